Background: an optimization exercise with open tools, aiming at small area, a short achievable clock period and few clock cycles per item. Do not read the settings as production practice.
At most, simulation tests tie the RTL to the original design; equivalence was not proved.
Runs are listed by start time; runs that overlapped did not see each other's results, and the first one shown may already differ from the original design.
Not every run is shown, and edits may drop behaviour that the tests do not exercise.
For runs 2 and 3, only the layout was checked, not whether the RTL still works.

$ cat design/flow/design.v
package dmem_pkg;
    typedef enum logic [1:0] {IDLE, WAIT, RESP} dmem_state_t;
    localparam int unsigned WORD_BYTES = 4;
    function automatic logic addr_err(input logic [31:0] addr, input int unsigned depth);
        addr_err = ((addr % WORD_BYTES) != 0) || ((addr / WORD_BYTES) >= depth);
    endfunction
endpackage
module dmem_array #(
    parameter int unsigned DEPTH  = 64,
    parameter int unsigned DATA_W = 32,
    parameter int unsigned IDX_W  = 6
) (
    input  logic              clk,
    input  logic              we,
    input  logic [IDX_W-1:0]  idx,
    input  logic [DATA_W-1:0] wdata,
    output logic [DATA_W-1:0] rdata
);
    logic [DATA_W-1:0] mem [DEPTH];
    always_ff @(posedge clk) begin
        if (we) begin
            mem[idx] <= wdata;
        end
    end
    assign rdata = mem[idx];
endmodule
import dmem_pkg::*;
module dmem_responder #(
    parameter int unsigned DEPTH       = 64,
    parameter int unsigned WAIT_CYCLES = 2,
    parameter int unsigned DATA_W      = 32
) (
    input  logic              clk,
    input  logic              reset,
    input  logic              req_valid,
    output logic              req_ready,
    input  logic              req_we,
    input  logic [31:0]       req_addr,
    input  logic [DATA_W-1:0] req_wdata,
    output logic              rsp_valid,
    input  logic              rsp_ready,
    output logic [DATA_W-1:0] rsp_rdata,
    output logic              rsp_err
);
    localparam int unsigned IDX_W = (DEPTH > 1) ? $clog2(DEPTH) : 1;
    localparam int unsigned CNT_W = (WAIT_CYCLES > 0) ? $clog2(WAIT_CYCLES + 1) : 1;
    dmem_pkg::dmem_state_t state;
    dmem_pkg::dmem_state_t state_next;
    logic              we_q, err_q;
    logic [IDX_W-1:0]  idx_q;
    logic [DATA_W-1:0] wdata_q;
    logic [CNT_W-1:0]  cnt_q;
    logic              accept, enter_resp, mem_we;
    logic              acc_we, acc_err;
    logic [IDX_W-1:0]  acc_idx;
    logic [DATA_W-1:0] acc_wdata, mem_rdata;
    logic              req_err;
    assign req_err = (req_addr[1:0] != 2'b00) || (req_addr[31:2] >= DEPTH);
    always_ff @(posedge clk or negedge reset) begin
        if (!reset) begin
            state <= IDLE;
        end else begin
            state <= state_next;
        end
    end
    always_comb begin
        state_next = state;
        case (state)
            IDLE:    if (req_valid) state_next = (WAIT_CYCLES == 0) ? RESP : WAIT;
            WAIT:    if (cnt_q == CNT_W'(1)) state_next = RESP;
            RESP:    if (rsp_ready) state_next = IDLE;
            default: state_next = IDLE;
        endcase
    end
    always_comb begin
        req_ready = (state == IDLE);
        rsp_valid = (state == RESP);
    end
    assign accept     = req_valid & req_ready;
    assign enter_resp = (state != RESP) && (state_next == RESP);
    always_comb begin
        acc_we    = we_q;
        acc_err   = err_q;
        acc_idx   = idx_q;
        acc_wdata = wdata_q;
        if (state == IDLE) begin
            acc_we    = req_we;
            acc_err   = req_err;
            acc_idx   = req_addr[IDX_W+1:2];
            acc_wdata = req_wdata;
        end
    end
    assign mem_we = enter_resp & acc_we & ~acc_err;
    dmem_array #(
        .DEPTH  (DEPTH),
        .DATA_W (DATA_W),
        .IDX_W  (IDX_W)
    ) u_array (
        .clk   (clk),
        .we    (mem_we),
        .idx   (acc_idx),
        .wdata (acc_wdata),
        .rdata (mem_rdata)
    );
    always_ff @(posedge clk or negedge reset) begin
        if (!reset) begin
            we_q      <= 1'b0;
            err_q     <= 1'b0;
            idx_q     <= '0;
            wdata_q   <= '0;
            cnt_q     <= '0;
            rsp_rdata <= '0;
            rsp_err   <= 1'b0;
        end else begin
            if (accept) begin
                we_q    <= req_we;
                err_q   <= req_err;
                idx_q   <= req_addr[IDX_W+1:2];
                wdata_q <= req_wdata;
                if (WAIT_CYCLES != 0) begin
                    cnt_q <= CNT_W'(WAIT_CYCLES);
                end
            end else if (state == WAIT) begin
                cnt_q <= cnt_q - CNT_W'(1);
            end
            if (enter_resp) begin
                rsp_rdata <= (!acc_we && !acc_err) ? mem_rdata : '0;
                rsp_err   <= acc_err;
            end
        end
    end
endmodule
$ cat design/flow/run.sh
#!/bin/bash
# synth_recipe.tcl (not shown) runs the flow's synth.tcl, then flattens the netlist and writes it again
# the make line also repeats each setting of config.mk as NAME=value (left out here)
make -C /OpenROAD-flow-scripts/flow DESIGN_CONFIG=/design/flow/config.mk WORK_HOME=/design/flow/orfs CLKGATE_MAP_FILE= SYNTH_SCRIPT=/design/flow/synth_recipe.tcl finish
$ cat design/flow/config.mk
export PLATFORM = sky130hd
export DESIGN_NAME = dmem_responder
export DESIGN_NICKNAME = dmem_responder
export VERILOG_FILES = /design/flow/design.v
export SDC_FILE = /design/flow/constraint.sdc
export NUM_CORES = 4
export LEC_CHECK = 0
export CAP_MARGIN = 20
export CORE_MARGIN = 2
export CORE_UTILIZATION = 40
export SLEW_MARGIN = 20
$ cat design/flow/constraint.sdc
create_clock -name core_clock -period 4.0 [get_ports {clk}]
set_input_delay 0.8000 -clock core_clock [delete_from_list [all_inputs] [get_ports {clk}]]
set_output_delay 0.8000 -clock core_clock [all_outputs]
set_load 0.01 [all_outputs]
==> notes.md, run 1 <==
Clock tree:
- Counting along the longest clock path gives a buffer depth of 3.
- The CTS root buffer is sky130_fd_sc_hd__clkbuf_16.
- After clock tree synthesis, the clock-pin slew on the worst setup and hold paths is 0.06 ns.
- After clock tree synthesis, the repair step resized 0 gates.
- The number of post-CTS setup repair buffers is 0.
- Buffers inserted during clock tree synthesis total 203.
- The later-pin clock latency in the skew report is 0.87 ns.
- The clock sink count is 2,125.
- The quantity of hold-fixing buffers added after cts is 0.
- The clock tree from TritonCTS is built.
- The H-tree depth is 4.

Final layout:
- In the layout the commonest cells are sky130_fd_sc_hd__edfxtp_1, sky130_fd_sc_hd__nand2_1, sky130_fd_sc_hd__o22ai_1.
- The library cell used most frequently in the layout, excluding fill and tap cells, is sky130_fd_sc_hd__edfxtp_1.
- In the final layout, the share of cells above drive strength 1 is 15.2%.
- The number of fill cells in the layout is 16,800.
- The final net count is 5,723.
- The area growth from synthesis to layout is 19.3%.

Timing:
- After layout, the worst path uses 94.6% of the clock period.
- The total negative setup slack is 0 ns.
- The final critical-path required period is 3.78 ns.
- The number of hold violations in the final report is 0.
- The upper clock frequency limit is 264 MHz.
- Setup violations remaining at the end of the flow were counted as 0.
- Clock skew on the completed layout was measured at 0.0451 ns.
- The worst pin sits at a relative slew slack of 24.5%.
- At the pin with the least slew margin, the transition time is 1.13 ns.
- The max-slew violation total from the final report is 0.
- Setup repair after global routing left no endpoint under its margin.

Synth:
- The number of warnings reported in the yosys synthesis log is 2.
- The post-synthesis cell type count is 77.
- Yosys mapped a number of flops with a built-in enable equal to 2,048.
- The total of flip-flops plus latches after synthesis is 2,125.
- Counting every net in the synthesized netlist gives 5,329.
- The biggest area contributor in the post-synthesis netlist is sky130_fd_sc_hd__edfxtp_1.
- In the post-synthesis netlist, the biggest area contributors are sky130_fd_sc_hd__edfxtp_1, sky130_fd_sc_hd__nand2_1, sky130_fd_sc_hd__o22ai_1, sky130_fd_sc_hd__dfrtp_1, sky130_fd_sc_hd__a31oi_1.
- The fraction of synthesis flops using an asynchronous set or reset pin is 3.62%.
- Sequential cells were found to cover 79.4% of the synthesized design area.
- In the synthesized netlist the dominant register cell turns out to be sky130_fd_sc_hd__edfxtp_1.
- The cell count after synthesis is 5,259.
- The area share of the leading cell type in the synthesized netlist is 77.0%.
- The synthesized netlist occupies a cell area of 79,800 µm².
- In this run the mean area of a mapped cell was 15.2 µm².

Worst setup path:
- The worst setup path is captured at a flip-flop.
- The signal on the critical path passes through or2_2 > buf_4 > a31oi_1 > nand2b_4 > nor2_1 > a31oi_1 > buf_4 > o21ai_0 > nor4_1 > a22o_1.
- In this design, the largest share of critical-path delay is due to simple AND/OR/NAND/NOR gates.
- The critical path starts at state[1].
- At the worst endpoint, the required time is 4.79 ns.
- Together, buffers and inverters on the worst path number 2.
- The type of the worst setup path is reg2reg.
- The worst path arrival time is 4.58 ns.
- In this run the critical register-to-register path is launched from state[1].
- The launching element type of the critical path is a flip-flop.
- The maximum fanout along the worst path is 12.
- The largest single stage delay on the critical path is 0.80 ns.
- The slowest stage of the critical path is the sky130_fd_sc_hd__nor4_1 cell.

Detailed routing:
- For this run, the detailed router's first-pass iteration total came to 6.
- The routed wire length is 311 mm.
- The detail route stage leaves a number of antenna-violating nets equal to 0.
- Dividing the detail-routed via count by the number of cells gives 6.46.
- The detailed-route DRC error count is 0.
- The wire length per cell after detailed routing is 36.7 µm.
- After the first detailed-routing iteration, the DRC count stood at 9,978.
- Summing over every cut layer, the via total after detailed routing is 54,700.

Min path:
- The worst hold path belongs to the class in2async.

Die:
- In this run the count of I/O pins placed on the die edge is 104.
- The width of the die is 451 µm.
- The area of the die is 203,000 µm².
- The cell row count is 163.
- The floorplan die height is 451 µm.
- The core region is 198,000 µm².
- The initial utilization of the core area, before any placement, comes to 40.4%.

GRT:
- The total routing usage reported by global routing is 29.8%.
- The pin count of the biggest net entering global routing is 65.
- The initial antenna violation count is 10.
- The final global-route overflow total is 0.
- The via count of the first global-routing pass is 51,100.
- The wire length of the first global-routing pass is 420 mm.

Flow run:
- The count of max-cap constraint violations is 0.

Placed design:
- The post-detailed-placement half-perimeter wirelength is 176 mm.
- The global placer's final weighted congestion is 0.908.
- Input and output buffers added on the ports amount to 103.

Status:
- The flow ran to the end and the layout has no timing, DRC or antenna violations.
[Yosys cell counts, types with 45 or more instances]
master and instances:
sky130_fd_sc_hd__edfxtp_1 2048, sky130_fd_sc_hd__nand2_1 938, sky130_fd_sc_hd__o22ai_1 490, sky130_fd_sc_hd__a21oi_1 279, sky130_fd_sc_hd__nor2_1 251, sky130_fd_sc_hd__a31oi_1 231
sky130_fd_sc_hd__buf_2 170, sky130_fd_sc_hd__nand3_1 124, sky130_fd_sc_hd__clkbuf_1 107, sky130_fd_sc_hd__a32oi_1 86, sky130_fd_sc_hd__dfrtp_1 77, sky130_fd_sc_hd__nor3_1 75
sky130_fd_sc_hd__mux2_2 49, sky130_fd_sc_hd__nor4_1 48, sky130_fd_sc_hd__buf_1 45
[area by class of cell]
cell class	instances	area [µm²]	share of cell area, %
antenna	2	5.00	0.00526
clock buffer	250	5320	5.58
clock inverter	131	1160	1.22
inverter	10	42.5	0.0447
multi-input combinational	2787	15600	16.4
sequential	2125	63400	66.6
tap	2640	3300	3.47
timing repair buffer	526	6380	6.70
[worst register-to-register path, delay by kind of cell (launching register included)]
family / cells / cell delay [ns]
buf+inv: 2 / 0.44
simple gates: 4 / 1.86
flops: 1 / 0.38
compound gates: 4 / 1.04
[kinds of logic (layout without fill, tap and decap cells)]
family	Yosys count	after routing	synth area share (%)
flops	2125	2125	79.4
simple gates	1478	1478	7.62
compound gates	1231	1231	9.91
buf+inv	347	917	1.99
mux	77	77	1.04
fa+ha+maj	1	1	0.0157
other cells	0	2	0
[through the flow]
| stage | utilization [%] | hold WS (ns) | instances | worst slack, ns | instance area, µm² |
|---|---|---|---|---|---|
| 2_1_floorplan | - | 0.458 | 5259 | -0.255 | 79800 |
| 3_3_place_gp | 44.9 | 0.463 | 8087 | -0.346 | 88700 |
| 3_5_place_dp | 44.9 | 0.477 | 8087 | -0.273 | 88700 |
| 4_1_cts | 48.1 | 0.0367 | 8468 | 0.169 | 95200 |
| 5_1_grt | 48.1 | 0.0750 | 8469 | 0.128 | 95200 |
| 6_report | 48.1 | 0.0971 | 8471 | 0.216 | 95200 |
[worst paths after layout]
path,to,slack (ns),depth (start not counted)
setup reg to reg,rsp_rdata[19],0.22,10
min in group core_clock,cnt_q[1],0.49,1
setup / recovery,rsp_rdata[19],0.22,10
hold / removal,state[0],0.1,1
max in group asynchronous,rsp_rdata[18],3.04,2
hold reg to reg,cnt_q[1],0.49,1
[routing by layer]
| layer | GRT usage (%) | wire [µm] | part of all wire (%) | vias up |
|---|---|---|---|---|
| li1 | - | - | - | 21300 |
| met1 | 40.1 | 112000 | 36 | 27700 |
| met2 | 44.7 | 137000 | 44 | 4755 |
| met3 | 8.26 | 45300 | 15 | 895 |
| met4 | 14.3 | 17700 | 5.7 | 10 |
| met5 | 0 | 65 | 0.021 | - |
[sequential cells by signal, indices dropped and copies added (netlist names)]
name         count
cnt_q            2
state            2
rsp_err          1
err_q            1
wdata_q         32
idx_q            6
rsp_rdata       32
we_q             1
u_array.mem   2048
Testbench counts, summed over its fixed seeds: cycles 48,000, items 12,000.
Power of run 1 is not shown: the default activity estimate is doubtful for this run.
==> run 2, diff against run 1 <==
==> design/flow/design.v (replaced) <==
package dmem_pkg;
    localparam int unsigned WORD_BYTES = 4;
    function automatic logic addr_err(input logic [31:0] addr, input int unsigned depth);
        addr_err = ((addr % WORD_BYTES) != 0) || ((addr / WORD_BYTES) >= depth);
    endfunction
endpackage
module dmem_array #(
    parameter int unsigned DEPTH  = 64,
    parameter int unsigned DATA_W = 32
) (
    input  logic              clk,
    input  logic [DEPTH-1:0]  sel,      
    input  logic              we,       
    input  logic [DATA_W-1:0] wdata,
    output logic [DATA_W-1:0] rdata
);
    logic [DATA_W-1:0] mem [DEPTH];
    for (genvar w = 0; w < DEPTH; w++) begin : g_word
        always_ff @(posedge clk) begin
            if (we && sel[w]) begin
                mem[w] <= wdata;
            end
        end
    end
    always_comb begin
        rdata = '0;
        for (int w = 0; w < DEPTH; w++) begin
            rdata = rdata | (mem[w] & {DATA_W{sel[w]}});
        end
    end
endmodule
import dmem_pkg::*;
module dmem_responder #(
    parameter int unsigned DEPTH  = 64,
    parameter int unsigned DATA_W = 32
) (
    input  logic              clk,
    input  logic              reset,
    input  logic              req_valid,
    output logic              req_ready,
    input  logic              req_we,
    input  logic [31:0]       req_addr,
    input  logic [DATA_W-1:0] req_wdata,
    output logic              rsp_valid,
    input  logic              rsp_ready,
    output logic [DATA_W-1:0] rsp_rdata,
    output logic              rsp_err
);
    localparam int unsigned IDX_W = $clog2(DEPTH);
    logic              a_valid, a_new, a_hold;
    logic              a_we;
    logic [3:0]        a_errp;
    logic [DEPTH-1:0]  a_sel;
    logic [DATA_W-1:0] a_wdata;
    logic              b_valid, s_valid;
    logic [DATA_W-1:0] s_rdata;
    logic              s_err;
    logic              accept, a_err, a_wr, a_move, take;
    logic [DEPTH-1:0]  req_sel;
    logic [3:0]        req_errp;
    logic [DATA_W-1:0] rd, res_rdata;
    assign accept = req_valid & req_ready;
    assign req_errp[0] = (req_addr[1:0] != 2'b00) | (req_addr[12:8] != 5'd0);
    assign req_errp[1] = (req_addr[19:13] != 7'd0);
    assign req_errp[2] = (req_addr[25:20] != 6'd0);
    assign req_errp[3] = (req_addr[31:26] != 6'd0);
    always_comb begin
        req_sel = '0;
        req_sel[req_addr[IDX_W+1:2]] = 1'b1;
    end
    always_ff @(posedge clk or negedge reset) begin
        if (!reset) begin
            a_valid <= 1'b0;
            a_new   <= 1'b0;
        end else begin
            a_valid <= a_hold | req_valid;
            a_new   <= accept;
        end
    end
    always_ff @(posedge clk) begin
        if (!a_hold) begin
            a_we   <= req_we;
            a_errp <= req_errp;
            a_sel  <= req_sel;
        end
        a_wdata <= req_wdata;
    end
    assign a_err  = |a_errp;
    assign a_wr   = a_new & a_we & ~a_err;
    assign a_move = a_valid & ~a_hold;
    dmem_array #(
        .DEPTH  (DEPTH),
        .DATA_W (DATA_W)
    ) u_array (
        .clk   (clk),
        .sel   (a_sel),
        .we    (a_wr),
        .wdata (a_wdata),
        .rdata (rd)
    );
    assign res_rdata = (a_we | a_err) ? '0 : rd;
    assign take = b_valid & rsp_ready;
    logic b_valid_n, s_valid_n, a_valid_n;
    always_comb begin
        a_valid_n = a_hold | req_valid;
        b_valid_n = b_valid;
        s_valid_n = s_valid;
        if (!b_valid || take) begin
            b_valid_n = s_valid | a_move;
            s_valid_n = 1'b0;
        end else if (a_move) begin
            s_valid_n = 1'b1;
        end
    end
    always_ff @(posedge clk or negedge reset) begin
        if (!reset) begin
            b_valid   <= 1'b0;
            s_valid   <= 1'b0;
            a_hold    <= 1'b0;
            req_ready <= 1'b1;
        end else begin
            b_valid   <= b_valid_n;
            s_valid   <= s_valid_n;
            a_hold    <= a_valid_n & b_valid_n & s_valid_n;
            req_ready <= ~(a_valid_n & b_valid_n & s_valid_n);
        end
    end
    always_ff @(posedge clk) begin
        if (!b_valid || take) begin
            if (s_valid) begin
                rsp_rdata <= s_rdata;
                rsp_err   <= s_err;
            end else begin
                rsp_rdata <= res_rdata;
                rsp_err   <= a_err;
            end
        end
        if (b_valid && !take && !s_valid) begin
            s_rdata <= res_rdata;
            s_err   <= a_err;
        end
    end
    assign rsp_valid = b_valid;
endmodule
==> run 2 against run 1 <==
Die area decreased by 0.74%. Via count decreased by 21%. Sequential share of layout area increased by 5.8 points. Worst hold slack improved by 0.094 ns. Critical path type unchanged. Critical endpoint is now rsp_rdata[29].
==> notes.md, run 2 <==
Status:
- The run finished with no timing, DRC or antenna violations.

Clock tree:
- The CTS root buffer is sky130_fd_sc_hd__clkbuf_16.
- The clock tree synthesis step divided the H-tree into 4 levels.
- The number of CTS-inserted buffers is 217.
- Clock tree synthesis found a total of 2,221 sinks.
- The number of post-CTS setup repair buffers is 0.
- For this design, the CTS-stage hold fixing added 0 buffers.
- In this run the deepest clock path goes through 3 buffers.
- The CTS clock-pin slew for the worst setup and hold paths is 0.07 ns.
- The clock tree from TritonCTS is built.
- The later pin in the worst-skew pair is clocked with a latency of 0.88 ns.
- Once the clock tree was built, the resizer swapped 0 gates to a different size.

GRT:
- The total overflow left after global routing is 0.
- The initial antenna violation count is 16.
- The total routing usage reported by global routing is 22.5%.
- The via count of the first global-routing pass is 41,200.
- The first global-routing pass estimated 323 mm of wire.
- The pin count of the biggest net entering global routing is 65.

Placed design:
- The minimum setup slack after placement is 0.464 ns.
- Routability-driven placement finished with a final weighted congestion of 0.905.
- During placement, the flow inserted port buffers numbering 103.
- The placed cell area is 85,100 µm².
- Detailed placement finished with a half-perimeter wire length of 150 mm.
- Once placement completed, the tool counted placed cells totaling 6,711.

Worst setup path:
- The depth of the worst register-to-register path is 6.
- The highest cell delay on the worst timing path is 0.82 ns.
- For flop-to-flop paths, the worst setup slack is 0.43 ns.
- The worst register-to-register path ends at rsp_rdata[29].
- The slowest stage cell on the critical path is sky130_fd_sc_hd__edfxtp_1.
- The worst path arrival time is 4.15 ns.
- The required time of the critical path is 4.59 ns.
- The launching element type of the critical path is a flip-flop.
- The combined buffer and inverter count along the critical path is 1.
- The dominant delay contributor by cell family on the critical path is simple AND/OR/NAND/NOR gates.
- The critical path starts at a_sel[8].
- The reg-to-reg startpoint is a_sel[8].
- Walking the worst path, the cells encountered are buf_4 > a22o_1 > a221oi_1 > nand4_1 > nor4_2 > o21ai_1.
- The critical path is of the reg2reg type.
- The worst setup path is captured at a flip-flop.
- Along the worst path, the maximum fanout reaches 18.

Timing:
- After routing, the total negative slack on setup checks comes to 0 ns.
- The max-slew violation total from the final report is 0.
- The number of hold violations in the final report is 0.
- Setup slack closes at 0.430 ns.
- At the pin with the least slew margin, the transition time is 1.19 ns.
- Subtracting the final worst setup slack from the clock period gives 3.57 ns.
- Setup violations remaining at the end of the flow were counted as 0.
- Static timing analysis puts the maximum clock frequency at 280 MHz.
- The share of the cycle needed by the critical path after routing is 89.2%.
- Setup repair after global routing left no endpoint under its margin.
- The worst clock skew is 0.0446 ns.
- Measured against its own limit, the worst slew margin works out to 20.8%.

Final layout:
- In the final layout, the registers with the most flip-flops are u_array.mem x2048, a_sel x64.
- The most common cell after layout, fill and taps aside is sky130_fd_sc_hd__edfxtp_1.
- The finished layout holds 7,118 standard cells, fillers aside.
- The register with the most flip-flops is u_array.mem.
- The net count of the finished layout is 4,364.
- The layout cell share with drive strength beyond 1 is 15.3%.
- The area growth from synthesis to layout is 15.8%.
- After filler insertion, the fill cell instance count of the layout stands at 16,300.
- The flip-flop count of the largest register, all copies and words added is 2,048.
- The cell area after layout is 91,800 µm².
- The library cells used most frequently in the layout, excluding fill and tap cells, are sky130_fd_sc_hd__edfxtp_1, sky130_fd_sc_hd__a22o_1, sky130_fd_sc_hd__a221oi_1.

Die:
- After floorplanning, the core was divided into 163 placement rows.
- The floorplan step set the die width to 449 µm.
- The I/O pin count is 104.
- The core area is 197,000 µm².
- The area of the die is 202,000 µm².
- The floorplan step set the die height to 449 µm.
- The effective utilization at floorplan is 40.2%.

Synth:
- The area share of the leading cell type in the synthesized netlist is 82.7%.
- The total of flip-flops plus latches after synthesis is 2,221.
- In the post-synthesis netlist, the cell with the most instances is sky130_fd_sc_hd__edfxtp_1.
- After synthesis, the cell types taking the most area are sky130_fd_sc_hd__edfxtp_1, sky130_fd_sc_hd__a221oi_1, sky130_fd_sc_hd__a22o_1, sky130_fd_sc_hd__nand4_1, sky130_fd_sc_hd__clkbuf_1.
- When the netlist entered floorplanning its net count stood at 4,050.
- The mean area per synthesized cell is 19.9 µm².
- The synthesized design contains 2,183 enable-type register cells.
- The sequential area share after synthesis is 83.7%.
- The number of warnings reported in the yosys synthesis log is 3.
- The most used flip-flop cell after synthesis is sky130_fd_sc_hd__edfxtp_1.
- Of all flip-flops after synthesis, the portion carrying an async set or reset was 0.270%.
- The cell area after synthesis is 79,300 µm².
- The cell count after synthesis is 3,977.
- The post-synthesis cell type count is 41.
- By count the netlist is led by sky130_fd_sc_hd__edfxtp_1, sky130_fd_sc_hd__a221oi_1, sky130_fd_sc_hd__a22o_1, sky130_fd_sc_hd__clkbuf_1, sky130_fd_sc_hd__nand4_1.
- The dominant cell type by area after synthesis is sky130_fd_sc_hd__edfxtp_1.

Detailed routing:
- The average via count per standard cell is 6.04.
- The routed wire length is 232 mm.
- The violation count after the first detailed-route iteration is 6,132.
- The wire length per cell after detailed routing is 32.6 µm.
- The via total after detailed routing is 43,000.
- The count of nets left with antenna violations once routing finished came out at 0.
- The length of the first detailed-routing pass in iterations is 6.
- The detailed-route DRC error count is 0.

Min path:
- The classification of the worst-slack hold path is in2async.

Flow run:
- The count of max-cap constraint violations is 0.
-- run 2: layer usage --
metal | GRT usage, % | part of all wire [%] | up-vias
met3 | 3.90 | 8.7 | 310
met1 | 31.3 | 40 | 22700
met4 | 8.84 | 4.0 | 2
met2 | 35.5 | 47 | 2307
li1 | - | - | 17700
met5 | 0 | 0.0030 | -
-- run 2: worst max path at each step --
stage | end | cells past startpoint | slack (ns)
4_1_cts | rsp_rdata[29] | 6 | 0.44
5_1_grt | rsp_rdata[29] | 6 | 0.35
3_5_place_dp | rsp_rdata[29] | 6 | 0.46
2_1_floorplan | s_err | 2 | 0.39
3_3_place_gp | rsp_rdata[29] | 6 | 0.49
6_report | rsp_rdata[29] | 6 | 0.43
-- run 2: kinds of logic (layout without fill, tap and decap cells) --
family / after synthesis / in the layout / share of synthesized area, %
buffers and inverters: 281 / 777 / 1.61
multiplexers: 1 / 1 / 0.0142
AO/OA/AOI/OAI: 1057 / 1057 / 11.5
AND/OR/NAND/NOR: 406 / 406 / 2.99
XOR/XNOR: 7 / 7 / 0.0868
flip-flops: 2221 / 2221 / 83.7
other: 0 / 5 / 0
adder cells (fa/ha/maj): 4 / 4 / 0.0631
-- run 2: layout make-up --
type | instances | area [µm²] | area share, %
Antenna cell | 5 | 12.5 | 0.0136
Tap cell | 2640 | 3300 | 3.60
Clock inverter | 127 | 1020 | 1.11
Multi-Input combinational cell | 1475 | 11700 | 12.8
Clock buffer | 274 | 5670 | 6.17
Timing Repair Buffer | 372 | 3650 | 3.97
Sequential cell | 2221 | 66400 | 72.4
Inverter | 4 | 15.0 | 0.0164
-- run 2: stage by stage --
| step | hold WS, ns | utilization [%] |
|---|---|---|
| 2_1_floorplan | 0.452 | - |
| 3_3_place_gp | 0.478 | 43.1 |
| 3_5_place_dp | 0.483 | 43.1 |
| 4_1_cts | 0.149 | 46.5 |
| 5_1_grt | 0.194 | 46.5 |
| 6_report | 0.191 | 46.5 |
-- run 2: worst register-to-register path: stages (launching register included) --
cell	delay, ns
sky130_fd_sc_hd__edfxtp_1	0.82
sky130_fd_sc_hd__buf_4	0.38
sky130_fd_sc_hd__a22o_1	0.20
sky130_fd_sc_hd__a221oi_1	0.60
sky130_fd_sc_hd__nand4_1	0.66
sky130_fd_sc_hd__nor4_2	0.50
sky130_fd_sc_hd__o21ai_1	0.12
Power of run 2 is not shown: the default activity estimate is doubtful for this run.
==> run 3, diff against run 2 <==
==> design/flow/design.v (replaced) <==
package dmem_pkg;
    localparam int unsigned WORD_BYTES = 4;
    function automatic logic addr_err(input logic [31:0] addr, input int unsigned depth);
        addr_err = ((addr % WORD_BYTES) != 0) || ((addr / WORD_BYTES) >= depth);
    endfunction
endpackage
module dmem_array #(
    parameter int unsigned DEPTH  = 64,
    parameter int unsigned DATA_W = 32
) (
    input  logic              clk,
    input  logic [DEPTH-1:0]  sel,      
    input  logic              we,       
    input  logic [DATA_W-1:0] wdata,
    output logic [DATA_W-1:0] rdata
);
    logic [DATA_W-1:0] word_q [DEPTH];
    logic [DATA_W-1:0] word_rd [DEPTH];
    for (genvar w = 0; w < DEPTH; w++) begin : g_word
        always_ff @(posedge clk) begin
            if (we && sel[w]) begin
                word_q[w] <= wdata;
            end
        end
        assign word_rd[w] = word_q[w] & {DATA_W{sel[w]}};
    end
    always_comb begin
        rdata = '0;
        for (int w = 0; w < DEPTH; w++) begin
            rdata = rdata | word_rd[w];
        end
    end
endmodule
import dmem_pkg::*;
module dmem_responder #(
    parameter int unsigned DEPTH  = 64,
    parameter int unsigned DATA_W = 32
) (
    input  logic              clk,
    input  logic              reset,
    input  logic              req_valid,
    output logic              req_ready,
    input  logic              req_we,
    input  logic [31:0]       req_addr,
    input  logic [DATA_W-1:0] req_wdata,
    output logic              rsp_valid,
    input  logic              rsp_ready,
    output logic [DATA_W-1:0] rsp_rdata,
    output logic              rsp_err
);
    localparam int unsigned IDX_W = $clog2(DEPTH);
    logic              b_valid, s_valid;
    logic [DATA_W-1:0] s_rdata;
    logic              s_err;
    logic              accept, b_load, req_err;
    logic [IDX_W-1:0]  idx;
    logic [DEPTH-1:0]  sel;
    logic [DATA_W-1:0] rd, res_rdata;
    assign req_err = (req_addr[1:0] != 2'b00) || (req_addr[31:2] >= DEPTH);
    assign accept = req_valid & req_ready;
    assign idx = req_addr[IDX_W+1:2];
    logic [7:0] sel_hi, sel_lo;
    for (genvar i = 0; i < 8; i++) begin : g_pre
        assign sel_hi[i] = (idx[5:3] == 3'(i));
        assign sel_lo[i] = (idx[2:0] == 3'(i));
    end
    for (genvar w = 0; w < DEPTH; w++) begin : g_sel
        assign sel[w] = sel_hi[w / 8] & sel_lo[w % 8];
    end
    dmem_array #(
        .DEPTH  (DEPTH),
        .DATA_W (DATA_W)
    ) u_array (
        .clk   (clk),
        .sel   (sel),
        .we    (accept & req_we & ~req_err),
        .wdata (req_wdata),
        .rdata (rd)
    );
    assign res_rdata = (req_we | req_err) ? '0 : rd;
    assign b_load = ~b_valid | rsp_ready;
    always_ff @(posedge clk or negedge reset) begin
        if (!reset) begin
            b_valid   <= 1'b0;
            s_valid   <= 1'b0;
            req_ready <= 1'b1;
        end else begin
            if (b_load) begin
                b_valid   <= s_valid | accept;
                s_valid   <= 1'b0;
                req_ready <= 1'b1;
            end else begin
                s_valid   <= s_valid | accept;
                req_ready <= ~(s_valid | accept);
            end
        end
    end
    always_ff @(posedge clk) begin
        if (b_load) begin
            if (s_valid) begin
                rsp_rdata <= s_rdata;
                rsp_err   <= s_err;
            end else begin
                rsp_rdata <= res_rdata;
                rsp_err   <= req_err;
            end
        end
        if (!s_valid) begin
            s_rdata <= res_rdata;
            s_err   <= req_err;
        end
    end
    assign rsp_valid = b_valid;
endmodule
==> design/flow/flow/run.sh (new file) <==
#!/bin/bash
# The standard layout (standard.sh), with one change: synthesis maps the logic with
# Yosys's usual area-recovering ABC script (flow/abc_speed.script) instead of ORFS's
# delay-first script. Everything else is ORFS's own scripts, unchanged.
set -euo pipefail
here=$(pwd)
rm -rf "$here/scripts_mod"
mkdir -p "$here/scripts_mod"
for f in "$FLOW_HOME"/scripts/*; do
    ln -s "$f" "$here/scripts_mod/"
done
rm "$here/scripts_mod/abc_speed.script"
cp "$here/flow/abc_speed.script" "$here/scripts_mod/abc_speed.script"
bash standard.sh SCRIPTS_DIR="$here/scripts_mod" finish > "$here/make_finish.log" 2>&1
==> design/flow/flow/abc_speed.script (new file) <==
strash
&get -n
&fraig -x
&put
dc2
strash
&get -n
&dch -f
&nf -D 2500
&put
==> design/flow/standard.sh (new file) <==
#!/bin/bash
# synth_recipe.tcl (not shown) runs the flow's synth.tcl, then flattens the netlist and writes it again
# the make line also repeats each setting of config.mk as NAME=value (left out here)
make -C /OpenROAD-flow-scripts/flow DESIGN_CONFIG=/design/flow/config.mk WORK_HOME=/design/flow/orfs CLKGATE_MAP_FILE= SYNTH_SCRIPT=/design/flow/synth_recipe.tcl "${@:-finish}"
--- a/design/flow/config.mk
+++ b/design/flow/config.mk
@@ -8,4 +8,6 @@
 export CAP_MARGIN = 20
 export CORE_MARGIN = 2
-export CORE_UTILIZATION = 40
+export CORE_UTILIZATION = 60
+export SETUP_SLACK_MARGIN = 1.9
 export SLEW_MARGIN = 20
+export TNS_END_PERCENT = 100
removed: design/flow/run.sh
==> run 3 against run 2 <==
The flow now stops in 5_1_grt. Synthesized cell count decreased by 11%. Synthesized area is 7.2% lower.
==> notes.md, run 3 <==
GRT:
- Global routing used 77.5% of the available tracks across all layers.
- The pin count of the biggest net entering global routing is 65.
- After global routing the overflow that remains totals 8.

Synth:
- The total of flip-flops plus latches after synthesis is 2,117.
- The prevailing post-synth register cell is sky130_fd_sc_hd__edfxtp_1.
- The number of synthesized flops with an enable pin is 2,081.
- The synthesized net count is 3,611.
- The mapped netlist covers 73,500 µm².
- The sequential area share after synthesis is 86.0%.
- By area the synthesized netlist is led by sky130_fd_sc_hd__edfxtp_1, sky130_fd_sc_hd__a22oi_1, sky130_fd_sc_hd__a222oi_1, sky130_fd_sc_hd__nand4_1, sky130_fd_sc_hd__dfxtp_1.
- sky130_fd_sc_hd__edfxtp_1 takes more of the synthesized area than any other cell.
- The netlist uses 25 different library cells.
- After synthesis, the largest area contributor takes up 85.0% of total cell area.
- The fraction of synthesis flops using an asynchronous set or reset pin is 0.142%.
- In this run the mean area of a mapped cell was 20.8 µm².
- In the post-synthesis netlist, the cell with the most instances is sky130_fd_sc_hd__edfxtp_1.
- The number of warnings reported in the yosys synthesis log is 4.
- After synthesis, the most frequently instantiated cells are sky130_fd_sc_hd__edfxtp_1, sky130_fd_sc_hd__a22oi_1, sky130_fd_sc_hd__a222oi_1, sky130_fd_sc_hd__nand4_1, sky130_fd_sc_hd__nor3_1.
- Synthesis produced 3,542 cells.

Status:
- The stopping stage is 5_1_grt.
- The tool reported: "[ERROR GRT-0232] Routing congestion too high. Check the congestion heatmap in the GUI".
- The run stopped with a tool error.

Die:
- The width of the die is 354 µm.
- Measured along the y axis, the die boundary spans 354 µm.
- The cell row count is 128.
- Once the floorplan was initialized, standard cells occupied 60.4% of the core.
- In this run the count of I/O pins placed on the die edge is 104.

Clock tree:
- The clock sink count is 2,117.
- The number of hold buffers added after CTS was 0.
- Clock tree synthesis inserted a total of 199 buffers.
- The H-tree was split into 4 levels.
- Counting along the longest clock path gives a buffer depth of 3.
- Clock tree synthesis selected as its root buffer the cell sky130_fd_sc_hd__clkbuf_16.

Placed design:
- The count of buffers added on input and output ports is 103.
- The post-detailed-placement half-perimeter wirelength is 176 mm.
- The global placer's final weighted congestion is 0.958.
- OpenSTA, run right after detailed placement, puts the worst setup slack at -0.292 ns.
-- run 3: changes by cell type after synthesis, moves of 102 or more --
cell and delta:
sky130_fd_sc_hd__a22oi_1 +493, sky130_fd_sc_hd__a222oi_1 +342, sky130_fd_sc_hd__a22o_1 -478, sky130_fd_sc_hd__edfxtp_1 -102, sky130_fd_sc_hd__clkbuf_1 -178, sky130_fd_sc_hd__a221oi_1 -512
-- run 3: per-stage QoR --
stage	hold slack, ns	utilization, %	std cells	cell area [µm²]
after CTS	0.133	82.5	6711	100000
after detailed placement	0.449	68.1	5737	82900
after global placement	0.435	67.9	5724	82600
after floorplan	0.426	-	3542	73600
-- run 3: worst max path at each step --
stage,startpoint,end,slack [ns],cells past startpoint
detailed placement,req_addr[2],rsp_rdata[26],-0.29,12
floorplan,req_addr[15],u_array.word_q[11][0],-1.78,5
CTS,req_addr[4],rsp_rdata[11],1.31,10
global placement,req_addr[2],rsp_rdata[26],-0.45,12
-- run 3: repair_timing --
item,CTS
endpoints found under the setup margin,2147
pin swaps,310
hold endpoints to repair,0
setup buffers,450
cloned,155
resized for setup,993
-- run 3: logic make-up after synthesis --
logic type / synth area share, %
flip-flops: 86.0
AO/OA/AOI/OAI: 10.1
AND/OR/NAND/NOR: 3.87
buffers and inverters: 0.0153
-- run 3: layer usage --
metal	overflow	GRT usage (%)
met1	0	78.7
met2	4	88.2
met3	0	70.0
met4	4	69.0
met5	0	53.6
==> run 4, diff against run 3 <==
--- a/design/flow/design.v
+++ b/design/flow/design.v
@@ -50,21 +50,42 @@
 );
     localparam int unsigned IDX_W = $clog2(DEPTH);
+    logic              accept, req_err;
+    logic [IDX_W-1:0]  idx;
+    logic [DEPTH-1:0]  req_sel;
+    logic              a_valid, a_hold, a_wr, a_we, a_err;
+    logic [DEPTH-1:0]  a_sel;
+    logic [DATA_W-1:0] a_wdata;
     logic              b_valid, s_valid;
     logic [DATA_W-1:0] s_rdata;
     logic              s_err;
-    logic              accept, b_load, req_err;
-    logic [IDX_W-1:0]  idx;
-    logic [DEPTH-1:0]  sel;
+    logic              a_move, take;
     logic [DATA_W-1:0] rd, res_rdata;
     assign req_err = (req_addr[1:0] != 2'b00) || (req_addr[31:2] >= DEPTH);
     assign accept = req_valid & req_ready;
-    assign idx = req_addr[IDX_W+1:2];
+    assign idx    = req_addr[IDX_W+1:2];
     logic [7:0] sel_hi, sel_lo;
     for (genvar i = 0; i < 8; i++) begin : g_pre
-        assign sel_hi[i] = (idx[5:3] == 3'(i));
+        assign sel_hi[i] = (idx[5:3] == 3'(i)) & ~req_err;
         assign sel_lo[i] = (idx[2:0] == 3'(i));
     end
     for (genvar w = 0; w < DEPTH; w++) begin : g_sel
-        assign sel[w] = sel_hi[w / 8] & sel_lo[w % 8];
+        assign req_sel[w] = sel_hi[w / 8] & sel_lo[w % 8];
+    end
+    always_ff @(posedge clk or negedge reset) begin
+        if (!reset) begin
+            a_valid <= 1'b0;
+            a_wr    <= 1'b0;
+        end else begin
+            a_valid <= a_hold | req_valid;
+            a_wr    <= accept & req_we & ~req_err;
+        end
+    end
+    always_ff @(posedge clk) begin
+        if (!a_hold) begin
+            a_sel <= req_sel;
+            a_we  <= req_we;
+            a_err <= req_err;
+        end
+        a_wdata <= req_wdata;
     end
     dmem_array #(
@@ -73,40 +94,55 @@
     ) u_array (
         .clk   (clk),
-        .sel   (sel),
-        .we    (accept & req_we & ~req_err),
-        .wdata (req_wdata),
+        .sel   (a_sel),
+        .we    (a_wr),
+        .wdata (a_wdata),
         .rdata (rd)
     );
-    assign res_rdata = (req_we | req_err) ? '0 : rd;
-    assign b_load = ~b_valid | rsp_ready;
+    assign res_rdata = a_we ? '0 : rd;
+    assign a_move    = a_valid & ~a_hold;
+    assign take = b_valid & rsp_ready;
+    logic a_valid_n, b_valid_n, s_valid_n, full_n;
+    always_comb begin
+        a_valid_n = a_hold | req_valid;
+        b_valid_n = b_valid;
+        s_valid_n = s_valid;
+        if (!b_valid || take) begin
+            b_valid_n = s_valid | a_move;
+            s_valid_n = 1'b0;
+        end else if (a_move) begin
+            s_valid_n = 1'b1;
+        end
+        full_n = a_valid_n & b_valid_n & s_valid_n;
+    end
     always_ff @(posedge clk or negedge reset) begin
         if (!reset) begin
             b_valid   <= 1'b0;
             s_valid   <= 1'b0;
+            a_hold    <= 1'b0;
             req_ready <= 1'b1;
         end else begin
-            if (b_load) begin
-                b_valid   <= s_valid | accept;
-                s_valid   <= 1'b0;
-                req_ready <= 1'b1;
-            end else begin
-                s_valid   <= s_valid | accept;
-                req_ready <= ~(s_valid | accept);
-            end
+            b_valid   <= b_valid_n;
+            s_valid   <= s_valid_n;
+            a_hold    <= full_n;
+            req_ready <= ~full_n;
         end
     end
+    logic              b_load, b_hold, b_from_s, b_from_a;
+    logic [DATA_W-1:0] b_rdata_d;
+    logic              b_err_d;
+    assign b_load     = ~b_valid | rsp_ready;
+    assign b_hold     = ~b_load;
+    assign b_from_s   = b_load & s_valid;
+    assign b_from_a   = b_load & ~s_valid;
+    assign b_rdata_d  = ({DATA_W{b_hold}} & rsp_rdata)
+                      | ({DATA_W{b_from_s}} & s_rdata)
+                      | ({DATA_W{b_from_a}} & res_rdata);
+    assign b_err_d    = (b_hold & rsp_err) | (b_from_s & s_err) | (b_from_a & a_err);
     always_ff @(posedge clk) begin
-        if (b_load) begin
-            if (s_valid) begin
-                rsp_rdata <= s_rdata;
-                rsp_err   <= s_err;
-            end else begin
-                rsp_rdata <= res_rdata;
-                rsp_err   <= req_err;
-            end
-        end
+        rsp_rdata <= b_rdata_d;
+        rsp_err   <= b_err_d;
         if (!s_valid) begin
             s_rdata <= res_rdata;
-            s_err   <= req_err;
+            s_err   <= a_err;
         end
     end
==> design/flow/flow/run.sh (replaced) <==
#!/bin/bash
# The standard layout (standard.sh) with these changes, all passed as ORFS make variables:
#  - synthesis maps the logic with an area-recovering ABC mapping followed by
#    delay-driven sizing (flow/abc_speed.script) instead of ORFS's delay-first script;
#  - the port buffers are buf_4 cells (buffer_ports -buffer_cell) rather than the
#    default pick, a slow delay buffer on this platform;
#  - timing repair may resize cells across footprints (MATCH_CELL_FOOTPRINT=0).
# Everything else is ORFS's own scripts, unchanged. make's output goes to make_finish.log,
# and each ORFS step writes its own log under orfs/logs.
set -euo pipefail
here=$(pwd)
rm -rf "$here/scripts_mod"
mkdir -p "$here/scripts_mod"
for f in "$FLOW_HOME"/scripts/*; do
    ln -s "$f" "$here/scripts_mod/"
done
rm "$here/scripts_mod/abc_speed.script"
cp "$here/flow/abc_speed.script" "$here/scripts_mod/abc_speed.script"
bash standard.sh SCRIPTS_DIR="$here/scripts_mod" \
    "BUFFER_PORTS_ARGS=-buffer_cell sky130_fd_sc_hd__buf_4" \
    MATCH_CELL_FOOTPRINT=0 \
    finish > "$here/make_finish.log" 2>&1
==> design/flow/flow/abc_speed.script (replaced) <==
strash
&get -n
&fraig -x
&put
dc2
strash
&get -n
&dch -f
&nf
&put
buffer -p
upsize -D 1500
dnsize -D 1500
--- a/design/flow/config.mk
+++ b/design/flow/config.mk
@@ -8,6 +8,9 @@
 export CAP_MARGIN = 20
 export CORE_MARGIN = 2
-export CORE_UTILIZATION = 60
-export SETUP_SLACK_MARGIN = 1.9
+export CORE_UTILIZATION = 45
+export CTS_BUF_LIST = sky130_fd_sc_hd__clkbuf_16
+export CTS_CLUSTER_DIAMETER = 100
+export CTS_CLUSTER_SIZE = 25
+export SETUP_SLACK_MARGIN = 1.7
 export SLEW_MARGIN = 20
 export TNS_END_PERCENT = 100
==> run 4 against run 3 <==
The run now finishes clean. Synthesized cell count rose by 13%. Synthesized area rose by 5.9%.
==> notes.md, run 4 <==
Status:
- The run finished with no timing, DRC or antenna violations.

Worst setup path:
- The slowest stage cell on the critical path is sky130_fd_sc_hd__a22oi_2.
- The required time of the critical path is 4.68 ns.
- The launching element type of the critical path is a flip-flop.
- The maximum fanout along the worst path is 3.
- In this run the critical register-to-register path is launched from a_sel[14].
- The kind of end point of the critical path is a flip-flop.
- The critical path in this run is classified as reg2reg.
- The worst path arrival time is 3.20 ns.
- The endpoint of the lowest-slack register-to-register path is rsp_rdata[22].
- The depth of the worst register-to-register path is 7.
- For this run, the slowest stage of the critical path takes 0.58 ns.
- The setup slack on the worst flop-to-flop path is 1.48 ns.
- Traced cell by cell, the critical path runs through buf_6 > buf_12 > a22oi_2 > nand3_1 > nor4_4 > a41oi_2 > a21o_1.

Min path:
- The launch instance of the worst min-delay path is req_wdata[28].
- The hold-critical path depth is 1.
- For hold timing, the worst endpoint is a_wdata[28].
- The classification of the worst-slack hold path is in2reg.

Detailed routing:
- The post-detailed-route count of antenna-violating nets is 0.
- The detailed router finished its first iteration with 12,300 violations.
- Using the TritonRoute via totals, the vias-per-cell ratio works out to 7.31.
- The via total after detailed routing is 50,300.
- Before antenna repair, the detailed router went through 9 iterations.
- Dividing the detail-routed wire length by the instance count gives 48.2 µm.
- The detailed-route DRC error count is 0.
- The routed wire length is 332 mm.

Synth:
- In this run the cell area of the synthesized design comes to 77,900 µm².
- The cell count after synthesis is 4,019.
- Of all flip-flops after synthesis, the portion carrying an async set or reset was 0.271%.
- Yosys mapped a number of flops with a built-in enable equal to 2,147.
- The synthesized design spends more area on one cell type than any other, namely sky130_fd_sc_hd__edfxtp_1.
- The area share of the leading cell type in the synthesized netlist is 82.8%.
- Sorting the synthesized cells by how often they occur yields sky130_fd_sc_hd__edfxtp_1, sky130_fd_sc_hd__a22oi_1, sky130_fd_sc_hd__nand4_1, sky130_fd_sc_hd__clkbuf_1, sky130_fd_sc_hd__nor2_1.
- The number of warnings reported in the yosys synthesis log is 4.
- The mean area per synthesized cell is 19.4 µm².
- The post-synthesis cell type count is 28.
- By area the synthesized netlist is led by sky130_fd_sc_hd__edfxtp_1, sky130_fd_sc_hd__a22oi_1, sky130_fd_sc_hd__nand4_1, sky130_fd_sc_hd__dfxtp_1, sky130_fd_sc_hd__clkbuf_1.
- In this run, synthesis produced a sequential element count of 2,218.
- When the netlist entered floorplanning its net count stood at 4,088.
- Among all flip-flop cells after synthesis, the most frequent one is sky130_fd_sc_hd__edfxtp_1.
- The sequential area share after synthesis is 84.6%.
- The most common cell in the synthesized netlist is sky130_fd_sc_hd__edfxtp_1.

Placed design:
- At the end of routability-driven placement, the weighted congestion stood at 0.903.
- Summed over all nets, the half-perimeter wirelength after detailed placement is 182 mm.
- Buffers placed on the I/O ports in this run total 103.

Flow run:
- The count of max-cap constraint violations is 0.

Timing:
- Setup repair after global routing could not meet its margin everywhere.
- Setup violations remaining at the end of the flow were counted as 0.
- The upper clock frequency limit is 396 MHz.
- The clock period could shrink to 2.52 ns.
- The max-slew violation total from the final report is 0.
- The clock arrives with 0.0798 ns of skew.
- In the finished design, the share of the clock period the worst path needs comes to 63.1%.
- In the final timing run, aggregate negative setup slack is 0 ns.
- The number of hold violations in the final report was 0.
- The worst pin sits at a relative slew slack of 32.6%.
- At the pin with the least slew margin, the transition time is 1.01 ns.

Final layout:
- The largest registers in the layout are u_array.word_q x2048, a_sel x64.
- The register with the most flip-flops in the layout has 2,048 of them.
- The area growth from synthesis to layout is 16.1%.
- Fill cells in the final layout number 13,400.
- Ranked by flip-flop count, first place goes to u_array.word_q.
- The library cells used most frequently in the layout, excluding fill and tap cells, are sky130_fd_sc_hd__edfxtp_1, sky130_fd_sc_hd__a22oi_1, sky130_fd_sc_hd__buf_4.
- The layout cell share with drive strength beyond 1 is 20.4%.
- After the last flow step, the layout net total stands at 4,533.
- Leaving out fill and tap cells, the most frequent cell in the layout is sky130_fd_sc_hd__edfxtp_1.

Die:
- The core area is 172,000 µm².
- The effective utilization at floorplan is 45.4%.
- The cell row count is 152.
- In this run the vertical extent of the chip is 420 µm.
- In this run the count of I/O pins placed on the die edge is 104.
- The area of the die is 176,000 µm².
- The width of the die is 420 µm.

Clock tree:
- After clock tree synthesis, the clock-pin slew on the worst setup and hold paths is 0.11 ns.
- For this design, the sink count on the clock tree is 2,218.
- The buffer depth of the longest clock path is 3.
- The later-pin clock latency in the skew report is 0.82 ns.
- The H-tree was split into 3 levels.
- The number of CTS-inserted buffers is 100.
- The cell sitting at the root of the clock tree is a sky130_fd_sc_hd__clkbuf_16.
- The clock tree from TritonCTS is built.

GRT:
- The via count of the first global-routing pass is 45,400.
- The pin count of the biggest net entering global routing is 67.
- The wire length of the first global-routing pass is 428 mm.
- The initial antenna violation count is 11.
- The total overflow left after global routing is 0.
- Global routing consumed, over all layers together, 36.9% of the routing resources.
run 4: how the worst max path moves through the flow:
stage / startpoint / end / slack [ns] / cells after the start
after floorplan: a_hold / a_hold / 1.72 / 5
after global placement: a_sel[46] / rsp_rdata[16] / 0.85 / 6
after detailed placement: a_sel[40] / rsp_rdata[16] / 0.85 / 6
after CTS: a_sel[60] / rsp_rdata[22] / 1.58 / 6
after global routing: a_sel[56] / rsp_rdata[22] / 1.50 / 6
final: a_sel[14] / rsp_rdata[22] / 1.48 / 7
run 4: kinds of logic after synthesis:
| kind of cell | synth area share, % |
|---|---|
| AOI/OAI and AO/OA | 10.7 |
| buffers and inverters | 1.07 |
| DFF | 84.6 |
| and+or+nand+nor | 3.65 |
run 4: metrics by stage:
stage	std cells	worst slack, ns	instance area, µm²	utilization (%)	hold WS (ns)
floorplan	4019	1.72	77900	-	0.426
global placement	6497	0.851	84200	49.0	0.451
detailed placement	6499	0.847	84200	49.0	0.453
CTS	6803	1.58	89000	51.8	0.0669
global route	6861	1.50	90400	52.6	0.0746
finish	6880	1.48	90400	52.7	0.0982
run 4: cell type report:
type	count	area, µm²	share of cell area [%]
flip-flops and latches	2218	66000	73.0
multi-input cells	1582	12300	13.6
repair buffers	558	6160	6.81
well taps	2310	2890	3.20
clock buffers	101	2530	2.79
clock inverters	88	460	0.509
diodes	19	47.5	0.0526
inverters	4	15.0	0.0166
run 4: worst max-delay path, delay by kind of cell, from the launching register on:
family	cells	cell delay, ns
AO/OA/AOI/OAI	3	1.05
buffers and inverters	2	0.30
flip-flops	1	0.46
AND/OR/NAND/NOR	2	0.59
run 4: repair_timing:
item | in CTS | in global routing
pin swaps | 65 | 110
endpoints found under the setup margin | 1139 | 98
setup buffers | 105 | 54
gates cloned | 9 | 4
resized for setup | 132 | 167
hold buffers | 1 | 0
endpoints found under the hold margin | 6 | 0
run 4: routing by layer:
metal	wire length, µm	GRT usage, %	vias up
met4	23100	20.7	14
met1	109000	48.6	25700
li1	-	-	18000
met3	59000	13.8	1163
met2	140000	52.8	5515
met5	172	0.222	-
Testbench counts for the RTL of run 4, summed over its fixed seeds: cycles 12,016, items 12,000.
Power of run 4 is not shown: the default activity estimate is doubtful for this run.
==> run 5, diff against run 4 <==
--- a/design/flow/design.v
+++ b/design/flow/design.v
@@ -62,5 +62,5 @@
     logic [DATA_W-1:0] rd, res_rdata;
     assign req_err = (req_addr[1:0] != 2'b00) || (req_addr[31:2] >= DEPTH);
-    assign accept = req_valid & req_ready;
+    assign accept = req_valid & ~a_hold;
     assign idx    = req_addr[IDX_W+1:2];
     logic [7:0] sel_hi, sel_lo;
--- a/design/flow/flow/run.sh
+++ b/design/flow/flow/run.sh
@@ -5,8 +5,105 @@
 #  - the port buffers are buf_4 cells (buffer_ports -buffer_cell) rather than the
 #    default pick, a slow delay buffer on this platform;
-#  - timing repair may resize cells across footprints (MATCH_CELL_FOOTPRINT=0).
+#  - timing repair may resize cells across footprints (MATCH_CELL_FOOTPRINT=0);
+#  - besides the platform's own don't-use cells, the slow high-stack cells (a222oi,
+#    a2111o(i), a311o(i), a41o(i), nor4*, or4*, o2111*, o311*, o41*) are not used.
 # Everything else is ORFS's own scripts, unchanged. make's output goes to make_finish.log,
 # and each ORFS step writes its own log under orfs/logs.
 set -euo pipefail
+dont_use=(
+    sky130_fd_sc_hd__probe_p_8
+    sky130_fd_sc_hd__probec_p_8
+    sky130_fd_sc_hd__lpflow_bleeder_1
+    sky130_fd_sc_hd__lpflow_clkbufkapwr_1
+    sky130_fd_sc_hd__lpflow_clkbufkapwr_16
+    sky130_fd_sc_hd__lpflow_clkbufkapwr_2
+    sky130_fd_sc_hd__lpflow_clkbufkapwr_4
+    sky130_fd_sc_hd__lpflow_clkbufkapwr_8
+    sky130_fd_sc_hd__lpflow_clkinvkapwr_1
+    sky130_fd_sc_hd__lpflow_clkinvkapwr_16
+    sky130_fd_sc_hd__lpflow_clkinvkapwr_2
+    sky130_fd_sc_hd__lpflow_clkinvkapwr_4
+    sky130_fd_sc_hd__lpflow_clkinvkapwr_8
+    sky130_fd_sc_hd__lpflow_decapkapwr_12
+    sky130_fd_sc_hd__lpflow_decapkapwr_3
+    sky130_fd_sc_hd__lpflow_decapkapwr_4
+    sky130_fd_sc_hd__lpflow_decapkapwr_6
+    sky130_fd_sc_hd__lpflow_decapkapwr_8
+    sky130_fd_sc_hd__lpflow_inputiso0n_1
+    sky130_fd_sc_hd__lpflow_inputiso0p_1
+    sky130_fd_sc_hd__lpflow_inputiso1n_1
+    sky130_fd_sc_hd__lpflow_inputiso1p_1
+    sky130_fd_sc_hd__lpflow_inputisolatch_1
+    sky130_fd_sc_hd__lpflow_isobufsrc_1
+    sky130_fd_sc_hd__lpflow_isobufsrc_16
+    sky130_fd_sc_hd__lpflow_isobufsrc_2
+    sky130_fd_sc_hd__lpflow_isobufsrc_4
+    sky130_fd_sc_hd__lpflow_isobufsrc_8
+    sky130_fd_sc_hd__lpflow_isobufsrckapwr_16
+    sky130_fd_sc_hd__lpflow_lsbuf_lh_hl_isowell_tap_1
+    sky130_fd_sc_hd__lpflow_lsbuf_lh_hl_isowell_tap_2
+    sky130_fd_sc_hd__lpflow_lsbuf_lh_hl_isowell_tap_4
+    sky130_fd_sc_hd__lpflow_lsbuf_lh_isowell_4
+    sky130_fd_sc_hd__lpflow_lsbuf_lh_isowell_tap_1
+    sky130_fd_sc_hd__lpflow_lsbuf_lh_isowell_tap_2
+    sky130_fd_sc_hd__lpflow_lsbuf_lh_isowell_tap_4
+    sky130_fd_sc_hd__a2111o_1
+    sky130_fd_sc_hd__a2111o_2
+    sky130_fd_sc_hd__a2111o_4
+    sky130_fd_sc_hd__a2111oi_0
+    sky130_fd_sc_hd__a2111oi_1
+    sky130_fd_sc_hd__a2111oi_2
+    sky130_fd_sc_hd__a2111oi_4
+    sky130_fd_sc_hd__a222oi_1
+    sky130_fd_sc_hd__a311o_1
+    sky130_fd_sc_hd__a311o_2
+    sky130_fd_sc_hd__a311o_4
+    sky130_fd_sc_hd__a311oi_1
+    sky130_fd_sc_hd__a311oi_2
+    sky130_fd_sc_hd__a311oi_4
+    sky130_fd_sc_hd__a41o_1
+    sky130_fd_sc_hd__a41o_2
+    sky130_fd_sc_hd__a41o_4
+    sky130_fd_sc_hd__a41oi_1
+    sky130_fd_sc_hd__a41oi_2
+    sky130_fd_sc_hd__a41oi_4
+    sky130_fd_sc_hd__nor4_1
+    sky130_fd_sc_hd__nor4_2
+    sky130_fd_sc_hd__nor4_4
+    sky130_fd_sc_hd__nor4b_1
+    sky130_fd_sc_hd__nor4b_2
+    sky130_fd_sc_hd__nor4b_4
+    sky130_fd_sc_hd__nor4bb_1
+    sky130_fd_sc_hd__nor4bb_2
+    sky130_fd_sc_hd__nor4bb_4
+    sky130_fd_sc_hd__o2111a_1
+    sky130_fd_sc_hd__o2111a_2
+    sky130_fd_sc_hd__o2111a_4
+    sky130_fd_sc_hd__o2111ai_1
+    sky130_fd_sc_hd__o2111ai_2
+    sky130_fd_sc_hd__o2111ai_4
+    sky130_fd_sc_hd__o311a_1
+    sky130_fd_sc_hd__o311a_2
+    sky130_fd_sc_hd__o311a_4
+    sky130_fd_sc_hd__o311ai_0
+    sky130_fd_sc_hd__o311ai_1
+    sky130_fd_sc_hd__o311ai_2
+    sky130_fd_sc_hd__o311ai_4
+    sky130_fd_sc_hd__o41a_1
+    sky130_fd_sc_hd__o41a_2
+    sky130_fd_sc_hd__o41a_4
+    sky130_fd_sc_hd__o41ai_1
+    sky130_fd_sc_hd__o41ai_2
+    sky130_fd_sc_hd__o41ai_4
+    sky130_fd_sc_hd__or4_1
+    sky130_fd_sc_hd__or4_2
+    sky130_fd_sc_hd__or4_4
+    sky130_fd_sc_hd__or4b_1
+    sky130_fd_sc_hd__or4b_2
+    sky130_fd_sc_hd__or4b_4
+    sky130_fd_sc_hd__or4bb_1
+    sky130_fd_sc_hd__or4bb_2
+    sky130_fd_sc_hd__or4bb_4
+)
 here=$(pwd)
 rm -rf "$here/scripts_mod"
@@ -20,3 +117,4 @@
     "BUFFER_PORTS_ARGS=-buffer_cell sky130_fd_sc_hd__buf_4" \
     MATCH_CELL_FOOTPRINT=0 \
+    "DONT_USE_CELLS=${dont_use[*]}" \
     finish > "$here/make_finish.log" 2>&1
--- a/design/flow/config.mk
+++ b/design/flow/config.mk
@@ -8,9 +8,9 @@
 export CAP_MARGIN = 20
 export CORE_MARGIN = 2
-export CORE_UTILIZATION = 45
+export CORE_UTILIZATION = 42
 export CTS_BUF_LIST = sky130_fd_sc_hd__clkbuf_16
 export CTS_CLUSTER_DIAMETER = 100
 export CTS_CLUSTER_SIZE = 25
-export SETUP_SLACK_MARGIN = 1.7
+export SETUP_SLACK_MARGIN = 1.75
 export SLEW_MARGIN = 20
 export TNS_END_PERCENT = 100
==> run 5 against run 4 <==
Clock skew down 0.035 ns. Non-clock buffer count decreased by 83. Setup slack better by 0.17 ns. First-iteration DRC count decreased by 9.5%. Largest cell class unchanged. Final area fell by 1.3%. Die area up 7.9%. Critical path type unchanged. Synthesized cell count up 1.7%.
==> notes.md, run 5 <==
Status:
- The run finished with no timing, DRC or antenna violations.

Synth:
- The synthesized design contains 2,147 enable-type register cells.
- For this run, the number of Yosys warnings is 4.
- The post-synthesis cell type count is 27.
- The synthesized net count is 4,155.
- The fraction of synthesis flops using an asynchronous set or reset pin is 0.271%.
- After synthesis, the most frequently instantiated cells are sky130_fd_sc_hd__edfxtp_1, sky130_fd_sc_hd__a22oi_1, sky130_fd_sc_hd__clkbuf_1, sky130_fd_sc_hd__nand4_1, sky130_fd_sc_hd__nor2_1.
- The cell area after synthesis is 78,500 µm².
- The library cell with the highest instance count after synthesis is sky130_fd_sc_hd__edfxtp_1.
- In the synthesized netlist, the number of instances is 4,086.
- The dominant cell type by area after synthesis is sky130_fd_sc_hd__edfxtp_1.
- The mean area per synthesized cell is 19.2 µm².
- The prevailing post-synth register cell is sky130_fd_sc_hd__edfxtp_1.
- The synthesized design contains 2,218 register bits.
- After synthesis, the cell types taking the most area are sky130_fd_sc_hd__edfxtp_1, sky130_fd_sc_hd__a22oi_1, sky130_fd_sc_hd__dfxtp_1, sky130_fd_sc_hd__nand4_1, sky130_fd_sc_hd__and4_1.
- The sequential area share after synthesis is 84.0%.
- The area share of the leading cell type in the synthesized netlist is 82.2%.

Clock tree:
- The CTS clock-pin slew for the worst setup and hold paths is 0.10 ns.
- CTS saw 2,218 sinks.
- The tree is rooted in a sky130_fd_sc_hd__clkbuf_16.
- In this run, CTS created clock tree buffers numbering 101.
- TritonCTS built the clock tree.
- CTS built an H-tree with a depth of 3.
- The later-pin clock latency in the skew report is 0.80 ns.
- The buffer depth of the longest clock path is 3.

Timing:
- For this run, the top clock speed supported by timing is 425 MHz.
- Setup repair after global routing could not meet its margin everywhere.
- Setup violations remaining at the end of the flow were counted as 0.
- The share of the cycle needed by the critical path after routing is 58.9%.
- Hold timing on the final database bottoms out at a slack of 0.102 ns.
- Across the routed clock network, the largest skew measured is 0.0448 ns.
- The number of hold violations in the final report is 0.
- The slew of the pin with the lowest slew margin is 1.20 ns.
- The total negative setup slack is 0 ns.
- The smallest clock period supported by the final layout is computed as 2.35 ns.
- The max-slew violation total from the final report is 0.
- The worst relative slew slack is 20.2%.

Die:
- The width of the die is 436 µm.
- The floorplan die height is 436 µm.
- The die covers 190,000 µm².
- The effective utilization at floorplan is 42.3%.
- The core region is 186,000 µm².
- The cell row count is 158.
- The I/O pin count is 104.

Min path:
- The classification of the worst-slack hold path is in2reg.
- The worst hold path begins at req_wdata[9].
- The hold-critical path depth is 1.

Detailed routing:
- The violation count after the first detailed-route iteration is 11,100.
- The post-detailed-route count of antenna-violating nets is 0.
- In the routed layout, each cell is associated on average with a via count of 7.18.
- In the routed design, unresolved DRC markers number 0.
- The wire length per cell after detailed routing is 47.4 µm.
- The length of the first detailed-routing pass in iterations is 6.
- The via total after detailed routing is 50,400.
- Summed over all layers, the routed wires come to 333 mm.

GRT:
- The total routing usage reported by global routing is 34.2%.
- The final global-route overflow total is 0.
- Entering global routing, the biggest net connects 65 pins.
- The wire length of the first global-routing pass is 431 mm.
- The initial antenna violation count is 12.
- The via count of the first global-routing pass is 45,500.

Final layout:
- More flip-flops sit in one register than any other, and that register is u_array.word_q.
- The layout cell share with drive strength beyond 1 is 16.7%.
- The largest registers in the layout are u_array.word_q x2048, a_sel x64.
- The flip-flop count of the largest register, all copies and words added is 2,048.
- Counting the fill cells in the layout gives 15,200.
- The most common cell after layout, fill and taps aside is sky130_fd_sc_hd__edfxtp_1.
- In the final layout, flip-flops and latches occupy 66,100 µm².
- The area growth from synthesis to layout is 13.7%.
- The combined area of the multi-input logic cells is 12,100 µm².
- Leaving out fill and tap cells, the most frequent cells in the layout are sky130_fd_sc_hd__edfxtp_1, sky130_fd_sc_hd__a22oi_1, sky130_fd_sc_hd__buf_4.
- In the final design database the tool counted 4,518 nets.

Worst setup path:
- The critical path starts at a_sel[9].
- At the worst endpoint, the required time is 4.48 ns.
- Measured in cells, the most critical reg-to-reg path has a length of 3.
- The kind of end point of the critical path is a flip-flop.
- The worst path arrival time is 2.83 ns.
- The setup check on the worst reg-to-reg path leaves a slack of 1.65 ns.
- The worst setup path is of the reg2reg kind.
- The worst setup path is launched from a flip-flop.
- In this run the critical register-to-register path is launched from a_sel[9].
- Of all nets on the critical path, the largest fanout is 15.

Flow run:
- The count of max-cap constraint violations is 0.

Placed design:
- The global placer's final weighted congestion is 0.893.
- Port buffering added 103 buffers.
- The post-detailed-placement half-perimeter wirelength is 183 mm.
run 5: kinds of logic after synthesis:
| family | count (synthesis) | share of synthesized area [%] |
|---|---|---|
| AOI/OAI and AO/OA | 1122 | 10.7 |
| buffers and inverters | 221 | 1.06 |
| DFF | 2218 | 84.0 |
| and+or+nand+nor | 525 | 4.20 |
run 5: critical path, stage by stage, from the launching register on:
cell and delay [ns]:
sky130_fd_sc_hd__edfxtp_1 0.40, sky130_fd_sc_hd__buf_4 0.31, sky130_fd_sc_hd__and2_2 0.93, sky130_fd_sc_hd__buf_4 0.39
run 5: layer usage:
| layer | wire length, µm | global-route usage, % | up-vias |
|---|---|---|---|
| li1 | - | - | 17900 |
| met1 | 111000 | 44.6 | 26000 |
| met2 | 143000 | 49.8 | 5416 |
| met3 | 55200 | 11.2 | 1107 |
| met4 | 24300 | 20.6 | 8 |
| met5 | 56 | 0 | - |
run 5: final timing paths:
check	end
setup reg to reg	u_array.word_q[9][26]
min in group asynchronous	s_valid
hold reg to reg	rsp_err
max in group asynchronous	req_ready
setup / recovery	u_array.word_q[9][26]
hold / removal	a_wdata[9]
run 5: cell type report:
class	instances	area share (%)
diodes	19	0.0533
clock buffers	102	2.86
clock inverters	79	0.515
inverters	4	0.0210
multi-input cells	1649	13.6
flip-flops and latches	2218	74.0
well taps	2480	3.48
repair buffers	475	5.50
run 5: repair_timing:
| action | 4_1_cts | 5_1_grt |
|---|---|---|
| pin swaps | 4 | 7 |
| hold buffers | 1 | 0 |
| gates resized for setup | 76 | 43 |
| cloned | 2 | 0 |
| setup buffers | 111 | 5 |
| setup endpoints to repair | 1243 | 56 |
| endpoints found under the hold margin | 5 | 0 |
run 5: per-stage QoR:
| stage | instance area [µm²] | setup WS (ns) | util (%) | cells |
|---|---|---|---|---|
| 2_1_floorplan | 78500 | 1.78 | - | 4086 |
| 3_3_place_gp | 84400 | 0.529 | 45.5 | 6698 |
| 3_5_place_dp | 84600 | 0.554 | 45.6 | 6707 |
| 4_1_cts | 88900 | 1.74 | 47.9 | 7002 |
| 5_1_grt | 89200 | 1.71 | 48.1 | 7008 |
| 6_report | 89200 | 1.65 | 48.1 | 7026 |
Testbench counts for the RTL of run 5, summed over its fixed seeds: cycles 12,016, items 12,000.
Power of run 5 is not shown: the default activity estimate is doubtful for this run.
==> run 6, diff against run 5 <==
--- a/design/flow/design.v
+++ b/design/flow/design.v
@@ -120,11 +120,12 @@
             s_valid   <= 1'b0;
             a_hold    <= 1'b0;
-            req_ready <= 1'b1;
         end else begin
             b_valid   <= b_valid_n;
             s_valid   <= s_valid_n;
             a_hold    <= full_n;
-            req_ready <= ~full_n;
         end
+    end
+    always_ff @(posedge clk) begin
+        req_ready <= ~full_n;
     end
     logic              b_load, b_hold, b_from_s, b_from_a;
--- a/design/flow/config.mk
+++ b/design/flow/config.mk
@@ -12,5 +12,5 @@
 export CTS_CLUSTER_DIAMETER = 100
 export CTS_CLUSTER_SIZE = 25
-export SETUP_SLACK_MARGIN = 1.75
+export SETUP_SLACK_MARGIN = 1.9
 export SLEW_MARGIN = 20
 export TNS_END_PERCENT = 100
==> run 6 against run 5 <==
Still clean. Fmax increased by 3.4%. Worst hold slack improved by 0.0089 ns. Synthesized area about the same. Global-route usage increased by 0.13 points. Utilization increased by 0.65 points. Via count increased by 0.24%. Sequential share of layout area decreased by 0.89 points. Sequential cell count unchanged. Wire length increased by 0.92%. Critical path depth increased by 3.
==> notes.md, run 6 <==
Clock tree:
- The number of CTS-inserted buffers is 101.
- In this run the clock root is driven by a sky130_fd_sc_hd__clkbuf_16.
- The clock tree from TritonCTS is built.
- The H-tree depth is 3.
- The clock sink count is 2,218.
- The later-pin clock latency in the skew report is 0.79 ns.
- The CTS clock-pin slew for the worst setup and hold paths is 0.10 ns.
- The clock passes through at most 3 buffers.

Detailed routing:
- The via total after detailed routing is 50,600.
- The length of the first detailed-routing pass in iterations is 8.
- After detailed routing, the total wire length is 336 mm.
- The count of nets left with antenna violations once routing finished came out at 0.
- Dividing the detail-routed via count by the number of cells gives 7.17.
- The wire length per cell after detailed routing is 47.7 µm.
- After detailed routing, the number of remaining DRC violations is 0.
- For this block, the initial DRC count from the detailed router was 11,200.

Final layout:
- Cells with a size suffix above 1 make up 19.8% of the layout.
- The most common cell after layout, fill and taps aside is sky130_fd_sc_hd__edfxtp_1.
- The final layout contains 4,547 nets.
- In the layout the commonest cells are sky130_fd_sc_hd__edfxtp_1, sky130_fd_sc_hd__a22oi_1, sky130_fd_sc_hd__buf_4.
- The area growth from synthesis to layout is 15.2%.
- u_array.word_q holds more flip-flops than any other register.
- The register with the most flip-flops in the layout has 2,048 of them.
- In the final layout, the registers with the most flip-flops are u_array.word_q x2048, a_sel x64.

Worst setup path:
- For the worst setup path, the data required time is 4.43 ns.
- The launching element type of the critical path is a flip-flop.
- The cell type with the highest occurrence count on the critical path is sky130_fd_sc_hd__buf_12.
- STA classifies the critical path endpoint as a flip-flop.
- The type of the worst setup path is reg2reg.
- The highest cell delay on the worst timing path is 0.46 ns.
- Of all nets on the critical path, the largest fanout is 23.
- The slowest stage cell on the critical path is sky130_fd_sc_hd__and2_2.
- For the worst setup path, the data arrival time is 2.71 ns.
- The critical path starts at a_sel[37].
- The reg-to-reg startpoint is a_sel[37].
- Traced cell by cell, the critical path runs through buf_6 > buf_4 > buf_12 > buf_8 > and2_2 > buf_12.

Min path:
- The startpoint identified for the worst hold timing path is req_wdata[15].
- In this run the worst hold path is classified as in2reg.

Synth:
- Sequential cells were found to cover 84.0% of the synthesized design area.
- By count the netlist is led by sky130_fd_sc_hd__edfxtp_1, sky130_fd_sc_hd__a22oi_1, sky130_fd_sc_hd__clkbuf_1, sky130_fd_sc_hd__nand4_1, sky130_fd_sc_hd__nor2_1.
- The library cell with the highest instance count after synthesis is sky130_fd_sc_hd__edfxtp_1.
- The cell area after synthesis is 78,500 µm².
- Yosys printed 4 warnings.
- Counting flops with an async set or reset pin after synthesis yields a share of 0.225%.
- The area share of the leading cell type in the synthesized netlist is 82.2%.
- Yosys mapped a number of flops with a built-in enable equal to 2,147.
- The most used flip-flop cell after synthesis is sky130_fd_sc_hd__edfxtp_1.
- Synthesis instantiated 26 different standard cells from the library.
- The synthesized design spends more area on one cell type than any other, namely sky130_fd_sc_hd__edfxtp_1.
- Synthesis handed over a netlist of 4,086 instances.
- Sorting the synthesized cells by area gives the leading types as sky130_fd_sc_hd__edfxtp_1, sky130_fd_sc_hd__a22oi_1, sky130_fd_sc_hd__dfxtp_1, sky130_fd_sc_hd__nand4_1, sky130_fd_sc_hd__and4_1.
- The synthesized net count is 4,155.
- After synthesis, the mean cell area works out to 19.2 µm².
- The total of flip-flops plus latches after synthesis is 2,218.

Status:
- The flow ran to the end and the layout has no timing, DRC or antenna violations.

Timing:
- After routing, the total negative slack on setup checks comes to 0 ns.
- The max-slew violation total from the final report is 0.
- The clock period could shrink to 2.28 ns.
- The number of hold violations in the final report is 0.
- Hold is met by 0.111 ns.
- Setup repair after global routing could not meet its margin everywhere.
- The slew of the pin with the lowest slew margin is 1.11 ns.
- Setup violations remaining at the end of the flow were counted as 0.
- In this run the tightest slew margin relative to its limit is 25.9%.
- The upper clock frequency limit is 439 MHz.
- Across the routed clock network, the largest skew measured is 0.0437 ns.
- The worst path uses 56.9% of the clock period.

Die:
- The width of the die is 436 µm.
- After floorplanning, the core was divided into 158 placement rows.
- The die covers 190,000 µm².
- The effective utilization at floorplan is 42.3%.
- During I/O placement, the number of pins put on the boundary was 104.
- From bottom edge to top edge, the die measures 436 µm.
- The core area is 185,000 µm².

GRT:
- The total routing usage reported by global routing is 34.3%.
- The via count of the first global-routing pass is 45,500.
- The initial antenna violation count was 18.
- Entering global routing, the biggest net connects 67 pins.
- The first global-routing pass estimated 433 mm of wire.
- For this run the aggregate overflow at the end of global routing stands at 0.

Flow run:
- Max-cap violations in this run came to 0.

Placed design:
- The count of buffers inserted at the top-level ports is 103.
- The HPWL after detailed placement is 183 mm.
- The congestion estimate from routability-driven global placement came to 0.903.
## run 6: cell types whose count changed in the layout (fill, tap and decap cells not counted), sizes merged
cell / change
clkinv: -1
dfxtp: +1
and2: +3
dfstp: -1
diode: -8
clkinvlp: -1
inv: +8
buf: +24
clkbuf: +2
bufinv: -2
## run 6: repair_timing
item | in CTS | in global routing
setup endpoints to repair | 1124 | 428
endpoints found under the hold margin | 5 | 0
setup buffers | 103 | 19
cloned | 3 | 4
hold buffers | 1 | 0
pin swaps | 20 | 66
gates resized for setup | 227 | 145
## run 6: per-layer routing
| metal | track usage (%) | part of all wire (%) | vias to the layer above |
|---|---|---|---|
| li1 | - | - | 18000 |
| met1 | 44.4 | 33 | 25900 |
| met2 | 50.2 | 43 | 5456 |
| met3 | 10.8 | 16 | 1173 |
| met4 | 21.7 | 7.7 | 14 |
| met5 | 0 | 0.023 | - |
## run 6: stage by stage
step	worst slack, ns	std cells	util, %	instance area, µm²
finish	1.72	7051	48.7	90400
global route	1.82	7043	48.7	90300
CTS	1.74	7017	48.2	89500
detailed placement	1.09	6725	45.7	84700
global placement	1.07	6720	45.6	84600
floorplan	1.96	4086	-	78500
## run 6: kinds of logic after synthesis
group,synth area share (%)
AO/OA/AOI/OAI,10.7
flip-flops,84.0
buffers and inverters,1.06
AND/OR/NAND/NOR,4.20
## run 6: path summary, 6_finish.rpt
path | end | slack, ns | cells past startpoint
worst max-delay path | u_array.word_q[37][14] | 1.72 | 6
min in group asynchronous | b_valid | 0.34 | 2
max in group asynchronous | a_valid | 3.56 | 2
worst max register to register | u_array.word_q[37][14] | 1.72 | 6
worst min register to register | s_err | 0.46 | 0
worst min-delay path | a_wdata[15] | 0.11 | 1
## run 6: layout make-up
type                            count  area [µm²]
Antenna cell                       11        27.5
Inverter                            4        18.8
Tap cell                         2480        3100
Clock inverter                     83         415
Timing Repair Buffer              501        5460
Sequential cell                  2218       66100
Multi-Input combinational cell   1652       12700
Fill cell                       15200       95100
Clock buffer                      102        2550
## run 6: worst max-delay path, delay by kind of cell, from the launching register on
kind,cells,cell delay [ns]
simple gates,1,0.46
flops,1,0.35
buf+inv,5,1.06
Testbench counts for the RTL of run 6, summed over its fixed seeds: cycles 12,016, items 12,000.
Power of run 6 is not shown: the default activity estimate is doubtful for this run.
==> run 7, diff against run 6 <==
--- a/design/flow/design.v
+++ b/design/flow/design.v
@@ -10,6 +10,6 @@
 ) (
     input  logic              clk,
-    input  logic [DEPTH-1:0]  sel,      
-    input  logic              we,       
+    input  logic [DEPTH-1:0]  rsel,     
+    input  logic [DEPTH-1:0]  wsel,     
     input  logic [DATA_W-1:0] wdata,
     output logic [DATA_W-1:0] rdata
@@ -19,9 +19,9 @@
     for (genvar w = 0; w < DEPTH; w++) begin : g_word
         always_ff @(posedge clk) begin
-            if (we && sel[w]) begin
+            if (wsel[w]) begin
                 word_q[w] <= wdata;
             end
         end
-        assign word_rd[w] = word_q[w] & {DATA_W{sel[w]}};
+        assign word_rd[w] = word_q[w] & {DATA_W{rsel[w]}};
     end
     always_comb begin
@@ -53,6 +53,6 @@
     logic [IDX_W-1:0]  idx;
     logic [DEPTH-1:0]  req_sel;
-    logic              a_valid, a_hold, a_wr, a_we, a_err;
-    logic [DEPTH-1:0]  a_sel;
+    logic              a_valid, a_hold, a_err;
+    logic [DEPTH-1:0]  a_rsel, a_wsel;
     logic [DATA_W-1:0] a_wdata;
     logic              b_valid, s_valid;
@@ -60,5 +60,5 @@
     logic              s_err;
     logic              a_move, take;
-    logic [DATA_W-1:0] rd, res_rdata;
+    logic [DATA_W-1:0] res_rdata;
     assign req_err = (req_addr[1:0] != 2'b00) || (req_addr[31:2] >= DEPTH);
     assign accept = req_valid & ~a_hold;
@@ -75,15 +75,15 @@
         if (!reset) begin
             a_valid <= 1'b0;
-            a_wr    <= 1'b0;
         end else begin
             a_valid <= a_hold | req_valid;
-            a_wr    <= accept & req_we & ~req_err;
         end
     end
     always_ff @(posedge clk) begin
+        a_wsel <= req_sel & {DEPTH{accept & req_we}};
+    end
+    always_ff @(posedge clk) begin
         if (!a_hold) begin
-            a_sel <= req_sel;
-            a_we  <= req_we;
-            a_err <= req_err;
+            a_rsel <= req_sel & {DEPTH{~req_we}};
+            a_err  <= req_err;
         end
         a_wdata <= req_wdata;
@@ -94,10 +94,9 @@
     ) u_array (
         .clk   (clk),
-        .sel   (a_sel),
-        .we    (a_wr),
+        .rsel  (a_rsel),
+        .wsel  (a_wsel),
         .wdata (a_wdata),
-        .rdata (rd)
+        .rdata (res_rdata)
     );
-    assign res_rdata = a_we ? '0 : rd;
     assign a_move    = a_valid & ~a_hold;
     assign take = b_valid & rsp_ready;
==> run 7 against run 6 <==
Synthesized cell count up 2.1%. Wire length down 6.0%. Sequential cell count up 62. Global-route usage down 2.4 points. Die area up 1.6%. Fmax about the same. Synthesized area up 1.6%. Critical path depth unchanged.
==> notes.md, run 7 <==
Status:
- The run finished with no timing, DRC or antenna violations.

GRT:
- Entering global routing, the biggest net connects 65 pins.
- The final global-route overflow total is 0.
- The initial antenna violation count is 23.
- The via count of the first global-routing pass is 44,700.
- Across every metal layer, demand over resource in global routing totals 31.9%.
- The first global-routing pass estimated 410 mm of wire.

Timing:
- Setup violations remaining at the end of the flow were counted as 0.
- The number of hold violations in the final report is 0.
- For the finished layout, the period the worst path requires is 2.28 ns.
- The total negative setup slack is 0 ns.
- The final critical path takes up 56.9% of the cycle.
- The upper clock frequency limit is 439 MHz.
- On the final layout, the worst clock skew is 0.0631 ns.
- For the pin with the worst max-slew slack, the measured transition is 1.29 ns.
- Setup repair after global routing could not meet its margin everywhere.
- The worst relative slew slack is 13.9%.
- The worst path meets setup with 1.72 ns of slack.
- The max-slew violation total from the final report is 0.

Die:
- The floorplan die height is 440 µm.
- The floorplan has 159 rows.
- The core area is 188,000 µm².
- The I/O pin count is 104.
- The width of the die is 440 µm.
- The area of the die is 193,000 µm².
- Once the floorplan was initialized, standard cells occupied 42.4% of the core.

Detailed routing:
- The routed wire length is 316 mm.
- The detailed-route DRC error count is 0.
- Summing over every cut layer, the via total after detailed routing is 49,500.
- The post-detailed-route count of antenna-violating nets is 0.
- The average via count per standard cell is 6.99.
- The length of the first detailed-routing pass in iterations is 6.
- Dividing the detail-routed wire length by the instance count gives 44.7 µm.
- The violation count after the first detailed-route iteration is 10,600.

Final layout:
- The multi-input combinational cells in the finished layout cover a total of 12,400 µm².
- The library cell used most frequently in the layout, excluding fill and tap cells, is sky130_fd_sc_hd__edfxtp_1.
- The sequential cells in the finished layout cover a total of 67,400 µm².
- The area growth from synthesis to layout is 13.3%.
- The layout cell share with drive strength beyond 1 is 19.0%.
- The flip-flop count of the largest register, all copies and words added is 2,048.
- The register with the most flip-flops is u_array.word_q.
- The filler cells instantiated in the layout total 15,600.
- The largest registers in the layout are u_array.word_q x2048, a_rsel x64, a_wsel x64.
- The final layout contains 4,554 nets.
- The library cells used most frequently in the layout, excluding fill and tap cells, are sky130_fd_sc_hd__edfxtp_1, sky130_fd_sc_hd__a22oi_1, sky130_fd_sc_hd__buf_4.

Synth:
- The library cell with the highest instance count after synthesis is sky130_fd_sc_hd__edfxtp_1.
- The fraction of synthesis flops using an asynchronous set or reset pin is 0.175%.
- After synthesis, the largest area contributor takes up 80.8% of total cell area.
- The total of flip-flops plus latches after synthesis is 2,280.
- The commonest cells after synthesis are sky130_fd_sc_hd__edfxtp_1, sky130_fd_sc_hd__a22oi_1, sky130_fd_sc_hd__clkbuf_1, sky130_fd_sc_hd__nand4_1, sky130_fd_sc_hd__nor3_1.
- The cell count after synthesis is 4,170.
- The number of warnings reported in the yosys synthesis log is 4.
- The most used flip-flop cell after synthesis is sky130_fd_sc_hd__edfxtp_1.
- The number of nets in the synthesized netlist is 4,239.
- By area the synthesized netlist is led by sky130_fd_sc_hd__edfxtp_1, sky130_fd_sc_hd__a22oi_1, sky130_fd_sc_hd__dfxtp_1, sky130_fd_sc_hd__nand4_1, sky130_fd_sc_hd__clkbuf_1.
- The post-synthesis cell type count is 27.
- After synthesis the cells add up to 79,700 µm².
- Each instance of the synthesized netlist takes up on average 19.1 µm².
- The largest total area in the synthesized netlist belongs to sky130_fd_sc_hd__edfxtp_1.
- The number of synthesized flops with an enable pin is 2,146.
- Summing the sequential cell areas from Yosys gives 84.2% of the chip area.

Worst setup path:
- In this run the worst path has a maximum fanout of 16.
- The worst path arrival time is 2.92 ns.
- The critical path is of the reg2reg type.
- The worst setup path is captured at a flip-flop.
- For the worst setup path, the data required time is 4.65 ns.
- The launching element type of the critical path is a flip-flop.

Clock tree:
- TritonCTS built the clock tree.
- Clock-pin slew was measured on the worst setup and hold paths at 0.10 ns.
- In this run the number of H-tree levels came out at 3.
- The tree built by TritonCTS fans out to 2,280 sinks.
- The later-pin clock latency in the skew report is 0.80 ns.
- The CTS root buffer is sky130_fd_sc_hd__clkbuf_16.
- In this run the deepest clock path goes through 3 buffers.
- The number of CTS-inserted buffers is 101.

Placed design:
- Prior to clock tree synthesis, the placed netlist has a worst setup slack of 1.35 ns.
- At the end of routability-driven placement, the weighted congestion stood at 0.897.
- Port buffering added 103 buffers.
- Detailed placement finished with a half-perimeter wire length of 175 mm.

Flow run:
- The count of max-cap constraint violations is 0.

Min path:
- The worst hold path belongs to the class in2reg.
run 7: cell types whose count changed after synthesis, sizes merged, moves of 7 or more:
cell    previous run  this run
a21o              32         0
a221o              0        32
a22o              32         0
and2              64         1
buf                7        14
clkbuf           210       224
dfxtp             66       130
nand3              5        36
nor2             139        74
nor3               5       133
run 7: path summary, 6_finish.rpt:
kind / start / end / slack, ns / cells past startpoint
max: a_rsel[26] / rsp_rdata[0] / 1.72 / 6
min: req_wdata[30] / a_wdata[30] / 0.10 / 1
max reg2reg: a_rsel[26] / rsp_rdata[0] / 1.72 / 6
min reg2reg: s_rdata[14] / rsp_rdata[14] / 0.47 / 1
max in group asynchronous: reset / s_valid / 3.55 / 2
min in group asynchronous: reset / b_valid / 0.35 / 2
run 7: metrics by stage:
step	cells	hold WS (ns)	area, µm²	util (%)
2_1_floorplan	4170	0.426	80200	-
3_3_place_gp	6759	0.452	85300	45.3
3_5_place_dp	6766	0.454	85400	45.4
4_1_cts	7043	0.0782	89600	47.6
5_1_grt	7072	0.0966	90300	48.0
6_report	7078	0.105	90300	48.0
run 7: cell families (layout without fill, tap and decap cells):
group / count (synthesis) / in the layout / share of synthesized area (%)
compound gates: 1091 / 1091 / 10.3
buf+inv: 242 / 643 / 1.14
flops: 2280 / 2280 / 84.2
other cells: 0 / 12 / 0
simple gates: 557 / 557 / 4.34
run 7: cell type report:
class	instances	area share (%)
repair buffers	450	4.80
well taps	2495	3.46
clock inverters	86	0.421
diodes	12	0.0332
flip-flops and latches	2280	74.6
clock buffers	103	2.85
multi-input cells	1648	13.8
inverters	4	0.0208
run 7: worst max-delay path, cell delays in order, from the launching register on:
cell and delay [ns]:
sky130_fd_sc_hd__edfxtp_1 0.49, sky130_fd_sc_hd__buf_8 0.25, sky130_fd_sc_hd__a22oi_1 0.27, sky130_fd_sc_hd__nand4_1 0.33, sky130_fd_sc_hd__and4b_1 0.40, sky130_fd_sc_hd__a31oi_1 0.09
sky130_fd_sc_hd__a221o_1 0.31
run 7: repair_timing:
item / 4_1_cts / 5_1_grt
setup buffers: 84 / 19
resized for setup: 155 / 117
gates cloned: 3 / 2
setup endpoints to repair: 98 / 60
endpoints found under the hold margin: 4 / 0
pin swaps: 4 / 41
hold buffers: 1 / 0
run 7: per-layer routing:
layer  GRT usage [%]  wire (µm)  vias up
met2            47.7     138000     4688
met5               0        111        -
li1                -          -    18200
met4            15.6      19700       16
met3            9.31      49500      866
met1            42.8     108000    25700
Testbench counts for the RTL of run 7, summed over its fixed seeds: cycles 12,016, items 12,000.
Power of run 7 is not shown: the default activity estimate is doubtful for this run.
==> run 8, diff against run 7 <==
--- a/design/flow/config.mk
+++ b/design/flow/config.mk
@@ -8,5 +8,5 @@
 export CAP_MARGIN = 20
 export CORE_MARGIN = 2
-export CORE_UTILIZATION = 42
+export CORE_UTILIZATION = 50
 export CTS_BUF_LIST = sky130_fd_sc_hd__clkbuf_16
 export CTS_CLUSTER_DIAMETER = 100
==> run 8 against run 7 <==
Synthesized cell count stayed put. Wire length is 0.55% higher. Die area is 16% lower. Setup slack improved by 0.044 ns.
==> notes.md, run 8 <==
Worst setup path:
- Traced cell by cell, the critical path runs through buf_12 > a22oi_1 > and4_1 > and4b_4 > a31oi_4 > a221o_1.
- The largest single stage delay on the critical path is 0.56 ns.
- The maximum fanout along the worst path is 21.
- The endpoint of the lowest-slack register-to-register path is rsp_rdata[10].
- Across all register-to-register paths, the minimum setup slack is 1.77 ns.
- Among cell families on the critical path, the largest total delay comes from simple AND/OR/NAND/NOR gates.
- The slowest stage cell on the critical path is sky130_fd_sc_hd__edfxtp_1.
- The startpoint identified for the worst register-to-register timing path is a_rsel[15].
- STA classifies the critical path startpoint as a flip-flop.
- The type of the worst setup path is reg2reg.
- The required time of the critical path is 4.67 ns.
- STA puts the critical path data arrival time at 2.90 ns.
- The depth of the worst register-to-register path is 6.
- The kind of end point of the critical path is a flip-flop.
- The number of buffers and inverters on the critical path is 1.

Min path:
- The path class of the tightest hold or removal check is in2reg.
- The hold-critical path endpoint is a_wdata[29].
- The worst hold path begins at req_wdata[29].
- The hold-critical path depth is 1.

Final layout:
- Leaving out fill and tap cells, the most frequent cells in the layout are sky130_fd_sc_hd__edfxtp_1, sky130_fd_sc_hd__a22oi_1, sky130_fd_sc_hd__buf_4.
- The final standard cell utilization of the core is 57.5%.
- The most common cell after layout, fill and taps aside is sky130_fd_sc_hd__edfxtp_1.
- The area growth from synthesis to layout is 14.1%.
- The net count of the finished layout is 4,591.
- The layout cell share with drive strength beyond 1 is 20.8%.
- The register with the most flip-flops is u_array.word_q.
- The flip-flop count of the largest register, all copies and words added is 2,048.
- In the final layout, the registers with the most flip-flops are u_array.word_q x2048, a_rsel x64, a_wsel x64.

Clock tree:
- The clock sink count is 2,280.
- The tree is rooted in a sky130_fd_sc_hd__clkbuf_16.
- The later-pin clock latency in the skew report is 0.80 ns.
- The buffer depth of the longest clock path is 3.
- The H-tree depth is 3.
- The number of CTS-inserted buffers is 102.
- TritonCTS built the clock tree.
- Clock-pin slew was measured on the worst setup and hold paths at 0.10 ns.

Placed design:
- At the end of routability-driven placement, the weighted congestion stood at 0.880.
- The post-detailed-placement half-perimeter wirelength is 170 mm.
- Input and output buffers added on the ports amount to 103.

Die:
- The core area is 158,000 µm².
- The area of the die is 163,000 µm².
- In this run the vertical extent of the chip is 403 µm.
- For this design the top-level I/O count stands at 104.
- From left edge to right edge, the die measures 403 µm.
- Row generation in the floorplan step produced 146 rows.
- The effective utilization at floorplan is 50.3%.

GRT:
- For this run the aggregate overflow at the end of global routing stands at 0.
- The pin count of the biggest net entering global routing is 65.
- The initial antenna violation count is 15.
- The via count of the first global-routing pass is 44,700.
- Global routing used 54.7% of the available met2 tracks.
- Global routing used 38.3% of the available tracks across all layers.
- The first global-routing pass estimated 411 mm of wire.
- The met3 layer usage reported by global route is 13.6%.
- After global routing, the most crowded layer is met2.
- The global-route met1 utilization is 52.5%.

Synth:
- The cell area that synthesis handed to floorplanning was 79,700 µm².
- The library cell with the highest instance count after synthesis is sky130_fd_sc_hd__edfxtp_1.
- By area the synthesized netlist is led by sky130_fd_sc_hd__edfxtp_1, sky130_fd_sc_hd__a22oi_1, sky130_fd_sc_hd__dfxtp_1, sky130_fd_sc_hd__nand4_1, sky130_fd_sc_hd__clkbuf_1.
- Synthesis produced a netlist with a net count of 4,239.
- After technology mapping, the gate count stands at 4,170.
- The area share of the leading cell type in the synthesized netlist is 80.8%.
- The number of warnings reported in the yosys synthesis log is 4.
- The post-synthesis cell type count is 27.
- By count the netlist is led by sky130_fd_sc_hd__edfxtp_1, sky130_fd_sc_hd__a22oi_1, sky130_fd_sc_hd__clkbuf_1, sky130_fd_sc_hd__nand4_1, sky130_fd_sc_hd__nor3_1.
- Counting flops and latches in the post-synthesis netlist gives 2,280.
- The prevailing post-synth register cell is sky130_fd_sc_hd__edfxtp_1.
- The biggest area contributor in the post-synthesis netlist is sky130_fd_sc_hd__edfxtp_1.
- The sequential area share after synthesis is 84.2%.
- The number of synthesized flops with an enable pin is 2,146.
- The mean area per synthesized cell is 19.1 µm².
- Counting flops with an async set or reset pin after synthesis yields a share of 0.175%.

Timing:
- The number of hold violations in the final report is 0.
- The max-slew violation total from the final report was 0.
- Setup repair after global routing could not meet its margin everywhere.
- For the final routed database, the setup TNS stands at 0 ns.
- The final setup violation count is 0.
- For this run, the top clock speed supported by timing is 448 MHz.
- The worst clock skew is 0.0707 ns.
- The clock period could shrink to 2.23 ns.
- For the pin with the worst max-slew slack, the measured transition is 1.32 ns.
- Headroom to the max-slew limit came out at 11.8%.
- The share of the cycle needed by the critical path after routing is 55.8%.

Status:
- The run finished with no timing, DRC or antenna violations.

Detailed routing:
- After detailed routing, the average wire length per cell comes to 47.5 µm.
- Wires add up to 318 mm.
- The average via count per standard cell is 7.42.
- The length of the first detailed-routing pass in iterations is 6.
- In the routed design, unresolved DRC markers number 0.
- The post-detailed-route count of antenna-violating nets is 0.
- The final route contains 49,700 vias.
- The detailed router finished its first iteration with 10,600 violations.

Flow run:
- The tool flagged a number of max-cap violations equal to 0.
run 8: cell count changes in the layout (fill, tap and decap cells not counted), moves of 4 or more:
cell                        change
sky130_fd_sc_hd__a22oi_1       -50
sky130_fd_sc_hd__a22oi_2       +50
sky130_fd_sc_hd__buf_12        +33
sky130_fd_sc_hd__and4_4         -8
sky130_fd_sc_hd__and4_1         +7
sky130_fd_sc_hd__buf_4          -7
sky130_fd_sc_hd__clkbuf_16      +7
sky130_fd_sc_hd__and4b_1        -5
sky130_fd_sc_hd__dfxtp_1        +4
sky130_fd_sc_hd__dfxtp_2        -4
sky130_fd_sc_hd__nor2_1         -4
sky130_fd_sc_hd__nor2_4         +4
run 8: cell families (layout without fill, tap and decap cells):
kind of cell           after synthesis  count (layout)  share of synthesized area (%)
and+or+nand+nor                    557             557                           4.34
DFF                               2280            2280                           84.2
buffers and inverters              242             679                           1.14
other                                0              12                              0
AOI/OAI and AO/OA                 1091            1091                           10.3
run 8: worst max-delay path by stage:
stage	start	end	slack, ns	cells after the start
finish	a_rsel[15]	rsp_rdata[10]	1.77	6
global route	a_rsel[5]	rsp_rdata[20]	1.73	7
CTS	rsp_rdata[6]	rsp_rdata[6]	1.79	1
detailed placement	req_addr[12]	a_rsel[38]	1.01	7
global placement	req_addr[2]	a_rsel[38]	0.48	3
floorplan	rsp_ready	rsp_rdata[10]	1.84	7
run 8: repair_timing:
item | 4_1_cts | 5_1_grt
hold buffers | 1 | 0
setup buffers | 112 | 38
resized for setup | 223 | 162
endpoints found under the hold margin | 4 | 0
cloned | 6 | 7
setup endpoints to repair | 214 | 61
pin swaps | 40 | 94
run 8: area by class of cell:
class / instances / area [µm²]
Antenna cell: 12 / 30.0
Clock buffer: 105 / 2630
Clock inverter: 84 / 379
Fill cell: 11800 / 67400
Inverter: 4 / 18.8
Multi-Input combinational cell: 1648 / 12800
Sequential cell: 2280 / 67400
Tap cell: 2072 / 2590
Timing Repair Buffer: 486 / 5150
run 8: stage by stage:
| step | cell area [µm²] | setup slack, ns | std cells | hold WS (ns) |
|---|---|---|---|---|
| 2_1_floorplan | 80200 | 1.84 | 4170 | 0.426 |
| 3_3_place_gp | 84800 | 0.476 | 6324 | 0.452 |
| 4_1_cts | 89800 | 1.79 | 6634 | 0.0729 |
| 6_report | 91000 | 1.77 | 6691 | 0.0920 |
| 3_5_place_dp | 84900 | 1.01 | 6326 | 0.457 |
| 5_1_grt | 91000 | 1.73 | 6681 | 0.0795 |
run 8: metal layers:
metal | part of all wire [%] | up-vias | wire length (µm)
met3 | 17 | 806 | 53600
li1 | - | 18300 | -
met5 | 0.10 | - | 322
met4 | 5.9 | 16 | 18700
met2 | 43 | 4839 | 135000
met1 | 35 | 25700 | 110000
Power of run 8 is not shown: the default activity estimate is doubtful for this run.
==> run 9, diff against run 8 <==
--- a/design/flow/config.mk
+++ b/design/flow/config.mk
@@ -8,9 +8,9 @@
 export CAP_MARGIN = 20
 export CORE_MARGIN = 2
-export CORE_UTILIZATION = 50
+export CORE_UTILIZATION = 42
 export CTS_BUF_LIST = sky130_fd_sc_hd__clkbuf_16
 export CTS_CLUSTER_DIAMETER = 100
 export CTS_CLUSTER_SIZE = 25
-export SETUP_SLACK_MARGIN = 1.9
+export SETUP_SLACK_MARGIN = 2.0
 export SLEW_MARGIN = 20
 export TNS_END_PERCENT = 100
==> run 9 against run 8 <==
Final area grew 0.94%. Wire length grew 2.7%. Critical path type unchanged. Count of clock-buffer cells in the layout is the same. Via count grew 0.75%.
==> notes.md, run 9 <==
Worst setup path:
- The slowest stage cell on the critical path is sky130_fd_sc_hd__a22oi_2.
- The launching element type of the critical path is a flip-flop.
- In this run the worst path has a maximum fanout of 3.
- The critical path goes through buf_6 > a22oi_2 > nand4_1 > and4b_2 > a31oi_1 > a221o_1.
- The highest cell delay on the worst timing path is 0.52 ns.
- The type of the worst setup path is reg2reg.
- The worst path arrival time is 3.00 ns.
- The setup slack on the worst flop-to-flop path is 1.67 ns.
- Together, buffers and inverters on the worst path number 1.
- The kind of end point of the critical path is a flip-flop.
- The dominant delay contributor by cell family on the critical path is compound AO/OA/AOI/OAI gates.
- For the worst setup path, the data required time is 4.67 ns.

Timing:
- The worst path uses 58.3% of the clock period.
- The slew of the pin with the lowest slew margin is 1.26 ns.
- Setup repair after global routing could not meet its margin everywhere.
- The max-slew violation total from the final report is 0.
- Setup violations remaining at the end of the flow were counted as 0.
- The worst clock skew is 0.0548 ns.
- The total negative setup slack is 0 ns.
- Subtracting the final worst setup slack from the clock period gives 2.33 ns.
- Headroom to the max-slew limit came out at 16.2%.
- The number of hold violations in the final report came to 0.
- The upper clock frequency limit is 429 MHz.

Final layout:
- The library cell used most frequently in the layout, excluding fill and tap cells, is sky130_fd_sc_hd__edfxtp_1.
- From synthesis to final layout, the design area changed by 15.2%.
- In the layout the commonest cells are sky130_fd_sc_hd__edfxtp_1, sky130_fd_sc_hd__a22oi_1, sky130_fd_sc_hd__buf_4.
- Of the cells placed in the final design, the portion with a size suffix greater than 1 is 21.4%.
- The final net count is 4,603.
- The largest registers in the layout are u_array.word_q x2048, a_rsel x64, a_wsel x64.
- The flip-flop count of the largest register, all copies and words added is 2,048.
- The register with the most flip-flops is u_array.word_q.

Clock tree:
- The CTS clock-pin slew for the worst setup and hold paths is 0.10 ns.
- The buffer depth of the longest clock path is 3.
- The number of CTS-inserted buffers is 103.
- The clock tree from TritonCTS is built.
- The clock sink count is 2,280.
- The root buffer cell chosen for the clock tree is sky130_fd_sc_hd__clkbuf_16.
- The clock reaches the later pin of the worst-skew pair after 0.81 ns.
- The H-tree depth is 3.

Detailed routing:
- The violation count after the first detailed-route iteration is 10,400.
- The average via count per standard cell is 7.02.
- Detailed routing inserted a total of 50,100 vias.
- In this run the remaining antenna-violating nets after routing total 0.
- The detailed-route DRC error count is 0.
- The final layout contains routed wiring with a total length of 326 mm.
- For this run, the detailed router's first-pass iteration total came to 6.
- The wire length per cell after detailed routing is 45.8 µm.

Placed design:
- Summed over all nets, the half-perimeter wirelength after detailed placement is 176 mm.
- Routability-driven placement finished with a final weighted congestion of 0.881.
- The count of buffers inserted at the top-level ports is 103.

GRT:
- The first global-routing pass estimated 421 mm of wire.
- For this run, the total global-route usage over all layers was measured as 32.9%.
- The via count of the first global-routing pass came to 45,600.
- Entering global routing, the biggest net connects 65 pins.
- The initial antenna violation count is 16.
- The final global-route overflow total is 0.

Synth:
- In this run the mean area of a mapped cell was 19.1 µm².
- After synthesis the netlist holds a flip-flop and latch count of 2,280.
- The fraction of synthesis flops using an asynchronous set or reset pin is 0.175%.
- Sequential cells were found to cover 84.2% of the synthesized design area.
- The xor-xnor portion of the synthesized cell area is 0%.
- The synthesized net count is 4,239.
- The most common cell in the synthesized netlist is sky130_fd_sc_hd__edfxtp_1.
- During synthesis, Yosys emitted a total of 4 warnings.
- Summing the areas of all compound-gate instances in the mapped netlist gives 10.3% of the synthesized area.
- The synthesized-area fraction occupied by and/or/nand/nor cells is 4.34%.
- The multiplexer share of the synthesized area is 0%.
- The main combinational cell family by area after synthesis is compound AO/OA/AOI/OAI gates.
- The dominant cell type by area after synthesis is sky130_fd_sc_hd__edfxtp_1.
- Summing every instance area after synthesis gives 79,700 µm².
- Among all flip-flop cells after synthesis, the most frequent one is sky130_fd_sc_hd__edfxtp_1.
- The number of different library cells used by synthesis comes to 27.
- The cell count after synthesis is 4,170.
- Sorting the synthesized cells by how often they occur yields sky130_fd_sc_hd__edfxtp_1, sky130_fd_sc_hd__a22oi_1, sky130_fd_sc_hd__clkbuf_1, sky130_fd_sc_hd__nand4_1, sky130_fd_sc_hd__nor3_1.
- After synthesis, the largest area contributor takes up 80.8% of total cell area.
- The number of synthesized flops with an enable pin is 2,146.
- The adder-cell share of the synthesized area is 0%.
- In the post-synthesis netlist, the biggest area contributors are sky130_fd_sc_hd__edfxtp_1, sky130_fd_sc_hd__a22oi_1, sky130_fd_sc_hd__dfxtp_1, sky130_fd_sc_hd__nand4_1, sky130_fd_sc_hd__clkbuf_1.

Die:
- The I/O pin count is 104.
- The width of the die is 440 µm.
- From bottom edge to top edge, the die measures 440 µm.
- The effective utilization at floorplan is 42.4%.
- The area of the die is 193,000 µm².
- The core region is 188,000 µm².
- In this run the core area contains 159 standard-cell rows.

Min path:
- The worst hold path belongs to the class in2reg.

Status:
- The flow ran to the end and the layout has no timing, DRC or antenna violations.

Flow run:
- The count of max-cap constraint violations is 0.
## run 9: cell counts after synthesis
Identical to the previous run, type by type.
## run 9: logic make-up (layout without fill, tap and decap cells)
family	count (synthesis)	in the layout
other cells	0	13
buf+inv	242	695
simple gates	557	557
compound gates	1091	1091
flops	2280	2280
## run 9: final cells by class
type / instances / area [µm²]
clock buffers: 105 / 2630
fillers: 15500 / 96300
flip-flops and latches: 2280 / 67400
repair buffers: 497 / 5330
well taps: 2495 / 3120
multi-input cells: 1648 / 12800
diodes: 13 / 32.5
clock inverters: 89 / 462
inverters: 4 / 18.8
## run 9: worst paths after layout
| kind | from | endpoint | depth (start not counted) |
|---|---|---|---|
| min in group asynchronous | reset | a_valid | 2 |
| setup reg to reg | a_rsel[2] | rsp_rdata[5] | 6 |
| hold reg to reg | a_valid | b_valid | 2 |
| hold / removal | req_wdata[21] | a_wdata[21] | 1 |
| setup / recovery | a_rsel[2] | rsp_rdata[5] | 6 |
| max in group asynchronous | reset | b_valid | 2 |
## run 9: what timing repair did
item,CTS,global route
setup buffers,103,30
pin swaps,58,84
setup endpoints to repair,99,146
resized for setup,295,130
hold buffers,1,0
endpoints found under the hold margin,4,0
gates cloned,10,4
## run 9: routing by layer
layer  global-route usage [%]  vias up  routed length, µm
li1                         -    18300                  -
met1                     42.8    25800             108000
met2                     49.0     4899             143000
met3                     9.88     1053              51900
met4                     19.5       10              24000
met5                        0        -                 61
## run 9: per-stage QoR
step                      setup slack [ns]  util (%)  std cells  hold WS [ns]  cell area [µm²]
final                                 1.67      48.8       7131        0.0937            91900
after global routing                  1.72      48.8       7122        0.0963            91800
after CTS                             1.80      48.3       7083        0.0712            90900
after detailed placement              1.36      45.5       6775         0.459            85500
after global placement                1.34      45.4       6769         0.453            85400
after floorplan                       1.89         -       4170         0.426            80200
Power of run 9 is not shown: the default activity estimate is doubtful for this run.
==> run 10, diff against run 9 <==
--- a/design/flow/flow/run.sh
+++ b/design/flow/flow/run.sh
@@ -1,6 +1,7 @@
 #!/bin/bash
 # The standard layout (standard.sh) with these changes, all passed as ORFS make variables:
-#  - synthesis maps the logic with an area-recovering ABC mapping followed by
-#    delay-driven sizing (flow/abc_speed.script) instead of ORFS's delay-first script;
+#  - synthesis maps the logic with an area-recovering ABC mapping
+#    (flow/abc_speed.script) instead of ORFS's delay-first script; timing repair in
+#    the later steps does the sizing;
 #  - the port buffers are buf_4 cells (buffer_ports -buffer_cell) rather than the
 #    default pick, a slow delay buffer on this platform;
==> design/flow/flow/abc_speed.script (replaced) <==
strash
&get -n
&fraig -x
&put
dc2
strash
&get -n
&dch -f
&nf
&put
--- a/design/flow/config.mk
+++ b/design/flow/config.mk
@@ -12,5 +12,5 @@
 export CTS_CLUSTER_DIAMETER = 100
 export CTS_CLUSTER_SIZE = 25
-export SETUP_SLACK_MARGIN = 2.0
+export SETUP_SLACK_MARGIN = 1.9
 export SLEW_MARGIN = 20
 export TNS_END_PERCENT = 100
==> run 10 against run 9 <==
Non-clock buffer count fell by 159. Final cell count decreased by 2.5%. Sequential share of layout area up 2.4 points. Count of clock-buffer cells in the layout is 1 higher. Clock skew down 0.0054 ns. Worst hold slack gained 0.013 ns. Critical path depth unchanged. Fmax is 8.0% higher. Highest routed layer unchanged.
==> notes.md, run 10 <==
Detailed routing:
- In the routed design, unresolved DRC markers number 0.
- The routed wire length is 302 mm.
- The first detailed-routing pass ran for 6 iterations.
- After detailed routing, the average wire length per cell comes to 43.4 µm.
- The detail route stage leaves a number of antenna-violating nets equal to 0.
- The first routing iteration left 10,300 violations.
- In the routed layout, each cell is associated on average with a via count of 6.99.
- The via total after detailed routing is 48,600.

Final layout:
- The library cell used most frequently in the layout, excluding fill and tap cells, is sky130_fd_sc_hd__edfxtp_1.
- The finished layout holds 6,956 standard cells, fillers aside.
- The largest registers in the layout are u_array.word_q x2048, a_rsel x64, a_wsel x64.
- u_array.word_q holds more flip-flops than any other register.
- In the final layout, the share of cells above drive strength 1 is 14.1%.
- The sequential cell area in the final layout is 67,400 µm².
- The area growth from synthesis to layout is 12.7%.
- In the final layout, the multi-input gates occupy 11,900 µm².
- For this run, the post-layout net count is 4,443.
- The top cell types in the final layout, fill and taps aside, are sky130_fd_sc_hd__edfxtp_1, sky130_fd_sc_hd__a22oi_1, sky130_fd_sc_hd__buf_4.
- The register with the most flip-flops in the layout has 2,048 of them.
- The number of fill cells in the layout is 15,400.

Min path:
- In this run the most critical hold path is launched from req_wdata[12].
- Counting instances, the worst hold path has a depth of 1.
- The path class of the tightest hold or removal check is in2reg.

GRT:
- The routing layer with the top usage in global route is met2.
- For met2 alone, demand over resource in global routing was 45.5%.
- The initial antenna violation count is 13.
- The total routing usage reported by global routing is 30.7%.
- The global-route met1 utilization is 42.7%.
- The total overflow left after global routing is 0.
- The via count of the first global-routing pass is 44,000.
- The met3 layer usage reported by global route is 8.50%.
- The pin count of the biggest net entering global routing is 67.
- The wire length of the first global-routing pass is 394 mm.

Timing:
- Setup total negative slack on the finished layout was measured at 0 ns.
- The max-slew violation total from the final report is 0.
- Timing would allow up to 464 MHz.
- The final critical-path required period is 2.16 ns.
- At the pin with the least slew margin, the transition time is 1.26 ns.
- Measured against its own limit, the worst slew margin works out to 15.8%.
- Setup violations remaining at the end of the flow were counted as 0.
- Setup repair after global routing could not meet its margin everywhere.
- In the post-route analysis, the smallest setup slack over all paths is 1.84 ns.
- Between clock sinks in the finished design, the worst skew comes to 0.0494 ns.
- The number of hold violations in the final report is 0.
- The worst path uses 53.9% of the clock period.

Synth:
- The prevailing post-synth register cell is sky130_fd_sc_hd__edfxtp_1.
- In the post-synthesis netlist, the cell with the most instances is sky130_fd_sc_hd__edfxtp_1.
- The post-synthesis cell type count is 24.
- Of all flip-flops after synthesis, the portion carrying an async set or reset was 0.175%.
- After synthesis, the cell types taking the most area are sky130_fd_sc_hd__edfxtp_1, sky130_fd_sc_hd__a22oi_1, sky130_fd_sc_hd__dfxtp_1, sky130_fd_sc_hd__nand4_1, sky130_fd_sc_hd__and4_1.
- In the synthesized netlist, the number of instances is 3,932.
- In this run, synthesis produced a sequential element count of 2,280.
- Yosys mapped a number of flops with a built-in enable equal to 2,146.
- The sequential area share after synthesis is 85.2%.
- In this run the biggest area consumer among cell types represents 81.7% of the synthesized area.
- Summed over all instances, the cell type with the most area after synthesis is sky130_fd_sc_hd__edfxtp_1.
- The commonest cells after synthesis are sky130_fd_sc_hd__edfxtp_1, sky130_fd_sc_hd__a22oi_1, sky130_fd_sc_hd__nand4_1, sky130_fd_sc_hd__nor3_1, sky130_fd_sc_hd__dfxtp_1.
- The number of warnings reported in the yosys synthesis log is 4.
- The synthesized net count is 4,001.
- The mean area per synthesized cell is 20.1 µm².
- After synthesis the cells add up to 78,800 µm².

Worst setup path:
- The worst path arrival time is 2.81 ns.
- The type of the worst setup path is reg2reg.
- The most critical setup path has its endpoint at rsp_rdata[0].
- The origin of the worst setup path is a_rsel[7].
- The combined buffer and inverter count along the critical path is 1.
- The maximum fanout along the worst path is 14.
- The startpoint identified for the worst register-to-register timing path is a_rsel[7].
- STA classifies the critical path endpoint as a flip-flop.
- Traced cell by cell, the critical path runs through buf_4 > a22oi_1 > and4_1 > and4b_1 > a31oi_1 > a221o_1.
- The depth of the worst register-to-register path is 6.
- The worst setup path is launched from a flip-flop.
- The number of stages on the worst setup path is 6.
- The dominant delay contributor by cell family on the critical path is compound AO/OA/AOI/OAI gates.
- The endpoint of the lowest-slack register-to-register path is rsp_rdata[0].
- Among all stages on the critical path, the largest delay is contributed by sky130_fd_sc_hd__edfxtp_1.
- The highest cell delay on the worst timing path is 0.52 ns.
- The required time of the critical path is 4.66 ns.
- The setup slack on the worst flop-to-flop path is 1.84 ns.

Flow run:
- Across the run, the number of max-cap violations was 0.

Clock tree:
- The CTS clock-pin slew for the worst setup and hold paths is 0.10 ns.
- The H-tree depth is 3.
- Clock tree synthesis selected as its root buffer the cell sky130_fd_sc_hd__clkbuf_16.
- For this design, the sink count on the clock tree is 2,280.
- The number of CTS-inserted buffers is 102.
- No sink is reached through more buffers than the 3 on the longest clock path.
- TritonCTS built the clock tree.
- The later pin in the worst-skew pair is clocked with a latency of 0.79 ns.

Die:
- Once the floorplan was initialized, standard cells occupied 42.1% of the core.
- The floorplan step defined a die boundary enclosing 191,000 µm².
- The die is 437 µm tall.
- The cell row count is 159.
- 104 I/O pins were placed.
- The width of the die is 437 µm.
- The core area is 187,000 µm².

Status:
- The run finished with no timing, DRC or antenna violations.

Placed design:
- The post-detailed-placement half-perimeter wirelength is 154 mm.
- The minimum setup slack after placement is 0.939 ns.
- The count of buffers inserted at the top-level ports is 103.
- The global placer's final weighted congestion is 0.836.
- The number of placed instances, taps included, is 6,707.
==> run 10: final cells by class <==
| cell class | count | share of cell area [%] |
|---|---|---|
| Timing Repair Buffer | 338 | 3.82 |
| Inverter | 4 | 0.0211 |
| Multi-Input combinational cell | 1648 | 13.4 |
| Tap cell | 2495 | 3.51 |
| Clock inverter | 79 | 0.400 |
| Sequential cell | 2280 | 75.8 |
| Antenna cell | 6 | 0.0169 |
| Clock buffer | 106 | 2.98 |
==> run 10: cell families (layout without fill, tap and decap cells) <==
logic type	Yosys count	in the layout	share of synthesized area [%]
other	0	6	0
DFF	2280	2280	85.2
AOI/OAI and AO/OA	1091	1091	10.4
buffers and inverters	4	527	0.0190
and+or+nand+nor	557	557	4.38
==> run 10: worst min path at each step <==
| stage | slack, ns | endpoint |
|---|---|---|
| finish | 0.11 | a_wdata[12] |
| global route | 0.11 | a_wdata[2] |
| CTS | 0.08 | a_wdata[2] |
| detailed placement | 0.46 | rsp_rdata[12] |
| global placement | 0.45 | rsp_err |
| floorplan | 0.43 | s_err |
==> run 10: stage by stage <==
stage / area [µm²] / utilization, % / hold slack (ns)
final: 88900 / 47.5 / 0.107
after floorplan: 78900 / - / 0.435
after CTS: 88300 / 47.1 / 0.0845
after global placement: 84500 / 45.2 / 0.450
after detailed placement: 84600 / 45.2 / 0.456
after global routing: 88900 / 47.5 / 0.106
==> run 10: per-layer routing <==
| metal | wire [µm] | vias to the layer above |
|---|---|---|
| met3 | 47600 | 736 |
| met4 | 15200 | 20 |
| met1 | 107000 | 25300 |
| li1 | - | 18000 |
| met2 | 132000 | 4544 |
| met5 | 143 | - |
==> run 10: worst reg2reg max path, delay by kind of cell, from the launching register on <==
| family | cells | cell delay (ns) |
|---|---|---|
| flops | 1 | 0.52 |
| compound gates | 3 | 0.70 |
| simple gates | 2 | 0.51 |
| buf+inv | 1 | 0.29 |
==> run 10: repair_timing <==
| action | 4_1_cts | 5_1_grt |
|---|---|---|
| hold endpoints to repair | 4 | 0 |
| pin swaps | 6 | 21 |
| endpoints found under the setup margin | 137 | 86 |
| setup buffers | 36 | 13 |
| gates cloned | 1 | 6 |
| hold buffers | 1 | 0 |
| gates resized for setup | 127 | 90 |
Power of run 10 is not shown: the default activity estimate is doubtful for this run.
==> run 11, diff against run 10 <==
--- a/design/flow/config.mk
+++ b/design/flow/config.mk
@@ -12,5 +12,5 @@
 export CTS_CLUSTER_DIAMETER = 100
 export CTS_CLUSTER_SIZE = 25
-export SETUP_SLACK_MARGIN = 1.9
+export SETUP_SLACK_MARGIN = 2.0
 export SLEW_MARGIN = 20
 export TNS_END_PERCENT = 100
==> run 11 against run 10 <==
Final area grew 1.8%. Largest cell class unchanged. Highest routed layer unchanged. Clock skew about the same. Sequential cell count is the same. Global-route usage grew 1.1 points.
==> notes.md, run 11 <==
GRT:
- The pin count of the biggest net entering global routing is 67.
- The via count of the first global-routing pass is 45,300.
- The final global-route overflow total is 0.
- The initial antenna violation count is 21.
- Global routing consumed, over all layers together, 31.8% of the routing resources.
- The wire length of the first global-routing pass is 405 mm.

Clock tree:
- After clock tree synthesis, the clock-pin slew on the worst setup and hold paths is 0.10 ns.
- The H-tree depth is 3.
- The CTS root buffer is sky130_fd_sc_hd__clkbuf_16.
- The clock tree from TritonCTS is built.
- The buffer depth of the longest clock path is 3.
- The later-pin clock latency in the skew report is 0.80 ns.
- The clock net in this run drives a total of 2,280 sinks.
- The number of clock buffers added by TritonCTS is 103.

Detailed routing:
- The length of the first detailed-routing pass in iterations is 5.
- The detail route stage leaves a number of antenna-violating nets equal to 0.
- Using the TritonRoute via totals, the vias-per-cell ratio works out to 7.01.
- The violation count after the first detailed-route iteration is 11,200.
- The detailed router placed 49,400 vias in this run.
- The routed wire length is 311 mm.
- Dividing the detail-routed wire length by the instance count gives 44.1 µm.
- After detailed routing, the number of remaining DRC violations is 0.

Synth:
- The library cell with the highest instance count after synthesis is sky130_fd_sc_hd__edfxtp_1.
- The share of the Yosys chip area taken by registers is 85.2%.
- The number of nets handed over by synthesis was 4,001.
- A synthesized cell averages 20.1 µm².
- The cell area after synthesis is 78,800 µm².
- The cell count after synthesis came out at 3,932.
- Yosys mapped a number of flops with a built-in enable equal to 2,146.
- In the synthesized netlist the async set-or-reset flop fraction comes to 0.175%.
- Of all cell types, the one taking the most synthesized area is sky130_fd_sc_hd__edfxtp_1.
- The number of warnings reported in the yosys synthesis log is 4.
- The commonest cells after synthesis are sky130_fd_sc_hd__edfxtp_1, sky130_fd_sc_hd__a22oi_1, sky130_fd_sc_hd__nand4_1, sky130_fd_sc_hd__nor3_1, sky130_fd_sc_hd__dfxtp_1.
- In the synthesized netlist the dominant register cell turns out to be sky130_fd_sc_hd__edfxtp_1.
- In this run, synthesis produced a sequential element count of 2,280.
- The post-synthesis cell type count is 24.
- By area the synthesized netlist is led by sky130_fd_sc_hd__edfxtp_1, sky130_fd_sc_hd__a22oi_1, sky130_fd_sc_hd__dfxtp_1, sky130_fd_sc_hd__nand4_1, sky130_fd_sc_hd__and4_1.
- The area share of the leading cell type in the synthesized netlist is 81.7%.

Status:
- The flow ran to the end and the layout has no timing, DRC or antenna violations.

Final layout:
- The post-route netlist has 17.9% of its cells at a drive strength greater than 1.
- The register with the most flip-flops in the layout has 2,048 of them.
- Leaving out fill and tap cells, the most frequent cells in the layout are sky130_fd_sc_hd__edfxtp_1, sky130_fd_sc_hd__a22oi_1, sky130_fd_sc_hd__buf_4.
- The final standard cell utilization of the core is 48.3%.
- The register with the most flip-flops is u_array.word_q.
- The most common cell after layout, fill and taps aside is sky130_fd_sc_hd__edfxtp_1.
- From synthesis to final layout, the design area changed by 14.8%.
- After the last flow step, the layout net total stands at 4,525.
- The largest registers in the layout are u_array.word_q x2048, a_rsel x64, a_wsel x64.

Placed design:
- The global placer's final weighted congestion is 0.879.
- Input and output buffers added on the ports amount to 103.
- The post-detailed-placement half-perimeter wirelength is 164 mm.

Die:
- The I/O pin count is 104.
- The floorplan die height is 437 µm.
- The effective utilization at floorplan is 42.1%.
- The floorplan has 159 rows.
- The area of the die is 191,000 µm².
- The width of the die is 437 µm.
- The region available for standard cell placement spans 187,000 µm².

Worst setup path:
- The kind of end point of the critical path is a flip-flop.
- The launching element type of the critical path is a flip-flop.
- The type of the worst setup path is reg2reg.
- The maximum fanout along the worst path is 4.
- The worst path arrival time is 2.86 ns.
- The required time of the critical path is 4.65 ns.
- The signal on the critical path passes through clkbuf_16 > buf_12 > a22oi_2 > nand4_1 > and4b_1 > a31oi_1 > a221o_1.
- In this design, the stage delay of the slowest critical-path cell is 0.46 ns.
- The slowest stage cell on the critical path is sky130_fd_sc_hd__edfxtp_1.

Timing:
- The final setup violation count is 0.
- The total negative setup slack is 0 ns.
- The upper clock frequency limit is 454 MHz.
- The clock period could shrink to 2.20 ns.
- The slew of the pin with the lowest slew margin is 1.23 ns.
- Setup repair after global routing could not meet its margin everywhere.
- Hold timing on the final database bottoms out at a slack of 0.0959 ns.
- On the final layout, the worst clock skew is 0.0498 ns.
- The max-slew violation total from the final report is 0.
- The share of the cycle needed by the critical path after routing is 55.1%.
- The worst relative slew slack is 18.1%.
- The number of hold violations in the final report is 0.

Min path:
- The classification of the worst-slack hold path is in2reg.

Flow run:
- The count of max-cap constraint violations is 0.
-- run 11: area by class of cell --
class | count | area [µm²]
inverter | 4 | 22.5
sequential | 2280 | 67400
tap | 2495 | 3120
multi-input combinational | 1648 | 12300
antenna | 12 | 30.0
fill | 15200 | 96700
timing repair buffer | 419 | 4510
clock inverter | 84 | 419
clock buffer | 105 | 2630
-- run 11: timing repair --
item | in CTS | in global routing
endpoints found under the setup margin | 194 | 118
endpoints found under the hold margin | 4 | 0
gates resized for setup | 304 | 76
pin swaps | 78 | 48
gates cloned | 7 | 0
hold buffers | 1 | 0
setup buffers | 88 | 7
-- run 11: kinds of logic (layout without fill, tap and decap cells) --
logic type | Yosys count | after routing | share of synthesized area [%]
flip-flops | 2280 | 2280 | 85.2
buffers and inverters | 4 | 612 | 0.0190
AO/OA/AOI/OAI | 1091 | 1091 | 10.4
other | 0 | 12 | 0
AND/OR/NAND/NOR | 557 | 557 | 4.38
-- run 11: worst max-delay path: cells and delay by family (launching register included) --
family	cells	cell delay (ns)
AOI/OAI and AO/OA	3	0.60
buffers and inverters	2	0.36
DFF	1	0.46
and+or+nand+nor	2	0.62
-- run 11: stage by stage --
step                      instance area (µm²)  setup slack, ns  cells
after detailed placement                85000            0.998   6743
after global routing                    90500             1.81   7035
after floorplan                         78900             1.77   3932
final                                   90500             1.80   7047
after global placement                  84800             1.09   6734
after CTS                               90000             1.81   7028
-- run 11: metal layers --
layer | up-vias | wire length [µm] | global-route usage, %
met4 | 14 | 18200 | 16.0
met1 | 25500 | 108000 | 43.3
met2 | 4906 | 133000 | 45.8
li1 | 18200 | - | -
met3 | 836 | 52000 | 10.3
met5 | - | 85 | 0
-- run 11: worst paths after layout --
path | start | endpoint | slack (ns) | cells after the start
max in group asynchronous | reset | a_hold | 3.54 | 2
min in group asynchronous | reset | s_valid | 0.35 | 2
min reg2reg | s_rdata[9] | rsp_rdata[9] | 0.48 | 1
max reg2reg | a_rsel[9] | rsp_rdata[31] | 1.80 | 7
min | req_wdata[30] | a_wdata[30] | 0.1 | 1
max | a_rsel[9] | rsp_rdata[31] | 1.80 | 7
Power of run 11 is not shown: the default activity estimate is doubtful for this run.
==> run 12, diff against run 11 <==
--- a/design/flow/config.mk
+++ b/design/flow/config.mk
@@ -8,9 +8,9 @@
 export CAP_MARGIN = 20
 export CORE_MARGIN = 2
-export CORE_UTILIZATION = 42
+export CORE_UTILIZATION = 48
 export CTS_BUF_LIST = sky130_fd_sc_hd__clkbuf_16
 export CTS_CLUSTER_DIAMETER = 100
 export CTS_CLUSTER_SIZE = 25
-export SETUP_SLACK_MARGIN = 2.0
+export SETUP_SLACK_MARGIN = 1.9
 export SLEW_MARGIN = 20
 export TNS_END_PERCENT = 100
==> run 12 against run 11 <==
Wire length down 3.4%. Via count down 2.5%. Die area down 12%. Final area down 1.3%. First-iteration DRC count down 14%. Sequential share of layout area up 0.90 points. Sequential cell count unchanged. Register-to-register slack better by 0.06 ns. Clock skew down 0.0012 ns. Synthesized area unchanged. Count of clock-buffer cells in the layout up 1. Final cell count down 5.0%. Critical endpoint is now rsp_rdata[14].
==> notes.md, run 12 <==
Flow run:
- Max-cap violations in this run came to 0.

Final layout:
- Ranked by flip-flop count, first place goes to u_array.word_q.
- Relative to the synthesized area, the layout overhead comes to 13.3%.
- Of the cells placed in the final design, the portion with a size suffix greater than 1 is 15.9%.
- In the final layout, the registers with the most flip-flops are u_array.word_q x2048, a_rsel x64, a_wsel x64.
- In the layout the commonest cells are sky130_fd_sc_hd__edfxtp_1, sky130_fd_sc_hd__a22oi_1, sky130_fd_sc_hd__buf_4.
- Leaving out fill and tap cells, the most frequent cell in the layout is sky130_fd_sc_hd__edfxtp_1.
- The register with the most flip-flops in the layout has 2,048 of them.
- The number of fill cells in the layout is 12,500.
- After the last flow step, the layout net total stands at 4,508.
- The sequential cell area in the final layout is 67,400 µm².
- The number of antenna repair diodes is 0.
- The multi-input combinational cells in the finished layout cover a total of 12,000 µm².

Clock tree:
- The CTS clock-pin slew for the worst setup and hold paths is 0.10 ns.
- The buffer depth of the longest clock path is 3.
- TritonCTS built the clock tree.
- The clock reaches the later pin of the worst-skew pair after 0.79 ns.
- The CTS root buffer is sky130_fd_sc_hd__clkbuf_16.
- The H-tree was split into 3 levels.
- The number of CTS-inserted buffers is 102.
- The clock sink count is 2,280.

Worst setup path:
- For the worst flop-to-flop path, the logic depth is 7.
- The worst setup path is of the reg2reg kind.
- The largest single stage delay on the critical path is 0.47 ns.
- Across all register-to-register paths, the minimum setup slack is 1.86 ns.
- The worst setup path is launched from a flip-flop.
- On the critical path, the stage with the largest delay is an instance of sky130_fd_sc_hd__edfxtp_1.
- The worst setup path is captured at a flip-flop.
- The dominant delay contributor by cell family on the critical path is compound AO/OA/AOI/OAI gates.
- The origin of the worst setup path is a_rsel[18].
- The endpoint of the lowest-slack register-to-register path is rsp_rdata[14].
- The maximum fanout along the worst path is 8.
- The worst register-to-register path begins at a_rsel[18].
- At the worst endpoint, the required time is 4.64 ns.
- The number of buffers and inverters on the critical path is 2.
- Traced cell by cell, the critical path runs through clkbuf_16 > buf_4 > a22oi_1 > nand4_1 > nor2_2 > a31oi_1 > a221o_1.
- The worst path arrival time is 2.78 ns.

Die:
- The core area is 163,000 µm².
- The effective utilization at floorplan is 48.4%.
- The area of the die is 168,000 µm².
- The floorplan has 148 rows.
- 104 I/O pins were placed.
- The floorplan die height is 409 µm.
- The die is 409 µm wide.

Placed design:
- Input and output buffers added on the ports amount to 103.
- The post-detailed-placement half-perimeter wirelength is 161 mm.
- The global placer's final weighted congestion is 0.862.

Min path:
- Counting instances, the worst hold path has a depth of 1.
- The hold-critical path endpoint is a_wdata[12].
- The launch instance of the worst min-delay path is req_wdata[12].
- The classification of the worst-slack hold path is in2reg.

GRT:
- The pin count of the biggest net entering global routing is 67.
- The wire length of the first global-routing pass is 392 mm.
- The via count of the first global-routing pass is 44,300.
- Across every metal layer, demand over resource in global routing totals 35.0%.
- The total overflow left after global routing is 0.
- The initial antenna violation count is 11.

Timing:
- Between clock sinks in the finished design, the worst skew comes to 0.0486 ns.
- The number of hold violations in the final report came to 0.
- The share of the cycle needed by the critical path after routing is 53.5%.
- The max-slew violation total from the final report is 0.
- The total negative setup slack is 0 ns.
- Timing would allow up to 467 MHz.
- Setup repair after global routing could not meet its margin everywhere.
- For the pin with the worst max-slew slack, the measured transition is 1.24 ns.
- The worst relative slew slack is 17.4%.
- After layout, the minimum clock period comes to 2.14 ns.
- Setup violations remaining at the end of the flow were counted as 0.

Synth:
- The dominant cell type by area after synthesis is sky130_fd_sc_hd__edfxtp_1.
- The prevailing post-synth register cell is sky130_fd_sc_hd__edfxtp_1.
- Counting every instance in the synthesized netlist gives 3,932.
- After synthesis, flip-flops and latches occupy 85.2% of the total area.
- Sorting the synthesized cells by how often they occur yields sky130_fd_sc_hd__edfxtp_1, sky130_fd_sc_hd__a22oi_1, sky130_fd_sc_hd__nand4_1, sky130_fd_sc_hd__nor3_1, sky130_fd_sc_hd__dfxtp_1.
- The number of nets handed over by synthesis was 4,001.
- The top cell type by area accounts for 81.7% of the synthesized area.
- The cell area after synthesis is 78,800 µm².
- Synthesis instantiated 24 different standard cells from the library.
- The number of warnings reported in the yosys synthesis log is 4.
- The library cell with the highest instance count after synthesis is sky130_fd_sc_hd__edfxtp_1.
- Of all flip-flops after synthesis, the portion carrying an async set or reset was 0.175%.
- After synthesis the netlist holds a flip-flop and latch count of 2,280.
- By area the synthesized netlist is led by sky130_fd_sc_hd__edfxtp_1, sky130_fd_sc_hd__a22oi_1, sky130_fd_sc_hd__dfxtp_1, sky130_fd_sc_hd__nand4_1, sky130_fd_sc_hd__and4_1.
- The synthesized design contains 2,146 enable-type register cells.
- The mean area per synthesized cell is 20.1 µm².

Detailed routing:
- The average via count per standard cell is 7.19.
- The post-detailed-route count of antenna-violating nets is 0.
- Summed over all layers, the routed wires come to 300 mm.
- In this run, the number of DRC markers left after iteration 0 of detailed routing was 9,657.
- The wire length per cell after detailed routing is 44.9 µm.
- Across all layers, the routed design uses 48,200 vias.
- For this run, the detailed router's first-pass iteration total came to 6.
- The detailed-route DRC error count is 0.

Status:
- The run finished with no timing, DRC or antenna violations.
==> run 12: layer usage <==
metal  up-vias  GRT usage, %  part of all wire, %  wire [µm]
li1      18100             -                    -          -
met1     25200          48.8                   36     107000
met2      4158          52.2                   44     132000
met3       688          8.69                   15      44500
met4         6          16.4                  5.6      16800
met5         -             0                0.015         46
==> run 12: kinds of logic after synthesis <==
family,synth area share [%]
DFF,85.2
AOI/OAI and AO/OA,10.4
and+or+nand+nor,4.38
buffers and inverters,0.0190
==> run 12: how the worst max path moves through the flow <==
stage	endpoint	cells past startpoint
after floorplan	a_rsel[63]	5
after global placement	a_rsel[16]	6
after detailed placement	a_rsel[20]	6
after CTS	rsp_rdata[23]	7
after global routing	rsp_rdata[5]	1
final	rsp_rdata[14]	7
==> run 12: area by class of cell <==
type                       count  share of cell area (%)
clock buffer                 106                    2.97
multi-input combinational   1648                    13.5
tap                         2175                    3.05
sequential                  2280                    75.4
timing repair buffer         403                    4.65
inverter                       4                  0.0210
clock inverter                82                   0.415
==> run 12: through the flow <==
stage	area [µm²]	utilization (%)	hold WS, ns	cells	setup WS [ns]
after detailed placement	84500	51.9	0.446	6419	0.997
after floorplan	78900	-	0.435	3932	1.77
after global routing	89300	54.8	0.107	6698	1.86
after CTS	88500	54.3	0.0792	6678	1.80
after global placement	84400	51.8	0.443	6415	1.01
final	89300	54.8	0.108	6698	1.86
==> run 12: repair_timing <==
item,in CTS,in global routing
hold buffers,1,0
pin swaps,8,36
gates cloned,0,4
setup buffers,70,14
gates resized for setup,102,121
setup endpoints to repair,103,56
endpoints found under the hold margin,4,0
Power of run 12 is not shown: the default activity estimate is doubtful for this run.

-- separate check: timing with driven ports --
No port has a modelled driver above. Below, the same layouts with a new extraction and two added sets of constraints.
Step 1 (the two cells are an assumption about what drives the block):
set clk [get_ports {clk}]
set_driving_cell -lib_cell sky130_fd_sc_hd__clkbuf_16 $clk
set_driving_cell -lib_cell sky130_fd_sc_hd__buf_2 [delete_from_list [all_inputs] $clk]
Step 2 also shifts input and output timing later by t, the mid clock arrival at the registers, as if the neighbouring blocks saw the same clock.
Slacks: ideal / step 1 / step 2; pairs: ideal / step 1.
| run | t, ns | setup WS [ns] | pins driven straight from the clock port |
|---|---|---|---|
| run 1 | 0.935 | 0.216 / 0.133 / -0.367 | 1 |
| run 2 | 0.947 | 0.430 / 0.430 / 0.430 | 1 |
| run 4 | 0.876 | 1.477 / 1.477 / 1.167 | 1 |
| run 5 | 0.855 | 1.645 / 1.645 / 1.416 | 1 |
| run 6 | 0.851 | 1.722 / 1.722 / 1.286 | 1 |
| run 7 | 0.849 | 1.724 / 1.714 / 1.421 | 1 |
| run 8 | 0.855 | 1.768 / 1.709 / 1.132 | 1 |
| run 9 | 0.861 | 1.670 / 1.670 / 1.357 | 1 |
| run 10 | 0.851 | 1.843 / 1.786 / 1.371 | 1 |
| run 11 | 0.863 | 1.798 / 1.733 / 1.418 | 1 |
| run 12 | 0.842 | 1.860 / 1.790 / 1.511 | 1 |
Met with ideal ports but missed after step 2: setup timing in run 1. For run 8, which loses most, drivers alone change the setup slack by -0.059 ns; drivers and shift together by -0.636 ns.
